Context: an optimization exercise on an open-source flow, tuned for small area, a short achievable clock period and few clock cycles per item. The choices shown serve that exercise and are no tape-out recipe. Function was checked by simulation only, so behaviour that the tests miss may differ from the original. Order is by start time. A run may have started before the one above it ended, and the first run may already hold edits. Not every run is shown, and edits may drop behaviour that the tests do not exercise. Power is estimated from default activity; no workload was simulated. The clock port is modelled as an ideal driver; clocking choices that lean on that would not hold on a real chip.

===== flow/design.v =====
package lmgb_pkg;
  localparam int WIDTH  = 128;
  localparam int HEIGHT = 64;
  localparam int LS     = 6 * WIDTH;
  localparam logic [7:0] THR_LOW     = 8'd30;
  localparam logic [7:0] THR_HIGH    = 8'd220;
  localparam logic [7:0] GLARE_LEVEL = 8'd220;
  localparam int DIV_K = 17;
  localparam logic REG_MARGIN_IDX = 1'b0;
endpackage
module lmgb_divider (
  input  logic [13:0]       sum,
  input  logic              m2,      
  input  logic              m3,      
  input  logic [8:0]        offset,  
  output logic signed [9:0] x
);
  localparam int PW = 28;
  logic [PW-1:0] h;
  logic [PW-1:0] pa, pb, pc, pd, na, nb, bias, offs;
  logic [PW-1:0] p;
  logic [9:0]    ptop;
  always_comb begin
    h = PW'(sum);
    pa = m3 ? (h << 2) : m2 ? (h << 7)  : (h << 8);
    pb = m3 ? (h << 7) : m2 ? (h << 10) : (h << 14);
    pc = m3 ? (h << 9) : m2 ? (h << 12) : '0;
    pd = m3 ? (h << 11) : '0;
    na = (m2 | m3) ? h : (h << 5);
    nb = m3 ? (h << 4) : m2 ? (h << 2) : (h << 11);
    bias = (m2 | m3) ? '0 : PW'(14528);
    offs = PW'({{(PW-9){offset[8]}}, offset}) << lmgb_pkg::DIV_K;
    p = pa + pb + pc + pd + bias - na - nb - offs;
  end
  assign ptop = p >> lmgb_pkg::DIV_K;
  assign x    = $signed(ptop);
endmodule
module local_mean_glare_binarizer (
  input  logic       clk,
  input  logic       rst_n,
  input  logic       in_valid,
  output logic       in_ready,
  input  logic [7:0] in_pixel,
  output logic       out_valid,
  input  logic       out_ready,
  output logic [5:0] out_row,
  output logic [6:0] out_col,
  output logic       out_is_white,
  output logic       out_frame_last,
  input  logic       cfg_we,
  input  logic       cfg_index,
  input  logic [8:0] cfg_data
);
  localparam int W  = lmgb_pkg::WIDTH;
  localparam int LS = lmgb_pkg::LS;
  localparam int F  = 8;             
  logic [1:0] wm_r;
  logic [8:0] off_r;
  logic       m2, m3;
  logic [2:0] m;                     
  assign m2 = wm_r[1];
  assign m3 = (wm_r == 2'd3);
  assign m  = m3 ? 3'd3 : m2 ? 3'd2 : 3'd1;
  always_ff @(posedge clk) begin
    if (!rst_n) begin
      wm_r  <= 2'd1;
      off_r <= '0;
    end else if (cfg_we) begin
      if (cfg_index == lmgb_pkg::REG_MARGIN_IDX) wm_r <= cfg_data[1:0];
      else off_r <= cfg_data;
    end
  end
  logic       rdy_r;
  logic       acc;
  logic       v0;
  logic [7:0] p0;
  assign in_ready = rdy_r;
  assign acc      = in_valid & rdy_r;
  always_ff @(posedge clk) begin
    if (!rst_n) v0 <= 1'b0;
    else        v0 <= acc;
    p0 <= in_pixel;
  end
  logic [5:0] row_r;
  logic [6:0] col_r;
  always_ff @(posedge clk) begin
    if (!rst_n) begin
      row_r <= '0;
      col_r <= '0;
    end else if (v0) begin
      col_r <= col_r + 1'b1;
      if (col_r == 7'(W - 1)) row_r <= row_r + 1'b1;
    end
  end
  logic emit;
  assign emit = (row_r >= {2'b0, m, 1'b0}) && (col_r >= {3'b0, m, 1'b0});
  logic [8*LS-1:0] ls;
  always_ff @(posedge clk) begin
    if (v0) ls <= {ls[8*(LS-1)-1:0], p0};
  end
  logic [7:0] t1, t2, t3, t4, t5, t6;
  assign t1 = ls[8*(1*W)-1 -: 8];
  assign t2 = ls[8*(2*W)-1 -: 8];
  assign t3 = ls[8*(3*W)-1 -: 8];
  assign t4 = ls[8*(4*W)-1 -: 8];
  assign t5 = ls[8*(5*W)-1 -: 8];
  assign t6 = ls[8*(6*W)-1 -: 8];
  logic [9:0]  cs1;
  logic [10:0] cs2, cs3;
  always_comb begin
    cs1 = 10'(p0) + 10'(t1) + 10'(t2);
    cs2 = 11'(cs1) + 11'(t3) + 11'(t4);
    cs3 = cs2 + 11'(t5) + 11'(t6);
  end
  logic [9:0]  h1 [3];
  logic [10:0] h2 [5];
  logic [10:0] h3 [7];
  always_ff @(posedge clk) begin
    if (v0) begin
      h1[0] <= cs1;
      h2[0] <= cs2;
      h3[0] <= cs3;
      for (int j = 1; j < 3; j++) h1[j] <= h1[j-1];
      for (int j = 1; j < 5; j++) h2[j] <= h2[j-1];
      for (int j = 1; j < 7; j++) h3[j] <= h3[j-1];
    end
  end
  logic e1, e2, e3;
  always_ff @(posedge clk) begin
    if (!rst_n) begin
      e1 <= 1'b0;
      e2 <= 1'b0;
      e3 <= 1'b0;
    end else begin
      e1 <= v0 & emit;
      e2 <= e1;
      e3 <= e2;
    end
  end
  logic [13:0] hsum;
  always_comb begin
    if (m3) begin
      hsum = 14'(h3[0]) + 14'(h3[1]) + 14'(h3[2]) + 14'(h3[3]) + 14'(h3[4]) + 14'(h3[5])
           + 14'(h3[6]);
    end else if (m2) begin
      hsum = 14'(h2[0]) + 14'(h2[1]) + 14'(h2[2]) + 14'(h2[3]) + 14'(h2[4]);
    end else begin
      hsum = 14'(h1[0]) + 14'(h1[1]) + 14'(h1[2]);
    end
  end
  logic [2:0][2:0][7:0] blk;
  for (genvar a = 0; a < 3; a++) begin : g_blk_r
    for (genvar b = 0; b < 3; b++) begin : g_blk_c
      assign blk[a][b] = m3 ? ls[8*(W*(a+2)+b+3)-1 -: 8]
                       : m2 ? ls[8*(W*(a+1)+b+2)-1 -: 8]
                       :      ls[8*(W*a+b+1)-1 -: 8];
    end
  end
  logic [13:0] hsum_r;
  logic [2:0][2:0][7:0] b2;
  always_ff @(posedge clk) begin
    hsum_r <= hsum;
    b2     <= blk;
  end
  logic signed [9:0] xq;
  lmgb_divider u_div (
    .sum    (hsum_r),
    .m2     (m2),
    .m3     (m3),
    .offset (off_r),
    .x      (xq)
  );
  logic signed [9:0] x_r;
  logic [2:0][2:0][7:0] b3;
  always_ff @(posedge clk) begin
    x_r <= xq;
    b3  <= b2;
  end
  logic [8:0] dark;
  for (genvar a = 0; a < 9; a++) begin : g_dark
    logic [7:0] pv;
    assign pv = b3[a/3][a%3];
    assign dark[a] = (pv < lmgb_pkg::THR_LOW)
                  || ((pv < lmgb_pkg::THR_HIGH) && ($signed({2'b00, pv}) < x_r));
  end
  logic [3:0] ndark;
  logic       white;
  logic [7:0] cen;
  assign cen = b3[1][1];
  always_comb begin
    ndark = '0;
    for (int a = 0; a < 9; a++) ndark = ndark + {3'b0, dark[a]};
    if (cen > lmgb_pkg::GLARE_LEVEL) begin
      white = (ndark < 4'd4);
    end else begin
      white = (cen > 8'd250)
           || ((cen > 8'd60) && ($signed({3'b000, cen}) - 11'sd30 > 11'(x_r)));
    end
  end
  logic       q_r [F];
  logic [3:0] cnt_r;
  logic       ov_r;
  logic       pop, push;
  assign push = e3;
  assign pop  = ov_r & out_ready;
  logic [3:0] wr_idx;
  assign wr_idx = cnt_r - {3'b0, pop};
  always_ff @(posedge clk) begin
    for (int i = 0; i < F; i++) begin
      if (push && (wr_idx == 4'(i))) q_r[i] <= white;
      else if (pop) q_r[i] <= (i + 1 < F) ? q_r[(i + 1) % F] : 1'b0;
    end
  end
  logic [3:0] cnt_nxt;
  assign cnt_nxt = cnt_r + {3'b0, push} - {3'b0, pop};
  always_ff @(posedge clk) begin
    if (!rst_n) begin
      cnt_r <= '0;
      ov_r  <= 1'b0;
    end else begin
      cnt_r <= cnt_nxt;
      ov_r  <= (cnt_nxt != 4'd0);
    end
  end
  logic [3:0] tk_r, tk_nxt;
  assign tk_nxt = tk_r + {3'b0, acc} - {3'b0, v0 & ~emit} - {3'b0, pop};
  always_ff @(posedge clk) begin
    if (!rst_n) begin
      tk_r  <= '0;
      rdy_r <= 1'b1;
    end else begin
      tk_r  <= tk_nxt;
      rdy_r <= (tk_nxt < 4'(F));
    end
  end
  logic [5:0] orow_r;
  logic [6:0] ocol_r;
  logic       olast_r;
  logic       idle;
  assign idle = ~(v0 | e1 | e2 | e3 | ov_r);
  logic [5:0] f_row, s_row;
  logic [6:0] f_col, s_col;
  always_comb begin
    if (row_r >= {2'b0, m, 1'b0}) begin
      f_row = row_r - {3'b0, m};
      f_col = (col_r >= {3'b0, m, 1'b0}) ? col_r - {4'b0, m} : {4'b0, m};
    end else begin
      f_row = {3'b0, m};
      f_col = {4'b0, m};
    end
    if (ocol_r == 7'(W - 1) - {4'b0, m}) begin
      s_col = {4'b0, m};
      s_row = (orow_r == 6'(lmgb_pkg::HEIGHT - 1) - {3'b0, m}) ? {3'b0, m} : orow_r + 1'b1;
    end else begin
      s_col = ocol_r + 1'b1;
      s_row = orow_r;
    end
  end
  always_ff @(posedge clk) begin
    if (idle) begin
      orow_r  <= f_row;
      ocol_r  <= f_col;
      olast_r <= (f_row == 6'(lmgb_pkg::HEIGHT - 1) - {3'b0, m})
              && (f_col == 7'(W - 1) - {4'b0, m});
    end else if (pop) begin
      orow_r  <= s_row;
      ocol_r  <= s_col;
      olast_r <= (s_row == 6'(lmgb_pkg::HEIGHT - 1) - {3'b0, m})
              && (s_col == 7'(W - 1) - {4'b0, m});
    end
  end
  assign out_valid      = ov_r;
  assign out_is_white   = q_r[0];
  assign out_row        = orow_r;
  assign out_col        = ocol_r;
  assign out_frame_last = olast_r;
endmodule

===== flow/run.sh =====
#!/bin/bash
# synth_recipe.tcl (not shown) runs the flow's synth.tcl, then flattens the netlist and writes it again
# the make line also repeats each setting of config.mk as NAME=value (left out here)
make -C /OpenROAD-flow-scripts/flow DESIGN_CONFIG=/design/flow/config.mk WORK_HOME=/design/flow/orfs CLKGATE_MAP_FILE= SYNTH_SCRIPT=/design/flow/synth_recipe.tcl finish

===== flow/config.mk =====
export PLATFORM = sky130hd
export DESIGN_NAME = local_mean_glare_binarizer
export DESIGN_NICKNAME = local_mean_glare_binarizer
export VERILOG_FILES = /design/flow/design.v
export SDC_FILE = /design/flow/constraint.sdc
export NUM_CORES = 4
export LEC_CHECK = 0
export CAP_MARGIN = 20
export CORE_MARGIN = 2
export CORE_UTILIZATION = 45
export PLACE_DENSITY = 0.6
export SLEW_MARGIN = 20
export SYNTH_MEMORY_MAX_BITS = 16384

===== flow/constraint.sdc =====
create_clock -name core_clock -period 10.0 [get_ports {clk}]
set_input_delay 2.0000 -clock core_clock [delete_from_list [all_inputs] [get_ports {clk}]]
set_output_delay 2.0000 -clock core_clock [all_outputs]
set_load 0.01 [all_outputs]

==> impl_metrics.toml, run 1 <==
[run_status]
status = "no timing/DRC/antenna violations"

[placement]
dpl.hpwl_um = 153000
post_dp_cell_area_um2 = 218000
portBuffers = 39
place.gp.congestion = 0.785
dp.cells = 14600
pre_cts_slack_ns = 3.32

[clock_network]
h-tree-depth = 6
insertion_delay_ns = 1.04
clk_path_buf_depth = 4
postCtsHoldBufs = 0
clk_pin_slew_worst_paths_ns = 0.07
clockRootBuffer = "clkbuf_16"
clock_sinks = 6542
cts_tree = "done"
cts-resized-gates = 0
cts_buffers = 624
post_cts_buffers = 0

[sta]
period_share = 0.627
setup_tns_ns = 0
max_freq_mhz = 159
rsz0062_at_grt = "no"
hold_ws_ns = 0.280
period_needed_ns = 6.27
clock-skew-final_ns = 0.0818
setup_viol = 0
worstMarginPinSlew_ns = 1.14
fin_ws_ns = 3.73
relSlewSlack = 0.239
hold_viol = 0
finalMaxSlewViolations = 0

[min_path]
hold_path_class = "reg2reg"
whs_path_depth = 0
hold_start = "b2[54]$_DFF_P_"
min_to = "b3[54]$_DFF_P_"

[grt]
grtUsageMet1 = 0.191
antenna_found_initial = 17
grtUsageMet2 = 0.176
track_usage = 0.122
first_global_vias = 76000
overflow = 0
grt_start_max_net_pins = 201
grt-busiest-layer = "met1"
use_met3 = 0.0214
grt_pass1_wl_um = 454000

[synth]
synth-seq-cells = 6542
yosysUniqueCellTypes = 73
synth_top_area_frac = 0.909
synth_cells = 8352
syn_area_per_cell_um2 = 25.0
synth_largest_area_cell = "edfxtp_1"
synth_area_leaders = "edfxtp_1 (91%), dfxtp_1 (2.0%), fa_1 (1.9%)"
yosysSeqAreaShare = 0.929
synth.cell_area_um2 = 209000
yosysMostFrequentCell = "edfxtp_1"
synthArstFlopShare = 0
yosys_warnings = 6
synth_commonest_cells = "edfxtp_1 (6328), ha_1 (238), dfxtp_1 (214), inv_1 (202), fa_1 (200)"
synthFlopType = "edfxtp_1"
synth_edf_count = 6328
syn-num-nets = 8813

[floorplan]
die_h_um = 686
io-pin-count = 40
coreArea_um2 = 463000
start_util = 0.451
num_rows = 250
die-area_um2 = 470000
fp.dieW_um = 686

[pwr]
p_per_area_nw_per_um2 = 258
p_total_mw = 61.2
power.leakage_nw = 59.5
ir_drop_mv = 0.259

[drt]
routed_wl_um = 295000
dr.pass1.iters = 7
avgRoutedWirePerCell_um = 18.8
num_vias = 74900
drt_iter0_drc = 7400
viasPerCell = 4.77
drc = 0
postRouteAntennaNets = 0

[worst_setup_path]
endpoint_kind = "flip-flop"
reg2reg_setup_slack_ns = 3.73
crit_path_start_kind = "flip-flop"
crit_family = "adder cells"
max_stage_delay_ns = 0.71
critPathRequiredTime_ns = 10.93
crit_path_cell_trace = "and2_1 -> nand2_1 -> o21ai_0 -> inv_1 -> fa_1 -> fa_1 -> inv_1 -> fa_1 -> fa_1 -> ha_1 -> nand4_1 -> or3_1 -> o2111ai_1 -> a41oi_2 -> o21bai_2 -> a21oi_1 -> xnor2_1"
crit_slowest_cell = "and2_1"
critical_path_arrival_ns = 7.20
critical_path.max_fanout = 32
path_class = "reg2reg"
r2r_cells = 17
crit_top_cell = "fa_1"
r2r_start = "wm_r[1]$_SDFFE_PN0P_"
rr_endpoint = "x_r[8]$_DFF_P_"
critPathBufInv = 2

[final_layout]
finalInstanceArea_um2 = 238000
drive_gt1_frac = 0.102
stdcell_count = 15700
area_growth_pct = 13.6
final_util = 0.513
fin_nets = 9470

[flow_run]
max_cap_violations = 0
## placed cells by master (no fill, tap or decap), types with 9 or more instances in the layout
master | netlist | layout
a31oi_1 | 26 | 26
buf_12 | 0 | 25
clkinv_1 | 0 | 142
clkinv_8 | 0 | 14
edfxtp_1 | 6328 | 6328
clkbuf_16 | 0 | 649
o21a_1 | 16 | 16
and3_1 | 16 | 16
ha_1 | 238 | 236
fa_1 | 200 | 198
o211ai_1 | 15 | 15
clkdlybuf4s50_1 | 0 | 39
nor2_1 | 143 | 143
nor3_1 | 26 | 26
inv_1 | 202 | 200
clkbuf_1 | 53 | 131
bufinv_16 | 0 | 34
xor2_1 | 28 | 28
dfxtp_1 | 214 | 211
a211oi_1 | 9 | 9
nand4_1 | 20 | 20
a21oi_1 | 155 | 155
nand2b_1 | 36 | 36
mux2i_1 | 82 | 82
nand3_1 | 34 | 34
xnor2_1 | 65 | 65
or3_1 | 9 | 9
and2_1 | 25 | 26
nand2_1 | 133 | 132
o21ai_0 | 70 | 70
clkinv_2 | 0 | 112
clkbuf_8 | 0 | 10
inv_6 | 0 | 15
a21o_1 | 43 | 43
buf_4 | 0 | 37
a21boi_0 | 13 | 13
nor2b_1 | 22 | 22
mux2_2 | 10 | 10
## flip-flops by register name, indices dropped and copies added (netlist names), 2 cells and up
register / flops
b2: 72
b3: 72
cnt_r: 4
col_r: 7
h1: 30
h2: 55
h3: 77
hsum_r: 14
ls: 6144
ocol_r: 7
off_r: 9
orow_r: 6
p0: 8
q_r: 8
row_r: 6
tk_r: 4
wm_r: 2
x_r: 10
## cell families (layout without fill, tap and decap cells)
| group | after synthesis | in the layout | synth area share |
|---|---|---|---|
| other cells | 1 | 3 | 0.0000179 |
| compound gates | 424 | 424 | 0.0128 |
| xor+xnor | 93 | 93 | 0.00390 |
| flops | 6542 | 6542 | 0.929 |
| simple gates | 486 | 486 | 0.0110 |
| buf+inv | 276 | 1440 | 0.00511 |
| fa+ha+maj | 438 | 438 | 0.0334 |
| mux | 92 | 92 | 0.00446 |
## worst max-delay path by stage
stage | from | to | slack, ns | cells past startpoint
after floorplan | v0$_SDFF_PN0_ | rdy_r$_SDFF_PN1_ | -38.43 | 12
after global placement | wm_r[1]$_SDFFE_PN0P_ | x_r[9]$_DFF_P_ | 3.25 | 17
after detailed placement | wm_r[1]$_SDFFE_PN0P_ | x_r[8]$_DFF_P_ | 3.32 | 17
after CTS | wm_r[1]$_SDFFE_PN0P_ | x_r[8]$_DFF_P_ | 3.32 | 17
after global routing | wm_r[1]$_SDFFE_PN0P_ | x_r[9]$_DFF_P_ | 3.35 | 17
final | wm_r[1]$_SDFFE_PN0P_ | x_r[8]$_DFF_P_ | 3.73 | 17
## power by group
part,total [mW],internal [mW],leakage [nW],switching [mW]
sequential,31.3,30.9,41.8,0.339
clock,22.5,12.9,9.71,9.67
combinational,7.38,2.66,7.97,4.71
## worst register-to-register path, stage by stage, from the launching register on
cell       delay, ns
dfxtp_4         0.61
and2_1          0.71
nand2_1         0.39
o21ai_0         0.27
inv_1           0.11
fa_1            0.51
fa_1            0.50
inv_1           0.05
fa_1            0.50
fa_1            0.49
ha_1            0.35
nand4_1         0.13
or3_1           0.41
o2111ai_1       0.47
a41oi_2         0.26
o21bai_2        0.20
a21oi_1         0.11
xnor2_1         0.13
## final cells by class
class | count | area, µm²
Antenna cell | 2 | 5.00
Clock buffer | 790 | 16900
Clock inverter | 343 | 2940
Fill cell | 35200 | 226000
Inverter | 202 | 758
Multi-Input combinational cell | 1534 | 13800
Sequential cell | 6542 | 194000
Tap cell | 6174 | 7720
Timing Repair Buffer | 105 | 1210
## routing by layer
metal	share of wire	up-vias
li1	-	34300
met1	0.50	38800
met2	0.44	1258
met3	0.039	550
met4	0.025	0
met5	0	-
Testbench counts, summed over its fixed seeds: cycles 49,212, items 49,152.
==> inputs of run 2 (changes only) <==
==> flow/design.v (replaced) <==
package lmgb_pkg;
  localparam int WIDTH  = 128;
  localparam int HEIGHT = 64;
  localparam int LS     = 6 * WIDTH;
  localparam logic [7:0] THR_LOW     = 8'd30;
  localparam logic [7:0] THR_HIGH    = 8'd220;
  localparam logic [7:0] GLARE_LEVEL = 8'd220;
  localparam int DIV_K = 17;
  localparam int PW    = 27;
  localparam logic REG_MARGIN_IDX = 1'b0;
endpackage
module lmgb_divider (
  input  logic [11:0] h1,       
  input  logic [12:0] h2,       
  input  logic [13:0] h3,       
  input  logic [2:0]  sel,      
  input  logic [8:0]  offset,   
  output logic [lmgb_pkg::PW-1:0] vs,
  output logic [lmgb_pkg::PW-1:0] vc
);
  localparam int PW = lmgb_pkg::PW;
  localparam int K  = lmgb_pkg::DIV_K;
  logic [PW-1:0] a1, a2, a3;
  logic [PW-1:0] pa, pb, pc, pd, na, nb, kc;
  assign a1 = PW'(h1);
  assign a2 = PW'(h2);
  assign a3 = PW'(h3);
  always_comb begin
    pa = ({PW{sel[0]}} & (a1 << 8))  | ({PW{sel[1]}} & (a2 << 7))  | ({PW{sel[2]}} & (a3 << 2));
    pb = ({PW{sel[0]}} & (a1 << 14)) | ({PW{sel[1]}} & (a2 << 10)) | ({PW{sel[2]}} & (a3 << 7));
    pc =                               ({PW{sel[1]}} & (a2 << 12)) | ({PW{sel[2]}} & (a3 << 9));
    pd =                                                             ({PW{sel[2]}} & (a3 << 11));
    na = ~(({PW{sel[0]}} & (a1 << 5))  | ({PW{sel[1]}} & a2)        | ({PW{sel[2]}} & a3));
    nb = ~(({PW{sel[0]}} & (a1 << 11)) | ({PW{sel[1]}} & (a2 << 2)) | ({PW{sel[2]}} & (a3 << 4)));
    kc = {~offset[8], ~offset, 17'd0} + PW'(sel[0] ? 14528 + 2 : 2) + (PW'(1) << K);
  end
  logic [PW-1:0] s1, c1, s2, c2, s3, c3, s4, c4, s5, c5;
  assign s1 = pa ^ pb ^ pc;
  assign c1 = ((pa & pb) | (pa & pc) | (pb & pc)) << 1;
  assign s2 = pd ^ na ^ nb;
  assign c2 = ((pd & na) | (pd & nb) | (na & nb)) << 1;
  assign s3 = s1 ^ c1 ^ s2;
  assign c3 = ((s1 & c1) | (s1 & s2) | (c1 & s2)) << 1;
  assign s4 = s3 ^ c3 ^ c2;
  assign c4 = ((s3 & c3) | (s3 & c2) | (c3 & c2)) << 1;
  assign s5 = s4 ^ c4 ^ kc;
  assign c5 = ((s4 & c4) | (s4 & kc) | (c4 & kc)) << 1;
  assign vs = s5;
  assign vc = c5;
endmodule
module local_mean_glare_binarizer (
  input  logic       clk,
  input  logic       rst_n,
  input  logic       in_valid,
  output logic       in_ready,
  input  logic [7:0] in_pixel,
  output logic       out_valid,
  input  logic       out_ready,
  output logic [5:0] out_row,
  output logic [6:0] out_col,
  output logic       out_is_white,
  output logic       out_frame_last,
  input  logic       cfg_we,
  input  logic       cfg_index,
  input  logic [8:0] cfg_data
);
  localparam int W  = lmgb_pkg::WIDTH;
  localparam int HT = lmgb_pkg::HEIGHT;
  localparam int LS = lmgb_pkg::LS;
  localparam int PW = lmgb_pkg::PW;
  localparam int K  = lmgb_pkg::DIV_K;
  localparam int F  = 8;             
  logic [1:0] wm_r;
  logic [2:0] sel_r;
  logic [8:0] off_r;
  logic [2:0] m;                     
  assign m = {1'b0, sel_r[2] | sel_r[1], sel_r[2] | sel_r[0]};
  always_ff @(posedge clk) begin
    if (!rst_n) begin
      wm_r  <= 2'd1;
      sel_r <= 3'b001;
      off_r <= '0;
    end else if (cfg_we) begin
      if (cfg_index == lmgb_pkg::REG_MARGIN_IDX) begin
        wm_r  <= cfg_data[1:0];
        sel_r <= {cfg_data[1:0] == 2'd3, cfg_data[1:0] == 2'd2, ~cfg_data[1]};
      end else begin
        off_r <= cfg_data;
      end
    end
  end
  logic       rdy_r;
  logic       acc;
  logic       v0;
  logic [7:0] p0;
  assign in_ready = rdy_r;
  assign acc      = in_valid & rdy_r;
  always_ff @(posedge clk) begin
    if (!rst_n) v0 <= 1'b0;
    else        v0 <= acc;
    p0 <= in_pixel;
  end
  logic [5:0] row_r;
  logic [6:0] col_r;
  always_ff @(posedge clk) begin
    if (!rst_n) begin
      row_r <= '0;
      col_r <= '0;
    end else if (v0) begin
      col_r <= col_r + 1'b1;
      if (col_r == 7'(W - 1)) row_r <= row_r + 1'b1;
    end
  end
  logic emit;
  assign emit = (row_r >= {2'b0, m, 1'b0}) && (col_r >= {3'b0, m, 1'b0});
  logic [8*LS-1:0] ls;
  always_ff @(posedge clk) begin
    if (v0) ls <= {ls[8*(LS-1)-1:0], p0};
  end
  logic [7:0] t1, t2, t3, t4, t5, t6;
  assign t1 = ls[8*(1*W)-1 -: 8];
  assign t2 = ls[8*(2*W)-1 -: 8];
  assign t3 = ls[8*(3*W)-1 -: 8];
  assign t4 = ls[8*(4*W)-1 -: 8];
  assign t5 = ls[8*(5*W)-1 -: 8];
  assign t6 = ls[8*(6*W)-1 -: 8];
  logic [9:0]  a1_r;                 
  logic [8:0]  a2_r;                 
  logic [9:0]  a3_r;                 
  logic        v1, e1;
  logic        cz1, cg1_1, cg2_1, cg3_1;
  always_ff @(posedge clk) begin
    a1_r  <= 10'(p0) + 10'(t1) + 10'(t2);
    a2_r  <= 9'(t3) + 9'(t4);
    a3_r  <= 10'(t3) + 10'(t4) + 10'(t5) + 10'(t6);
    cz1   <= (col_r == 7'd0);
    cg1_1 <= (col_r >= 7'd3);
    cg2_1 <= (col_r >= 7'd5);
    cg3_1 <= (col_r >= 7'd7);
  end
  always_ff @(posedge clk) begin
    if (!rst_n) begin
      v1 <= 1'b0;
      e1 <= 1'b0;
    end else begin
      v1 <= v0;
      e1 <= v0 & emit;
    end
  end
  logic [9:0]  h1 [1:3];
  logic [10:0] h2 [1:5];
  logic [10:0] h3 [1:7];
  logic [9:0]  cs1;
  logic [10:0] cs2, cs3;
  assign cs1 = a1_r;
  assign cs2 = 11'(a1_r) + 11'(a2_r);
  assign cs3 = 11'(a1_r) + 11'(a3_r);
  always_ff @(posedge clk) begin
    if (v1) begin
      h1[1] <= cs1;
      h2[1] <= cs2;
      h3[1] <= cs3;
      for (int j = 2; j <= 3; j++) h1[j] <= h1[j-1];
      for (int j = 2; j <= 5; j++) h2[j] <= h2[j-1];
      for (int j = 2; j <= 7; j++) h3[j] <= h3[j-1];
    end
  end
  logic [11:0] ws1_r;
  logic [12:0] ws2_r;
  logic [13:0] ws3_r;
  always_ff @(posedge clk) begin
    if (v1) begin
      ws1_r <= (cz1 ? 12'd0 : ws1_r) + 12'(a1_r)
             - (cg1_1 ? 12'(h1[3]) : 12'd0);
      ws2_r <= (cz1 ? 13'd0 : ws2_r) + 13'(a1_r) + 13'(a2_r)
             - (cg2_1 ? 13'(h2[5]) : 13'd0);
      ws3_r <= (cz1 ? 14'd0 : ws3_r) + 14'(a1_r) + 14'(a3_r)
             - (cg3_1 ? 14'(h3[7]) : 14'd0);
    end
  end
  logic [2:0][2:0][7:0] blk, b3_r, b4_r;
  for (genvar a = 0; a < 3; a++) begin : g_blk_r
    for (genvar b = 0; b < 3; b++) begin : g_blk_c
      assign blk[a][b] = ({8{sel_r[2]}} & ls[8*(W*(a+2)+b+3)-1 -: 8])
                       | ({8{sel_r[1]}} & ls[8*(W*(a+1)+b+2)-1 -: 8])
                       | ({8{sel_r[0]}} & ls[8*(W*a+b+1)-1 -: 8]);
    end
  end
  logic e2;
  always_ff @(posedge clk) begin
    if (!rst_n) e2 <= 1'b0;
    else        e2 <= e1;
    b3_r <= blk;
  end
  logic [PW-1:0] dvs, dvc, dvs_r, dvc_r;
  lmgb_divider u_div (
    .h1     (ws1_r),
    .h2     (ws2_r),
    .h3     (ws3_r),
    .sel    (sel_r),
    .offset (off_r),
    .vs     (dvs),
    .vc     (dvc)
  );
  logic e3;
  logic [8:0] cm30_r;                
  always_ff @(posedge clk) begin
    if (!rst_n) e3 <= 1'b0;
    else        e3 <= e2;
    dvs_r  <= dvs;
    dvc_r  <= dvc;
    b4_r   <= b3_r;
    cm30_r <= 9'(b3_r[1][1]) - 9'd30;
  end
  logic [PW-1:0]     psum;
  logic signed [9:0] x;
  assign psum = dvs_r + dvc_r;
  assign x    = $signed(psum[PW-1:K]);
  logic [8:0] dark;
  for (genvar a = 0; a < 9; a++) begin : g_dark
    logic [7:0] pv;
    assign pv = b4_r[a/3][a%3];
    assign dark[a] = (pv < lmgb_pkg::THR_LOW)
                  || ((pv < lmgb_pkg::THR_HIGH) && ($signed({2'b00, pv}) < x));
  end
  logic [7:0] cen;
  logic       wng;
  assign cen = b4_r[1][1];
  assign wng = (cen > 8'd250) || ((cen > 8'd60) && ($signed({cm30_r[8], cm30_r}) > x));
  logic       e4;
  logic [8:0] dark_r;
  logic       glare_r, wng_r;
  always_ff @(posedge clk) begin
    if (!rst_n) e4 <= 1'b0;
    else        e4 <= e3;
    dark_r  <= dark;
    glare_r <= (cen > lmgb_pkg::GLARE_LEVEL);
    wng_r   <= wng;
  end
  logic [3:0] ndark;
  logic       white;
  always_comb begin
    ndark = '0;
    for (int a = 0; a < 9; a++) ndark = ndark + {3'b0, dark_r[a]};
    white = glare_r ? (ndark < 4'd4) : wng_r;
  end
  logic       q_r [F];
  logic [3:0] cnt_r;
  logic       ov_r;
  logic       pop, push;
  assign push = e4;
  assign pop  = ov_r & out_ready;
  always_ff @(posedge clk) begin
    for (int i = 0; i < F; i++) begin
      if (pop) begin
        if (push && (cnt_r == 4'(i + 1))) q_r[i] <= white;
        else if (i + 1 < F)               q_r[i] <= q_r[(i + 1) % F];
      end else begin
        if (push && (cnt_r == 4'(i)))     q_r[i] <= white;
      end
    end
  end
  always_ff @(posedge clk) begin
    if (!rst_n) begin
      cnt_r <= '0;
      ov_r  <= 1'b0;
    end else begin
      cnt_r <= cnt_r + {3'b0, push} - {3'b0, pop};
      ov_r  <= push || (cnt_r > 4'd1) || ((cnt_r == 4'd1) && !pop);
    end
  end
  logic [3:0] tk_r, tk_b;
  assign tk_b = tk_r - {3'b0, v0 & ~emit};
  always_ff @(posedge clk) begin
    if (!rst_n) begin
      tk_r  <= '0;
      rdy_r <= 1'b1;
    end else begin
      tk_r  <= tk_b + {3'b0, acc} - {3'b0, pop};
      if (acc && !pop)      rdy_r <= (tk_b < 4'(F - 1));
      else if (!acc && pop) rdy_r <= (tk_b < 4'(F + 1));
      else                  rdy_r <= (tk_b < 4'(F));
    end
  end
  logic [5:0] orow_r;
  logic [6:0] ocol_r;
  logic       olast_r;
  logic       idle;
  assign idle = ~(v0 | e1 | e2 | e3 | e4 | ov_r);
  logic [5:0] f_row, s_row, last_row;
  logic [6:0] f_col, s_col, last_col;
  logic       f_last, s_last;
  always_comb begin
    last_row = 6'(HT - 1) - {3'b0, m};
    last_col = 7'(W - 1) - {4'b0, m};
    if (row_r >= {2'b0, m, 1'b0}) begin
      f_row = row_r - {3'b0, m};
      f_col = (col_r >= {3'b0, m, 1'b0}) ? col_r - {4'b0, m} : {4'b0, m};
    end else begin
      f_row = {3'b0, m};
      f_col = {4'b0, m};
    end
    if (ocol_r == last_col) begin
      s_col = {4'b0, m};
      s_row = (orow_r == last_row) ? {3'b0, m} : orow_r + 1'b1;
    end else begin
      s_col = ocol_r + 1'b1;
      s_row = orow_r;
    end
    f_last = (f_row == last_row) && (f_col == last_col);
    s_last = (s_row == last_row) && (s_col == last_col);
  end
  always_ff @(posedge clk) begin
    if (idle) begin
      orow_r  <= f_row;
      ocol_r  <= f_col;
      olast_r <= f_last;
    end else if (pop) begin
      orow_r  <= s_row;
      ocol_r  <= s_col;
      olast_r <= s_last;
    end
  end
  assign out_valid      = ov_r;
  assign out_is_white   = q_r[0];
  assign out_row        = orow_r;
  assign out_col        = ocol_r;
  assign out_frame_last = olast_r;
endmodule
--- a/flow/config.mk
+++ b/flow/config.mk
@@ -9,4 +9,7 @@
 export CORE_MARGIN = 2
-export CORE_UTILIZATION = 45
-export PLACE_DENSITY = 0.6
+export CORE_UTILIZATION = 55
+export CTS_BUF_LIST = sky130_fd_sc_hd__clkbuf_16
+export CTS_CLUSTER_DIAMETER = 100
+export CTS_CLUSTER_SIZE = 25
+export PLACE_DENSITY = 0.65
 export SLEW_MARGIN = 20
==> run 2 against run 1 <==
Against the previous run: largest cell class unchanged; still clean on timing, DRC and antenna; critical path depth increased by 3; sequential share of layout area grew 4.6 points; worst setup slack improved by 1.7 ns; count of clock-buffer cells in the layout decreased by 473; global-route usage grew 2.2 points; sequential power rose by 2%; register-to-register slack improved by 1.7 ns; total power down 17%; utilization rose by 8.3 points; non-clock buffer count rose by 4; maximum frequency rose by 37%; combinational power shrank 33%.
==> impl_metrics.toml, run 2 <==
[drt]
drt_iter0_drc = 7685
avgRoutedWirePerCell_um = 20.4
routed_wl_um = 287000
postRouteAntennaNets = 0
viasPerCell = 5.24
drc = 0
dr.pass1.iters = 8
num_vias = 74000

[final_layout]
top_regs = "ls: 6144 flops, h3: 77 flops, b3_r: 72 flops"
regMostFlops = "ls"
stdcell_count = 14100
largest_register_ffs = 6144
drive_gt1_frac = 0.0535
fin_nets = 9392
area_growth_pct = 7.64
final_common_cell = "edfxtp_1"
finalInstanceArea_um2 = 228000
final_cell_mix = "edfxtp_1 (6361), inv_1 (447), clkbuf_16 (317)"

[synth]
synth.cell_area_um2 = 212000
synth_largest_area_cell = "edfxtp_1"
synth_area_leaders = "edfxtp_1 (90%), dfxtp_1 (2.8%), fa_1 (1.4%)"
yosysMostFrequentCell = "edfxtp_1"
synth_cells = 8615
synth_edf_count = 6361
synth-seq-cells = 6662
synthArstFlopShare = 0
yosysSeqAreaShare = 0.929
syn_area_per_cell_um2 = 24.6
synthFlopType = "edfxtp_1"
syn-num-nets = 9034
yosysUniqueCellTypes = 80
synth_commonest_cells = "edfxtp_1 (6361), inv_1 (396), dfxtp_1 (301), ha_1 (243), fa_1 (153)"
synth_top_area_frac = 0.901
yosys_warnings = 6

[floorplan]
coreArea_um2 = 383000
io-pin-count = 40
start_util = 0.553
num_rows = 227
die-area_um2 = 390000
die_h_um = 625
fp.dieW_um = 625

[pwr]
p_per_area_nw_per_um2 = 221
p_switching_mw = 11.6
p_sw_frac = 0.229
power.leakage_nw = 55.7
p_seq_frac = 0.630
p_total_mw = 50.5
clockPowerShare = 0.273
internal_power_mw = 38.9
pwr-share-comb = 0.098
ir_drop_mv = 0.204

[clock_network]
post_cts_buffers = 0
clock_sinks = 6662
postCtsHoldBufs = 0
cts_tree = "done"
h-tree-depth = 5
cts-resized-gates = 0
clk_path_buf_depth = 4
cts_buffers = 312
clk_pin_slew_worst_paths_ns = 0.10
insertion_delay_ns = 0.95
clockRootBuffer = "clkbuf_16"

[grt]
track_usage = 0.145
grt_start_max_net_pins = 210
grt_pass1_wl_um = 438000
first_global_vias = 72900
overflow = 0
antenna_found_initial = 9

[sta]
period_share = 0.458
worstMarginPinSlew_ns = 1.15
setup_tns_ns = 0
relSlewSlack = 0.236
finalMaxSlewViolations = 0
max_freq_mhz = 218
clock-skew-final_ns = 0.0526
rsz0062_at_grt = "no"
setup_viol = 0
hold_viol = 0
period_needed_ns = 4.58
hold_ws_ns = 0.332

[worst_setup_path]
r2r_cells = 20
critPathRequiredTime_ns = 10.82
critical_path_arrival_ns = 5.40
crit_path_cell_trace = "ha_1 -> a31o_2 -> a21oi_1 -> nor2b_1 -> o21ai_0 -> nand2b_1 -> a21oi_1 -> o21ai_0 -> nand2_1 -> a31oi_1 -> xnor2_2 -> ha_1 -> nor2b_1 -> o21ai_0 -> nand2b_1 -> maj3_1 -> maj3_2 -> a31oi_1 -> mux2i_1 -> o22ai_2"
critical_path.max_fanout = 10
path_class = "reg2reg"
r2r_start = "dvs_r[3]$_DFF_P_"
crit_top_cell = "o21ai_0"
crit_path_start_kind = "flip-flop"
max_stage_delay_ns = 0.70
endpoint_kind = "flip-flop"
crit_slowest_cell = "xnor2_2"
rr_endpoint = "wng_r$_DFF_P_"
reg2reg_setup_slack_ns = 5.42

[placement]
post_dp_cell_area_um2 = 219000
place.gp.congestion = 0.801
dp.cells = 13700
portBuffers = 39
dpl.hpwl_um = 158000

[min_path]
whs_path_depth = 0
hold_path_class = "reg2reg"
hold_start = "b3_r[51]$_DFF_P_"
min_to = "b4_r[51]$_DFF_P_"

[run_status]
status = "no timing/DRC/antenna violations"

[flow_run]
max_cap_violations = 0
[run 2: how the worst max path moves through the flow]
stage,from,endpoint,cells past startpoint
4_1_cts,dvs_r[3]$_DFF_P_,wng_r$_DFF_P_,20
3_5_place_dp,out_ready,cnt_r[2]$_SDFF_PN0_,10
5_1_grt,dvs_r[3]$_DFF_P_,wng_r$_DFF_P_,20
6_report,dvs_r[3]$_DFF_P_,wng_r$_DFF_P_,20
2_1_floorplan,v0$_SDFF_PN0_,tk_r[2]$_SDFF_PN0_,9
3_3_place_gp,out_ready,tk_r[3]$_SDFF_PN0_,10
[run 2: area by class of cell]
class                   count  area [µm²]
diodes                      4        10.0
clock buffers             317        7930
clock inverters            95         870
fillers                 26000      155000
inverters                 397        1490
multi-input cells        1491       13200
flip-flops and latches   6662      197000
well taps                5038        6300
repair buffers            109        1290
[run 2: logic make-up (layout without fill, tap and decap cells)]
logic type / count (synthesis) / in the layout / synth area share
other: 0 / 4 / 0
buffers and inverters: 462 / 918 / 0.00826
xor gates and xnor gates: 118 / 118 / 0.00496
DFF: 6662 / 6662 / 0.929
and+or+nand+nor: 521 / 521 / 0.0127
adders and majority gates: 401 / 401 / 0.0290
muxes: 25 / 25 / 0.00125
AOI/OAI and AO/OA: 426 / 426 / 0.0144
[run 2: worst max-delay path, delay by kind of cell, from the launching register on]
kind,cells,cell delay (ns)
compound gates,9,1.36
xor+xnor,1,0.70
fa+ha+maj,4,1.39
flops,1,0.31
mux,1,0.25
simple gates,5,0.44
[run 2: per-layer routing]
layer / track usage / up-vias / wire [µm] / share of wire
li1: - / 34000 / - / -
met1: 0.238 / 38500 / 144000 / 0.50
met2: 0.209 / 1079 / 126000 / 0.44
met3: 0.0180 / 412 / 10500 / 0.036
met4: 0.0369 / 0 / 6700 / 0.023
met5: 0 / - / 0 / 0
[run 2: metrics by stage]
stage	worst slack (ns)	utilization
2_1_floorplan	-33.46	-
3_3_place_gp	5.40	0.572
3_5_place_dp	5.45	0.572
4_1_cts	5.50	0.595
5_1_grt	5.13	0.596
6_report	5.42	0.596
[run 2: power groups by stage]
stage / logic (mW) / registers (mW) / clock network [mW]
CTS: 4.99 / 31.8 / 14.4
detailed placement: 4.98 / 32.4 / 0
global route: 5.59 / 31.9 / 15.3
floorplan: 2.46 / 38.2 / 0
finish: 4.92 / 31.8 / 13.8
global placement: 4.85 / 32.4 / 0
Testbench counts for the RTL of run 2, summed over its fixed seeds: cycles 49,224, items 49,152.
==> inputs of run 3 (changes only) <==
==> flow/flow/run.sh (new file) <==
#!/bin/bash
# Own layout flow: the standard ORFS flow (standard.sh, unchanged synthesis, floorplan, power
# grid, placement, CTS and routing), with two settings changed:
#  - timing repair aims for setup slack of 6.4 ns at the 10 ns clock, so that paths are sized for
#    a ~3.6 ns cycle rather than left at whatever speed first meets 10 ns;
set -euo pipefail
bash standard.sh SETUP_SLACK_MARGIN=6.4 "BUFFER_PORTS_ARGS=-buffer_cell sky130_fd_sc_hd__buf_4" finish \
  > standard_flow.log 2>&1
==> flow/standard.sh (new file) <==
#!/bin/bash
# synth_recipe.tcl (not shown) runs the flow's synth.tcl, then flattens the netlist and writes it again
# the make line also repeats each setting of config.mk as NAME=value (left out here)
make -C /OpenROAD-flow-scripts/flow DESIGN_CONFIG=/design/flow/config.mk WORK_HOME=/design/flow/orfs CLKGATE_MAP_FILE= SYNTH_SCRIPT=/design/flow/synth_recipe.tcl "${@:-finish}"
removed: flow/run.sh
==> run 3 against run 2 <==
Against the previous run: clock power is essentially flat; still clean; flip-flop and latch count stayed put; wire length is 0.95% higher; critical path depth stayed put; critical endpoint is now ws3_r[7]$_DFFE_PP_; sequential power barely moved; count of clock-buffer cells in the layout increased by 2; register-to-register slack gained 0.77 ns; worst setup slack improved by 0.77 ns; total power increased by 1.6%.
==> impl_metrics.toml, run 3 <==
[grt]
grt-busiest-layer = "met1"
overflow = 0
track_usage = 0.145
grtUsageMet1 = 0.231
first_global_vias = 73200
antenna_found_initial = 12
use_met3 = 0.0241
grt_start_max_net_pins = 222
grtUsageMet2 = 0.210
grt_pass1_wl_um = 437000

[sta]
rsz0062_at_grt = "yes"
clock-skew-final_ns = 0.0608
hold_viol = 0
hold_ws_ns = 0.328
setup_viol = 0
max_freq_mhz = 262
relSlewSlack = 0.194
worstMarginPinSlew_ns = 1.21
period_share = 0.381
setup_tns_ns = 0
finalMaxSlewViolations = 0
period_needed_ns = 3.81

[synth]
synthFlopType = "edfxtp_1"
synth_area_leaders = "edfxtp_1 (90%), dfxtp_1 (2.8%), fa_1 (1.4%)"
synth_commonest_cells = "edfxtp_1 (6361), inv_1 (396), dfxtp_1 (301), ha_1 (243), fa_1 (153)"
synth_edf_count = 6361
yosys_warnings = 6
synth.cell_area_um2 = 212000
yosysMostFrequentCell = "edfxtp_1"
yosysSeqAreaShare = 0.929
synth-seq-cells = 6662
synth_cells = 8615
synth_top_area_frac = 0.901
synthArstFlopShare = 0
syn-num-nets = 9034
syn_area_per_cell_um2 = 24.6
synth_largest_area_cell = "edfxtp_1"
yosysUniqueCellTypes = 80

[pwr]
clockPowerShare = 0.268
pwr-share-comb = 0.113
internal_power_mw = 39.4
p_per_area_nw_per_um2 = 223
p_switching_mw = 11.9
p_total_mw = 51.3
p_sw_frac = 0.231
power.leakage_nw = 56.4
p_seq_frac = 0.619
ir_drop_mv = 0.217

[flow_run]
max_cap_violations = 0

[worst_setup_path]
crit_path_start_kind = "flip-flop"
max_stage_delay_ns = 0.57
startpoint = "cg3_1$_DFF_P_"
path_class = "reg2reg"
critPathRequiredTime_ns = 10.69
endpoint_kind = "flip-flop"
critical_path.max_fanout = 5
crit_top_cell = "buf_6"
crit_path_cell_trace = "and2_4 -> fa_1 -> inv_2 -> fa_1 -> ha_2 -> inv_2 -> fa_2 -> nor2b_2 -> o21ai_2 -> a21boi_2 -> o21ai_2 -> a21boi_2 -> buf_4 -> buf_6 -> buf_6 -> buf_6 -> buf_6 -> buf_6 -> buf_6 -> nor2_2"
r2r_start = "cg3_1$_DFF_P_"
crit_slowest_cell = "fa_1"
critical_path_arrival_ns = 4.50

[drt]
routed_wl_um = 290000
num_vias = 74800
drt_iter0_drc = 7737
viasPerCell = 5.27
avgRoutedWirePerCell_um = 20.4
postRouteAntennaNets = 0
drc = 0
dr.pass1.iters = 8

[clock_network]
clock_sinks = 6662
cts_buffers = 312
cts_tree = "done"
insertion_delay_ns = 0.94
clockRootBuffer = "clkbuf_16"
h-tree-depth = 5
clk_pin_slew_worst_paths_ns = 0.10
clk_path_buf_depth = 4

[floorplan]
start_util = 0.553
io-pin-count = 40
num_rows = 227
fp.dieW_um = 625
die_h_um = 625
die-area_um2 = 390000
coreArea_um2 = 383000

[min_path]
hold_path_class = "reg2reg"
hold_start = "b3_r[20]$_DFF_P_"

[final_layout]
drive_gt1_frac = 0.0793
fin_nets = 9478
regMostFlops = "ls"
area_growth_pct = 8.39
fillers = 25900
final_cell_mix = "edfxtp_1 (6361), inv_1 (438), clkbuf_16 (328)"
largest_register_ffs = 6144
top_regs = "ls: 6144 flops, h3: 77 flops, b3_r: 72 flops"
final_common_cell = "edfxtp_1"

[placement]
dpl.hpwl_um = 155000
place.gp.congestion = 0.806
portBuffers = 39

[run_status]
status = "no timing/DRC/antenna violations"
-- run 3: cell counts after synthesis --
Identical to the previous run, type by type.
-- run 3: repair_timing --
action | 4_1_cts | 5_1_grt
hold buffers | 0 | 0
endpoints found under the setup margin | 545 | 2066
setup buffers | 62 | 26
resized for setup | 121 | 111
cloned | 0 | 8
pin swaps | 59 | 97
-- run 3: cell families after synthesis --
group / share of synthesized area
adder cells (fa/ha/maj): 0.0290
multiplexers: 0.00125
AND/OR/NAND/NOR: 0.0127
AO/OA/AOI/OAI: 0.0144
XOR/XNOR: 0.00496
flip-flops: 0.929
buffers and inverters: 0.00826
-- run 3: worst max-delay path: cells and delay by family (launching register included) --
| family | cells | cell delay (ns) |
|---|---|---|
| AO/OA/AOI/OAI | 4 | 0.53 |
| adder cells (fa/ha/maj) | 4 | 1.63 |
| buffers and inverters | 9 | 0.72 |
| flip-flops | 1 | 0.37 |
| AND/OR/NAND/NOR | 3 | 0.30 |
-- run 3: power by group through the flow --
stage	registers [mW]	logic, mW	clock network [mW]
floorplan	38.2	2.46	0
global route	31.8	6.46	15.3
CTS	31.8	5.43	14.4
global placement	32.4	4.89	0
finish	31.8	5.80	13.7
detailed placement	32.4	5.00	0
-- run 3: worst paths after layout --
kind                         to  slack, ns  depth (start not counted)
max          ws3_r[7]$_DFFE_PP_       6.19                         20
max reg2reg  ws3_r[7]$_DFFE_PP_       6.19                         20
min            b4_r[20]$_DFF_P_       0.33                          0
min reg2reg    b4_r[20]$_DFF_P_       0.33                          0
-- run 3: routing by layer --
layer / share of wire / vias to the layer above
li1: - / 34200
met1: 0.49 / 39100
met2: 0.44 / 1181
met3: 0.045 / 401
met4: 0.024 / 0
met5: 0 / -
-- run 3: final cells by class --
class / instances / area (µm²) / area share
Multi-Input combinational cell: 1491 / 13900 / 0.0604
Clock buffer: 319 / 7980 / 0.0347
Sequential cell: 6662 / 197000 / 0.858
Timing Repair Buffer: 195 / 2280 / 0.00992
Clock inverter: 87 / 781 / 0.00340
Inverter: 397 / 1500 / 0.00651
Antenna cell: 4 / 10.0 / 0.0000436
Tap cell: 5038 / 6300 / 0.0274
-- run 3: through the flow --
step / instance area (µm²) / util / worst slack, ns / instances
finish: 230000 / 0.600 / 6.19 / 14200
global route: 230000 / 0.600 / 6.01 / 14200
CTS: 229000 / 0.597 / 6.16 / 14200
floorplan: 212000 / - / -33.46 / 8615
detailed placement: 219000 / 0.572 / 5.54 / 13700
global placement: 219000 / 0.572 / 5.58 / 13700
==> inputs of run 4 (changes only) <==
--- a/flow/design.v
+++ b/flow/design.v
@@ -7,4 +7,4 @@
   localparam logic [7:0] GLARE_LEVEL = 8'd220;
-  localparam int DIV_K = 17;
-  localparam int PW    = 27;
+  localparam int DW = 18;
+  localparam int DF = 8;
   localparam logic REG_MARGIN_IDX = 1'b0;
@@ -17,22 +17,21 @@
   input  logic [8:0]  offset,   
-  output logic [lmgb_pkg::PW-1:0] vs,
-  output logic [lmgb_pkg::PW-1:0] vc
+  output logic [lmgb_pkg::DW-1:0] vs,
+  output logic [lmgb_pkg::DW-1:0] vc
 );
-  localparam int PW = lmgb_pkg::PW;
-  localparam int K  = lmgb_pkg::DIV_K;
-  logic [PW-1:0] a1, a2, a3;
-  logic [PW-1:0] pa, pb, pc, pd, na, nb, kc;
-  assign a1 = PW'(h1);
-  assign a2 = PW'(h2);
-  assign a3 = PW'(h3);
-  always_comb begin
-    pa = ({PW{sel[0]}} & (a1 << 8))  | ({PW{sel[1]}} & (a2 << 7))  | ({PW{sel[2]}} & (a3 << 2));
-    pb = ({PW{sel[0]}} & (a1 << 14)) | ({PW{sel[1]}} & (a2 << 10)) | ({PW{sel[2]}} & (a3 << 7));
-    pc =                               ({PW{sel[1]}} & (a2 << 12)) | ({PW{sel[2]}} & (a3 << 9));
-    pd =                                                             ({PW{sel[2]}} & (a3 << 11));
-    na = ~(({PW{sel[0]}} & (a1 << 5))  | ({PW{sel[1]}} & a2)        | ({PW{sel[2]}} & a3));
-    nb = ~(({PW{sel[0]}} & (a1 << 11)) | ({PW{sel[1]}} & (a2 << 2)) | ({PW{sel[2]}} & (a3 << 4)));
-    kc = {~offset[8], ~offset, 17'd0} + PW'(sel[0] ? 14528 + 2 : 2) + (PW'(1) << K);
-  end
-  logic [PW-1:0] s1, c1, s2, c2, s3, c3, s4, c4, s5, c5;
+  localparam int DW = lmgb_pkg::DW;
+  localparam int DF = lmgb_pkg::DF;
+  logic [DW-1:0] a1, a2, a3;
+  logic [DW-1:0] pa, pb, pc, pd, na, nb, kc;
+  logic [DW-1:0] s1, c1, s2, c2, s3, c3, s4, c4, s5, c5;
+  assign a1 = DW'(h1);
+  assign a2 = DW'(h2);
+  assign a3 = DW'(h3);
+  assign pa = ({DW{sel[0]}} & (a1 >> 1)) | ({DW{sel[1]}} & (a2 >> 2)) | ({DW{sel[2]}} & (a3 >> 7));
+  assign pb = ({DW{sel[0]}} & (a1 << 5)) | ({DW{sel[1]}} & (a2 << 1)) | ({DW{sel[2]}} & (a3 >> 2));
+  assign pc =                              ({DW{sel[1]}} & (a2 << 3)) | ({DW{sel[2]}} & a3);
+  assign pd =                                                           ({DW{sel[2]}} & (a3 << 2));
+  assign na = ~(({DW{sel[0]}} & (a1 >> 4)) | ({DW{sel[1]}} & (a2 >> 9)) | ({DW{sel[2]}} & (a3 >> 9)));
+  assign nb = ~(({DW{sel[0]}} & (a1 << 2)) | ({DW{sel[1]}} & (a2 >> 7)) | ({DW{sel[2]}} & (a3 >> 5)));
+  assign kc = {~offset[8], ~offset, DF'(0)} + DW'(1 << DF)
+            + (sel[0] ? DW'(24 + 2) : sel[1] ? DW'(3 + 2) : DW'(2 + 2));
   assign s1 = pa ^ pb ^ pc;
@@ -69,5 +68,5 @@
   localparam int LS = lmgb_pkg::LS;
-  localparam int PW = lmgb_pkg::PW;
-  localparam int K  = lmgb_pkg::DIV_K;
-  localparam int F  = 8;             
+  localparam int DW = lmgb_pkg::DW;
+  localparam int DF = lmgb_pkg::DF;
+  localparam int F  = 12;            
   logic [1:0] wm_r;
@@ -93,24 +92,34 @@
   logic       acc;
-  logic       v0;
-  logic [7:0] p0;
+  logic [5:0] nrow_r;
+  logic [6:0] ncol_r;
+  logic       ef;                    
   assign in_ready = rdy_r;
   assign acc      = in_valid & rdy_r;
+  assign ef       = (nrow_r >= {2'b0, m, 1'b0}) && (ncol_r >= {3'b0, m, 1'b0});
   always_ff @(posedge clk) begin
-    if (!rst_n) v0 <= 1'b0;
-    else        v0 <= acc;
-    p0 <= in_pixel;
+    if (!rst_n) begin
+      nrow_r <= '0;
+      ncol_r <= '0;
+    end else if (acc) begin
+      ncol_r <= ncol_r + 1'b1;
+      if (ncol_r == 7'(W - 1)) nrow_r <= nrow_r + 1'b1;
+    end
   end
-  logic [5:0] row_r;
-  logic [6:0] col_r;
+  logic       v0, e0;
+  logic [7:0] p0;
+  logic       cz0, cg1_0, cg2_0, cg3_0;
   always_ff @(posedge clk) begin
     if (!rst_n) begin
-      row_r <= '0;
-      col_r <= '0;
-    end else if (v0) begin
-      col_r <= col_r + 1'b1;
-      if (col_r == 7'(W - 1)) row_r <= row_r + 1'b1;
+      v0 <= 1'b0;
+      e0 <= 1'b0;
+    end else begin
+      v0 <= acc;
+      e0 <= acc & ef;
     end
+    p0    <= in_pixel;
+    cz0   <= (ncol_r == 7'd0);
+    cg1_0 <= (ncol_r >= 7'd3);
+    cg2_0 <= (ncol_r >= 7'd5);
+    cg3_0 <= (ncol_r >= 7'd7);
   end
-  logic emit;
-  assign emit = (row_r >= {2'b0, m, 1'b0}) && (col_r >= {3'b0, m, 1'b0});
   logic [8*LS-1:0] ls;
@@ -135,6 +144,6 @@
     a3_r  <= 10'(t3) + 10'(t4) + 10'(t5) + 10'(t6);
-    cz1   <= (col_r == 7'd0);
-    cg1_1 <= (col_r >= 7'd3);
-    cg2_1 <= (col_r >= 7'd5);
-    cg3_1 <= (col_r >= 7'd7);
+    cz1   <= cz0;
+    cg1_1 <= cg1_0;
+    cg2_1 <= cg2_0;
+    cg3_1 <= cg3_0;
   end
@@ -146,3 +155,3 @@
       v1 <= v0;
-      e1 <= v0 & emit;
+      e1 <= e0;
     end
@@ -167,16 +176,13 @@
   end
-  logic [11:0] ws1_r;
-  logic [12:0] ws2_r;
-  logic [13:0] ws3_r;
-  always_ff @(posedge clk) begin
-    if (v1) begin
-      ws1_r <= (cz1 ? 12'd0 : ws1_r) + 12'(a1_r)
-             - (cg1_1 ? 12'(h1[3]) : 12'd0);
-      ws2_r <= (cz1 ? 13'd0 : ws2_r) + 13'(a1_r) + 13'(a2_r)
-             - (cg2_1 ? 13'(h2[5]) : 13'd0);
-      ws3_r <= (cz1 ? 14'd0 : ws3_r) + 14'(a1_r) + 14'(a3_r)
-             - (cg3_1 ? 14'(h3[7]) : 14'd0);
-    end
+  logic [11:0] d1_r;
+  logic [12:0] d2_r;
+  logic [13:0] d3_r;
+  logic        v2, e2, cz2;
+  always_ff @(posedge clk) begin
+    d1_r <= 12'(a1_r) - (cg1_1 ? 12'(h1[3]) : 12'd0);
+    d2_r <= 13'(a1_r) + 13'(a2_r) - (cg2_1 ? 13'(h2[5]) : 13'd0);
+    d3_r <= 14'(a1_r) + 14'(a3_r) - (cg3_1 ? 14'(h3[7]) : 14'd0);
+    cz2  <= cz1;
   end
-  logic [2:0][2:0][7:0] blk, b3_r, b4_r;
+  logic [2:0][2:0][7:0] blk, b3_r, b4_r, b5_r;
   for (genvar a = 0; a < 3; a++) begin : g_blk_r
@@ -188,9 +194,29 @@
   end
-  logic e2;
   always_ff @(posedge clk) begin
-    if (!rst_n) e2 <= 1'b0;
-    else        e2 <= e1;
+    if (!rst_n) begin
+      v2 <= 1'b0;
+      e2 <= 1'b0;
+    end else begin
+      v2 <= v1;
+      e2 <= e1;
+    end
     b3_r <= blk;
   end
-  logic [PW-1:0] dvs, dvc, dvs_r, dvc_r;
+  logic [11:0] ws1_r;
+  logic [12:0] ws2_r;
+  logic [13:0] ws3_r;
+  always_ff @(posedge clk) begin
+    if (v2) begin
+      ws1_r <= (cz2 ? 12'd0 : ws1_r) + d1_r;
+      ws2_r <= (cz2 ? 13'd0 : ws2_r) + d2_r;
+      ws3_r <= (cz2 ? 14'd0 : ws3_r) + d3_r;
+    end
+  end
+  logic e3;
+  always_ff @(posedge clk) begin
+    if (!rst_n) e3 <= 1'b0;
+    else        e3 <= e2;
+    b4_r <= b3_r;
+  end
+  logic [DW-1:0] dvs, dvc, dvs_r, dvc_r;
   lmgb_divider u_div (
@@ -204,16 +230,16 @@
   );
-  logic e3;
+  logic e4;
   logic [8:0] cm30_r;                
   always_ff @(posedge clk) begin
-    if (!rst_n) e3 <= 1'b0;
-    else        e3 <= e2;
+    if (!rst_n) e4 <= 1'b0;
+    else        e4 <= e3;
     dvs_r  <= dvs;
     dvc_r  <= dvc;
-    b4_r   <= b3_r;
-    cm30_r <= 9'(b3_r[1][1]) - 9'd30;
+    b5_r   <= b4_r;
+    cm30_r <= 9'(b4_r[1][1]) - 9'd30;
   end
-  logic [PW-1:0]     psum;
+  logic [DW-1:0]     psum;
   logic signed [9:0] x;
   assign psum = dvs_r + dvc_r;
-  assign x    = $signed(psum[PW-1:K]);
+  assign x    = $signed(psum[DW-1:DF]);
   logic [8:0] dark;
@@ -221,3 +247,3 @@
     logic [7:0] pv;
-    assign pv = b4_r[a/3][a%3];
+    assign pv = b5_r[a/3][a%3];
     assign dark[a] = (pv < lmgb_pkg::THR_LOW)
@@ -227,5 +253,5 @@
   logic       wng;
-  assign cen = b4_r[1][1];
+  assign cen = b5_r[1][1];
   assign wng = (cen > 8'd250) || ((cen > 8'd60) && ($signed({cm30_r[8], cm30_r}) > x));
-  logic       e4;
+  logic       e5;
   logic [8:0] dark_r;
@@ -233,4 +259,4 @@
   always_ff @(posedge clk) begin
-    if (!rst_n) e4 <= 1'b0;
-    else        e4 <= e3;
+    if (!rst_n) e5 <= 1'b0;
+    else        e5 <= e4;
     dark_r  <= dark;
@@ -247,2 +273,3 @@
   logic       q_r [F];
+  logic       q0_nxt;
   logic [3:0] cnt_r;
@@ -250,6 +277,11 @@
   logic       pop, push;
-  assign push = e4;
+  assign push = e5;
   assign pop  = ov_r & out_ready;
+  always_comb begin
+    if (pop) q0_nxt = (push && (cnt_r == 4'd1)) ? white : q_r[1];
+    else     q0_nxt = (push && (cnt_r == 4'd0)) ? white : q_r[0];
+  end
   always_ff @(posedge clk) begin
-    for (int i = 0; i < F; i++) begin
+    q_r[0] <= q0_nxt;
+    for (int i = 1; i < F; i++) begin
       if (pop) begin
@@ -271,4 +303,5 @@
   end
-  logic [3:0] tk_r, tk_b;
-  assign tk_b = tk_r - {3'b0, v0 & ~emit};
+  logic [3:0] tk_r;
+  logic       inc;
+  assign inc = acc & ef;
   always_ff @(posedge clk) begin
@@ -278,6 +311,6 @@
     end else begin
-      tk_r  <= tk_b + {3'b0, acc} - {3'b0, pop};
-      if (acc && !pop)      rdy_r <= (tk_b < 4'(F - 1));
-      else if (!acc && pop) rdy_r <= (tk_b < 4'(F + 1));
-      else                  rdy_r <= (tk_b < 4'(F));
+      tk_r <= tk_r + {3'b0, inc} - {3'b0, pop};
+      if (inc && !pop)      rdy_r <= (tk_r < 4'(F - 1));
+      else if (!inc && pop) rdy_r <= (tk_r < 4'(F + 1));
+      else                  rdy_r <= (tk_r < 4'(F));
     end
@@ -288,6 +321,6 @@
   logic       idle;
-  assign idle = ~(v0 | e1 | e2 | e3 | e4 | ov_r);
-  logic [5:0] f_row, s_row, last_row;
-  logic [6:0] f_col, s_col, last_col;
-  logic       f_last, s_last;
+  assign idle = ~(v0 | e1 | e2 | e3 | e4 | e5 | ov_r);
+  logic [5:0] f_row, s_row, last_row, n_row;
+  logic [6:0] f_col, s_col, last_col, n_col;
+  logic       f_last, s_last, n_last;
   always_comb begin
@@ -295,5 +328,5 @@
     last_col = 7'(W - 1) - {4'b0, m};
-    if (row_r >= {2'b0, m, 1'b0}) begin
-      f_row = row_r - {3'b0, m};
-      f_col = (col_r >= {3'b0, m, 1'b0}) ? col_r - {4'b0, m} : {4'b0, m};
+    if (nrow_r >= {2'b0, m, 1'b0}) begin
+      f_row = nrow_r - {3'b0, m};
+      f_col = (ncol_r >= {3'b0, m, 1'b0}) ? ncol_r - {4'b0, m} : {4'b0, m};
     end else begin
@@ -311,14 +344,21 @@
     s_last = (s_row == last_row) && (s_col == last_col);
-  end
-  always_ff @(posedge clk) begin
     if (idle) begin
-      orow_r  <= f_row;
-      ocol_r  <= f_col;
-      olast_r <= f_last;
+      n_row  = f_row;
+      n_col  = f_col;
+      n_last = f_last;
     end else if (pop) begin
-      orow_r  <= s_row;
-      ocol_r  <= s_col;
-      olast_r <= s_last;
+      n_row  = s_row;
+      n_col  = s_col;
+      n_last = s_last;
+    end else begin
+      n_row  = orow_r;
+      n_col  = ocol_r;
+      n_last = olast_r;
     end
   end
+  always_ff @(posedge clk) begin
+    orow_r  <= n_row;
+    ocol_r  <= n_col;
+    olast_r <= n_last;
+  end
   assign out_valid      = ov_r;
==> flow/flow/run.sh (replaced) <==
#!/bin/bash
# Own layout flow: the standard ORFS flow (standard.sh, unchanged synthesis, floorplan, power
# grid, placement, CTS and routing), with two settings changed:
#  - timing repair aims for setup slack of 6.5 ns at the 10 ns clock, so that paths are sized for
#    a ~3.5 ns cycle rather than left at whatever speed first meets 10 ns;
set -euo pipefail
bash standard.sh SETUP_SLACK_MARGIN=6.5 "BUFFER_PORTS_ARGS=-buffer_cell sky130_fd_sc_hd__buf_4" finish \
  > standard_flow.log 2>&1
--- a/flow/config.mk
+++ b/flow/config.mk
@@ -9,7 +9,7 @@
 export CORE_MARGIN = 2
-export CORE_UTILIZATION = 55
+export CORE_UTILIZATION = 60
 export CTS_BUF_LIST = sky130_fd_sc_hd__clkbuf_16
 export CTS_CLUSTER_DIAMETER = 100
-export CTS_CLUSTER_SIZE = 25
-export PLACE_DENSITY = 0.65
+export CTS_CLUSTER_SIZE = 30
+export PLACE_DENSITY = 0.7
 export SLEW_MARGIN = 20
==> run 4 against run 3 <==
Against the previous run: still clean; worst hold slack got worse by 0.014 ns; global-route usage rose by 0.90 points; first-iteration DRC count rose by 3.1%; non-clock buffer count fell by 18; critical path depth fell by 6; total power fell by 5.3%; synthesized cell count rose by 1.1%; flip-flop and latch count rose by 103; count of clock-buffer cells in the layout fell by 39; largest power group unchanged.
==> impl_metrics.toml, run 4 <==
[clock_network]
clockRootBuffer = "clkbuf_16"
insertion_delay_ns = 0.94
postCtsHoldBufs = 0
cts_tree = "done"
clk_path_buf_depth = 4
clock_sinks = 6765
cts_buffers = 267
h-tree-depth = 5
clk_pin_slew_worst_paths_ns = 0.11

[flow_run]
max_cap_violations = 0

[synth]
synth_compound_area_frac = 0.0140
synth_top_area_frac = 0.895
synthFlopType = "edfxtp_1"
synth_edf_count = 6361
yosysMostFrequentCell = "edfxtp_1"
synthSimpleGateAreaFrac = 0.0130
synth-adder-area-share = 0.0257
syn_area_per_cell_um2 = 24.5
synth_commonest_cells = "edfxtp_1 (6361), dfxtp_1 (404), inv_1 (361), ha_1 (239), nand2_1 (159)"
synth-seq-cells = 6765
synth_xor_area_frac = 0.00529
synth_comb_area_leader = "adder cells"
synth_largest_area_cell = "edfxtp_1"
synthArstFlopShare = 0
syn-num-nets = 9087
yosysSeqAreaShare = 0.933
yosys_warnings = 5
synth_area_leaders = "edfxtp_1 (90%), dfxtp_1 (3.8%), ha_1 (1.4%)"
synth_cells = 8709
yosysUniqueCellTypes = 68
synth.cell_area_um2 = 213000
synth.area.mux_share = 0.00144

[floorplan]
io-pin-count = 40
num_rows = 218
coreArea_um2 = 353000
die-area_um2 = 360000
die_h_um = 600
start_util = 0.604
fp.dieW_um = 600

[grt]
track_usage = 0.154
grt_start_max_net_pins = 224
first_global_vias = 72700
antenna_found_initial = 7
grt_pass1_wl_um = 429000
overflow = 0

[worst_setup_path]
critPathRequiredTime_ns = 10.85
crit_slowest_cell = "o41a_1"
path_class = "reg2reg"
startpoint = "dvc_r[5]$_DFF_P_"
crit_path_start_kind = "flip-flop"
crit_path_cell_trace = "ha_4 -> a211oi_4 -> nor2_2 -> o41a_1 -> buf_4 -> or2_4 -> ha_1 -> or3_1 -> o21ai_1 -> a21oi_1 -> maj3_2 -> maj3_2 -> o31a_1 -> a21oi_1"
r2r_cells = 14
r2r_start = "dvc_r[5]$_DFF_P_"
max_stage_delay_ns = 0.49
critical_path_arrival_ns = 4.60
rr_endpoint = "dark_r[3]$_DFF_P_"
reg2reg_setup_slack_ns = 6.25
critical_path.max_fanout = 5
endpoint_kind = "flip-flop"

[min_path]
hold_path_class = "reg2reg"
hold_start = "cg3_0$_DFF_P_"
min_to = "cg3_1$_DFF_P_"
whs_path_depth = 0

[sta]
period_needed_ns = 3.75
relSlewSlack = 0.249
hold_viol = 0
max_freq_mhz = 267
setup_tns_ns = 0
rsz0062_at_grt = "yes"
finalMaxSlewViolations = 0
fin_ws_ns = 6.25
worstMarginPinSlew_ns = 1.13
period_share = 0.375
setup_viol = 0
clock-skew-final_ns = 0.0697

[final_layout]
regMostFlops = "ls"
drive_gt1_frac = 0.0673
final_cell_mix = "edfxtp_1 (6361), inv_1 (397), dfxtp_1 (390)"
largest_register_ffs = 6144
fillers = 22000
fin_nets = 9469
area_growth_pct = 7.45
top_regs = "ls: 6144 flops, h3: 77 flops"
final_common_cell = "edfxtp_1"

[drt]
dr.pass1.iters = 8
routed_wl_um = 285000
num_vias = 74500
drc = 0
drt_iter0_drc = 7977
viasPerCell = 5.36
postRouteAntennaNets = 0
avgRoutedWirePerCell_um = 20.5

[pwr]
ir_drop_mv = 0.254
p_per_area_nw_per_um2 = 212
power.leakage_nw = 56.6

[run_status]
status = "no timing/DRC/antenna violations"

[placement]
dpl.hpwl_um = 150000
pre_cts_slack_ns = 5.54
place.gp.congestion = 0.835
portBuffers = 39
run 4: cell type report:
cell class,instances,area (µm²),area share
clock buffer,280,7010,0.0306
tap,4730,5920,0.0258
sequential,6765,199000,0.868
inverter,363,1370,0.00595
antenna,4,10.0,0.0000437
multi-input combinational,1517,13200,0.0576
timing repair buffer,177,2140,0.00934
clock inverter,63,519,0.00226
run 4: timing repair:
action,4_1_cts,5_1_grt
pin swaps,55,32
cloned,6,1
setup buffers,43,23
gates resized for setup,146,55
endpoints found under the setup margin,3109,2652
endpoints found under the hold margin,0,0
run 4: worst max-delay path, delay by kind of cell, from the launching register on:
kind | cells | cell delay (ns)
AOI/OAI and AO/OA | 6 | 1.25
adders and majority gates | 4 | 1.21
and+or+nand+nor | 3 | 0.73
DFF | 1 | 0.35
buffers and inverters | 1 | 0.17
run 4: kinds of logic (layout without fill, tap and decap cells):
| logic type | after synthesis | in the layout |
|---|---|---|
| adder cells (fa/ha/maj) | 371 | 371 |
| buffers and inverters | 428 | 883 |
| XOR/XNOR | 128 | 128 |
| flip-flops | 6765 | 6765 |
| multiplexers | 28 | 28 |
| AND/OR/NAND/NOR | 564 | 565 |
| AO/OA/AOI/OAI | 425 | 425 |
| other | 0 | 4 |
run 4: layer usage:
layer,vias to the layer above,GRT usage,share of wire
met2,1272,0.224,0.44
met1,38500,0.250,0.49
met5,-,0,0
met4,0,0.0368,0.023
met3,392,0.0222,0.044
li1,34300,-,-
run 4: through the flow:
step                      power [mW]  hold slack, ns   util  cell area [µm²]  std cells
final                           48.6           0.314  0.649           229000      13900
after detailed placement        35.6           0.312  0.623           220000      13500
after floorplan                 36.6           0.310      -           213000       8709
after global placement          35.5           0.312  0.623           220000      13500
after global routing            50.4           0.318  0.649           229000      13900
after CTS                       49.0           0.318  0.648           229000      13900
run 4: worst max-delay path by stage:
stage,cells past startpoint,slack (ns),end
2_1_floorplan,1,-33.33,v1$_SDFF_PN0_
3_3_place_gp,15,5.43,tk_r[2]$_SDFF_PN0_
3_5_place_dp,15,5.54,tk_r[2]$_SDFF_PN0_
4_1_cts,1,6.16,out_frame_last
5_1_grt,14,6.15,dark_r[2]$_DFF_P_
6_report,14,6.25,dark_r[3]$_DFF_P_
run 4: report_power, final:
| part | total, mW | internal (mW) | switching (mW) |
|---|---|---|---|
| Combinational | 4.37 | 1.85 | 2.52 |
| Clock | 12.8 | 5.17 | 7.59 |
| Sequential | 31.4 | 31.2 | 0.212 |
Testbench counts for the RTL of run 4, summed over its fixed seeds: cycles 49,236, items 49,152.
==> inputs of run 5 (changes only) <==
--- a/flow/design.v
+++ b/flow/design.v
@@ -70,3 +70,3 @@
   localparam int DF = lmgb_pkg::DF;
-  localparam int F  = 12;            
+  localparam int F  = 10;            
   logic [1:0] wm_r;
@@ -231,3 +231,2 @@
   logic e4;
-  logic [8:0] cm30_r;                
   always_ff @(posedge clk) begin
@@ -238,3 +237,2 @@
     b5_r   <= b4_r;
-    cm30_r <= 9'(b4_r[1][1]) - 9'd30;
   end
@@ -244,6 +242,7 @@
   assign x    = $signed(psum[DW-1:DF]);
-  logic [8:0] dark;
-  for (genvar a = 0; a < 9; a++) begin : g_dark
+  logic [7:0] dark;
+  for (genvar a = 0; a < 8; a++) begin : g_dark
+    localparam int IDX = (a < 4) ? a : a + 1;
     logic [7:0] pv;
-    assign pv = b5_r[a/3][a%3];
+    assign pv = b5_r[IDX/3][IDX%3];
     assign dark[a] = (pv < lmgb_pkg::THR_LOW)
@@ -254,5 +253,6 @@
   assign cen = b5_r[1][1];
-  assign wng = (cen > 8'd250) || ((cen > 8'd60) && ($signed({cm30_r[8], cm30_r}) > x));
+  assign wng = (cen > 8'd250)
+            || ((cen > 8'd60) && ($signed({3'b000, cen}) - 11'sd30 > 11'(x)));
   logic       e5;
-  logic [8:0] dark_r;
+  logic [7:0] dark_r;
   logic       glare_r, wng_r;
@@ -269,3 +269,3 @@
     ndark = '0;
-    for (int a = 0; a < 9; a++) ndark = ndark + {3'b0, dark_r[a]};
+    for (int a = 0; a < 8; a++) ndark = ndark + {3'b0, dark_r[a]};
     white = glare_r ? (ndark < 4'd4) : wng_r;
==> flow/flow/run.sh (replaced) <==
#!/bin/bash
# Own layout flow: the standard ORFS flow (standard.sh: unchanged synthesis, floorplan, power
# grid, placement, CTS and routing), with three settings changed:
#  - timing repair aims for setup slack of 6.5 ns at the 10 ns clock, so that paths are sized for
#    a ~3.5 ns cycle rather than left at whatever speed first meets 10 ns;
#  - ports are buffered with plain buf_4 cells rather than the flow's default choice;
set -euo pipefail
CTS="-sink_clustering_enable -repair_clock_nets -sink_clustering_size 30"
CTS="$CTS -sink_clustering_max_diameter 100 -buf_list sky130_fd_sc_hd__clkbuf_16 -dont_use_dummy_load"
bash standard.sh SETUP_SLACK_MARGIN=6.5 "BUFFER_PORTS_ARGS=-buffer_cell sky130_fd_sc_hd__buf_4" \
  "CTS_ARGS=$CTS" finish > standard_flow.log 2>&1
==> run 5 against run 4 <==
Against the previous run: still clean; first-iteration DRC count up 2.7%; worst setup slack gained 0.16 ns; non-clock buffer count decreased by 1; maximum frequency is 4.5% higher; critical path type is now reg2out.
==> impl_metrics.toml, run 5 <==
[drt]
drt_iter0_drc = 8190
avgRoutedWirePerCell_um = 20.7
postRouteAntennaNets = 0
drc = 0
dr.pass1.iters = 9
num_vias = 74400
routed_wl_um = 286000
viasPerCell = 5.39

[worst_setup_path]
max_stage_delay_ns = 0.53
crit_family = "flip-flops"
r2r_cells = 19
critical_path_arrival_ns = 1.59
endpoint_kind = "primary output"
crit_path_cell_trace = "buf_6"
path_class = "reg2out"
critPathBufInv = 1
crit_end = "out_frame_last"
crit_cells = 1
critPathRequiredTime_ns = 8.00
crit_slowest_cell = "edfxtp_1"
critical_path.max_fanout = 1
crit_path_start_kind = "flip-flop"
r2r_start = "dvs_r[3]$_DFF_P_"
startpoint = "olast_r$_DFFE_PP_"
reg2reg_setup_slack_ns = 6.46
rr_endpoint = "wng_r$_DFF_P_"

[final_layout]
final_util = 0.647
largest_register_ffs = 6144
top_regs = "ls: 6144 flops, h3: 77 flops"
area_growth_pct = 7.14
finalInstanceArea_um2 = 228000
final_cell_mix = "edfxtp_1 (6361), dfxtp_1 (381), inv_1 (359)"
fin_nets = 9449
regMostFlops = "ls"
final_common_cell = "edfxtp_1"
drive_gt1_frac = 0.0644

[grt]
track_usage = 0.154
grtUsageMet1 = 0.249
grt-busiest-layer = "met1"
grtUsageMet2 = 0.230
grt_start_max_net_pins = 222
use_met3 = 0.0200
first_global_vias = 72400
overflow = 0
antenna_found_initial = 5
grt_pass1_wl_um = 428000

[min_path]
whs_path_depth = 0
hold_path_class = "reg2reg"

[synth]
syn_area_per_cell_um2 = 24.5
yosysSeqAreaShare = 0.933
syn-num-nets = 9070
synth_commonest_cells = "edfxtp_1 (6361), dfxtp_1 (393), inv_1 (363), ha_1 (224), nand2_1 (157)"
yosysUniqueCellTypes = 82
synth-seq-cells = 6754
synth_top_area_frac = 0.896
synthArstFlopShare = 0
synth_cells = 8707
synth_edf_count = 6361
yosysMostFrequentCell = "edfxtp_1"
synthFlopType = "edfxtp_1"
yosys_warnings = 5
synth_largest_area_cell = "edfxtp_1"
synth.cell_area_um2 = 213000
synth_area_leaders = "edfxtp_1 (90%), dfxtp_1 (3.7%), ha_1 (1.3%)"

[sta]
clock-skew-final_ns = 0.0842
worstMarginPinSlew_ns = 1.12
finalMaxSlewViolations = 0
rsz0062_at_grt = "yes"
setup_tns_ns = 0
relSlewSlack = 0.255
period_needed_ns = 3.59
setup_viol = 0
max_freq_mhz = 279
hold_viol = 0
hold_ws_ns = 0.315
period_share = 0.359

[flow_run]
max_cap_violations = 0

[pwr]
p_per_area_nw_per_um2 = 211
ir_drop_mv = 0.194
p_total_mw = 48.2
power.leakage_nw = 56.0

[clock_network]
cts_buffers = 268
clockRootBuffer = "clkbuf_16"
clk_pin_slew_worst_paths_ns = 0.10
insertion_delay_ns = 0.95
clk_path_buf_depth = 4
cts_tree = "done"
h-tree-depth = 5
clock_sinks = 6754

[placement]
portBuffers = 39
post_dp_cell_area_um2 = 220000
dpl.hpwl_um = 152000
place.gp.congestion = 0.802

[floorplan]
io-pin-count = 40
fp.dieW_um = 600
start_util = 0.604
num_rows = 218
coreArea_um2 = 353000
die_h_um = 600
die-area_um2 = 360000

[run_status]
status = "no timing/DRC/antenna violations"
[run 5: changes by cell type in the layout (fill, tap and decap cells not counted), sizes merged, moves of 11 or more]
cell / before / now
nor4: 8 / 20
mux2i: 7 / 20
nand2b: 16 / 28
nor3: 38 / 49
mux2: 21 / 5
ha: 239 / 224
inv: 415 / 361
dfxtp: 404 / 393
[run 5: cells by family after synthesis]
| kind of cell | after synthesis | share of synthesized area |
|---|---|---|
| DFF | 6754 | 0.933 |
| AOI/OAI and AO/OA | 432 | 0.0147 |
| buffers and inverters | 431 | 0.00775 |
| and+or+nand+nor | 590 | 0.0138 |
| muxes | 25 | 0.00120 |
| adders and majority gates | 348 | 0.0245 |
| xor gates and xnor gates | 127 | 0.00535 |
[run 5: per-stage QoR]
| stage | std cells | setup slack, ns |
|---|---|---|
| detailed placement | 13500 | 5.16 |
| global route | 13800 | 6.26 |
| global placement | 13500 | 5.20 |
| finish | 13800 | 6.41 |
| CTS | 13800 | 6.30 |
| floorplan | 8707 | -33.73 |
[run 5: what timing repair did]
action / CTS / global route
pin swaps: 42 / 55
endpoints found under the setup margin: 1528 / 2556
resized for setup: 107 / 91
gates cloned: 2 / 13
setup buffers: 34 / 32
hold buffers: 0 / 0
hold endpoints to repair: 0 / 0
[run 5: how the worst min path moves through the flow]
stage,startpoint,to,slack (ns)
after floorplan,b3_r[0]$_DFF_P_,b4_r[0]$_DFF_P_,0.31
after global placement,b4_r[38]$_DFF_P_,b5_r[38]$_DFF_P_,0.31
after detailed placement,b4_r[25]$_DFF_P_,b5_r[25]$_DFF_P_,0.31
after CTS,b3_r[56]$_DFF_P_,b4_r[56]$_DFF_P_,0.32
after global routing,b4_r[50]$_DFF_P_,b5_r[50]$_DFF_P_,0.32
final,b4_r[50]$_DFF_P_,b5_r[50]$_DFF_P_,0.32
[run 5: area by class of cell]
cell class	instances	area (µm²)
diodes	4	10.0
flip-flops and latches	6754	199000
inverters	364	1380
clock buffers	268	6710
fillers	22100	125000
well taps	4730	5920
repair buffers	176	2250
multi-input cells	1522	13300
[run 5: metal layers]
metal | share of wire | vias to the layer above
li1 | - | 34300
met1 | 0.49 | 38700
met2 | 0.45 | 1165
met3 | 0.043 | 348
met4 | 0.020 | 0
met5 | 0 | -
[run 5: report_power, final]
part | leakage (nW) | total (mW) | switching (mW) | internal, mW
clock | 3.30 | 12.2 | 7.34 | 4.85
sequential | 44.3 | 31.6 | 0.222 | 31.4
combinational | 8.41 | 4.42 | 2.74 | 1.68
Testbench counts for the RTL of run 5, summed over its fixed seeds: cycles 49,236, items 49,152.
==> inputs of run 6 (changes only) <==
--- a/flow/design.v
+++ b/flow/design.v
@@ -274,2 +274,3 @@
   logic       q0_nxt;
+  logic       wo_r;
   logic [3:0] cnt_r;
@@ -284,3 +285,6 @@
   always_ff @(posedge clk) begin
-    q_r[0] <= q0_nxt;
+    wo_r <= q0_nxt;
+    if (pop || (push && (cnt_r == 4'd0))) begin
+      q_r[0] <= pop ? ((push && (cnt_r == 4'd1)) ? white : q_r[1]) : white;
+    end
     for (int i = 1; i < F; i++) begin
@@ -317,5 +321,5 @@
   end
-  logic [5:0] orow_r;
-  logic [6:0] ocol_r;
-  logic       olast_r;
+  logic [5:0] orow_r, orow_o;
+  logic [6:0] ocol_r, ocol_o;
+  logic       olast_r, olast_o;
   logic       idle;
@@ -359,11 +363,16 @@
   always_ff @(posedge clk) begin
-    orow_r  <= n_row;
-    ocol_r  <= n_col;
-    olast_r <= n_last;
+    orow_o  <= n_row;
+    ocol_o  <= n_col;
+    olast_o <= n_last;
+    if (idle || pop) begin
+      orow_r  <= idle ? f_row : s_row;
+      ocol_r  <= idle ? f_col : s_col;
+      olast_r <= idle ? f_last : s_last;
+    end
   end
   assign out_valid      = ov_r;
-  assign out_is_white   = q_r[0];
-  assign out_row        = orow_r;
-  assign out_col        = ocol_r;
-  assign out_frame_last = olast_r;
+  assign out_is_white   = wo_r;
+  assign out_row        = orow_o;
+  assign out_col        = ocol_o;
+  assign out_frame_last = olast_o;
 endmodule
==> flow/flow/run.sh (replaced) <==
#!/bin/bash
# Own layout flow: the standard ORFS flow (standard.sh: unchanged synthesis, floorplan, power
# grid, placement, CTS and routing), with three settings changed:
#  - timing repair aims for setup slack of 6.65 ns at the 10 ns clock, so that paths are sized for
#    a ~3.35 ns cycle rather than left at whatever speed first meets 10 ns;
#  - ports are buffered with plain buf_4 cells rather than the flow's default choice;
set -euo pipefail
CTS="-sink_clustering_enable -repair_clock_nets -sink_clustering_size 30"
CTS="$CTS -sink_clustering_max_diameter 100 -buf_list sky130_fd_sc_hd__clkbuf_16 -dont_use_dummy_load"
bash standard.sh SETUP_SLACK_MARGIN=6.65 "BUFFER_PORTS_ARGS=-buffer_cell sky130_fd_sc_hd__buf_4" \
  "CTS_ARGS=$CTS" finish > standard_flow.log 2>&1
==> run 6 against run 5 <==
Against the previous run: still clean; count of clock-buffer cells in the layout stayed put; cell count is 0.43% higher; combinational power rose by 1%; clock power hardly changed; register-to-register slack hardly changed; global-route usage fell by 0.16 points; largest cell class unchanged; largest power group unchanged.
==> impl_metrics.toml, run 6 <==
[pwr]
power.leakage_nw = 56.4
p_per_area_nw_per_um2 = 211
p_total_mw = 48.4
ir_drop_mv = 0.220

[synth]
synth_edf_count = 6361
synth-seq-cells = 6769
synth.cell_area_um2 = 213000
synth_area_leaders = "edfxtp_1 (89%), dfxtp_1 (3.8%), ha_1 (1.3%)"
yosys_warnings = 5
synthFlopType = "edfxtp_1"
synth_top_area_frac = 0.895
yosysMostFrequentCell = "edfxtp_1"
yosysSeqAreaShare = 0.933
synth_cells = 8734
synth_commonest_cells = "edfxtp_1 (6361), dfxtp_1 (408), inv_1 (369), ha_1 (224), nand2_1 (157)"
yosysUniqueCellTypes = 69
syn-num-nets = 9097
synth_largest_area_cell = "edfxtp_1"
syn_area_per_cell_um2 = 24.4
synthArstFlopShare = 0

[sta]
finalMaxSlewViolations = 0
period_share = 0.355
worstMarginPinSlew_ns = 1.21
setup_tns_ns = 0
hold_viol = 0
fin_ws_ns = 6.45
clock-skew-final_ns = 0.102
rsz0062_at_grt = "yes"
period_needed_ns = 3.55
relSlewSlack = 0.196
hold_ws_ns = 0.279
max_freq_mhz = 281
setup_viol = 0

[final_layout]
final_common_cell = "edfxtp_1"
drive_gt1_frac = 0.0717
largest_register_ffs = 6144
stdcell_count = 13900
top_regs = "ls: 6144 flops, h3: 77 flops"
fillers = 22400
final_cell_mix = "edfxtp_1 (6361), dfxtp_1 (374), inv_1 (355)"
regMostFlops = "ls"
finalInstanceArea_um2 = 229000
fin_nets = 9490
area_growth_pct = 7.45
final_util = 0.646

[floorplan]
start_util = 0.602
die-area_um2 = 361000
die_h_um = 600
fp.dieW_um = 600
num_rows = 219
io-pin-count = 40
coreArea_um2 = 355000

[grt]
first_global_vias = 72700
grt_pass1_wl_um = 429000
overflow = 0
track_usage = 0.153
grt_start_max_net_pins = 231
antenna_found_initial = 9

[worst_setup_path]
endpoint_kind = "flip-flop"
critical_path.max_fanout = 4
critPathRequiredTime_ns = 10.78
critical_path_arrival_ns = 4.33
crit_path_start_kind = "flip-flop"
path_class = "reg2reg"

[clock_network]
clock_sinks = 6769
cts_tree = "done"
clk_pin_slew_worst_paths_ns = 0.11
clockRootBuffer = "clkbuf_16"
cts_buffers = 268
clk_path_buf_depth = 4
h-tree-depth = 5
insertion_delay_ns = 0.93

[placement]
dpl.hpwl_um = 148000
place.gp.congestion = 0.822
dp.cells = 13500
pre_cts_slack_ns = 4.73
post_dp_cell_area_um2 = 220000
portBuffers = 39

[flow_run]
max_cap_violations = 0

[drt]
avgRoutedWirePerCell_um = 20.5
postRouteAntennaNets = 0
dr.pass1.iters = 8
routed_wl_um = 284000
num_vias = 74900
viasPerCell = 5.39
drc = 0
drt_iter0_drc = 7810

[run_status]
status = "no timing/DRC/antenna violations"

[min_path]
hold_path_class = "reg2reg"
## run 6: cell types whose count changed after synthesis, moves of 10 or more
cell / previous run / this run
o21ai_0: 84 / 103
dfxtp_1: 393 / 408
nor2_1: 114 / 94
xnor2_1: 92 / 106
a21boi_0: 37 / 26
a21oi_1: 94 / 109
clkbuf_1: 50 / 71
and3_1: 25 / 15
a21o_1: 20 / 32
## run 6: routing by layer
layer / vias up / track usage / share of wire
met4: 0 / 0.0379 / 0.024
met1: 38800 / 0.253 / 0.49
met3: 397 / 0.0213 / 0.048
met2: 1300 / 0.219 / 0.44
li1: 34400 / - / -
met5: - / 0 / 0
## run 6: where the power goes
part	switching, mW	internal, mW
combinational	2.68	1.79
clock	7.37	4.85
sequential	0.310	31.4
total	10.4	38.1
## run 6: final cells by class
type | instances | area [µm²] | area share
timing repair buffer | 197 | 2690 | 0.0117
timing repair inverter | 1 | 5.00 | 0.0000218
multi-input combinational | 1520 | 13300 | 0.0581
tap | 4751 | 5940 | 0.0259
clock buffer | 268 | 6710 | 0.0292
inverter | 370 | 1410 | 0.00614
sequential | 6769 | 199000 | 0.869
antenna | 2 | 5.00 | 0.0000218
## run 6: path summary, 6_finish.rpt
path	endpoint	startpoint	cells after the start	slack, ns
max	wng_r$_DFF_P_	dvs_r[9]$_DFF_P_	17	6.45
min	cz1$_DFF_P_	cz0$_DFF_P_	0	0.28
max reg2reg	wng_r$_DFF_P_	dvs_r[9]$_DFF_P_	17	6.45
min reg2reg	cz1$_DFF_P_	cz0$_DFF_P_	0	0.28
## run 6: critical path: stages (launching register included)
cell      delay, ns
dfxtp_2        0.35
ha_4           0.27
a21o_1         0.18
a21o_1         0.16
a21oi_1        0.14
a21bo_4        0.26
a221oi_4       0.30
nor2_1         0.10
a211oi_2       0.18
buf_4          0.18
inv_4          0.04
ha_4           0.26
nand4_1        0.14
o21bai_4       0.23
nor4_4         0.18
nor3_2         0.07
xnor2_1        0.13
o31ai_1        0.23
## run 6: cells by family (layout without fill, tap and decap cells)
kind of cell               count (synthesis)  in the layout  synth area share
other                                      0              2                 0
and+or+nand+nor                          540            540            0.0125
muxes                                     25             26           0.00118
AOI/OAI and AO/OA                        464            464            0.0150
DFF                                     6769           6769             0.933
adders and majority gates                346            346            0.0243
xor gates and xnor gates                 144            144           0.00591
buffers and inverters                    446            836           0.00788
## run 6: repair_timing
item | 4_1_cts | 5_1_grt
pin swaps | 74 | 86
endpoints found under the setup margin | 2037 | 1207
gates cloned | 14 | 9
resized for setup | 183 | 123
setup buffers | 29 | 47
hold buffers | 0 | 0
Testbench counts for the RTL of run 6, summed over its fixed seeds: cycles 49,236, items 49,152.
==> inputs of run 7 (changes only) <==
--- a/flow/design.v
+++ b/flow/design.v
@@ -242,2 +242,7 @@
   assign x    = $signed(psum[DW-1:DF]);
+  logic       xle30, xge220;
+  logic [7:0] xlo;
+  assign xle30  = (x <= 10'sd30);
+  assign xge220 = (x >= 10'sd220);
+  assign xlo    = x[7:0];
   logic [7:0] dark;
@@ -248,9 +253,10 @@
     assign dark[a] = (pv < lmgb_pkg::THR_LOW)
-                  || ((pv < lmgb_pkg::THR_HIGH) && ($signed({2'b00, pv}) < x));
+                  || ((pv < lmgb_pkg::THR_HIGH) && (xge220 || (!xle30 && (pv < xlo))));
   end
-  logic [7:0] cen;
+  logic [7:0] cen, cm30;
   logic       wng;
-  assign cen = b5_r[1][1];
-  assign wng = (cen > 8'd250)
-            || ((cen > 8'd60) && ($signed({3'b000, cen}) - 11'sd30 > 11'(x)));
+  assign cen  = b5_r[1][1];
+  assign cm30 = cen - 8'd30;
+  assign wng  = (cen > 8'd250)
+             || ((cen > 8'd60) && (xle30 || (!xge220 && (cm30 > xlo))));
   logic       e5;
==> run 7 against run 6 <==
Against the previous run: synthesized cell count down 0.11%; sequential power hardly changed; wire length rose by 3.6%; synthesized area about the same; final area about the same; global-route usage up 0.65 points; count of clock-buffer cells in the layout increased by 1; maximum frequency rose by 3.4%; via count barely moved; flip-flop and latch count unchanged; worst setup slack improved by 0.12 ns; clock power hardly changed; highest routed layer unchanged.
==> impl_metrics.toml, run 7 <==
[grt]
grt_start_max_net_pins = 216
overflow = 0
track_usage = 0.159
antenna_found_initial = 15
grt_pass1_wl_um = 440000
first_global_vias = 72800

[min_path]
min_to = "b5_r[25]$_DFF_P_"
whs_path_depth = 0
hold_start = "b4_r[25]$_DFF_P_"
hold_path_class = "reg2reg"

[clock_network]
clock_sinks = 6769
clk_pin_slew_worst_paths_ns = 0.10
clk_path_buf_depth = 4
clockRootBuffer = "clkbuf_16"
cts_tree = "done"
cts_buffers = 269
h-tree-depth = 5
insertion_delay_ns = 0.92

[synth]
synth_cells = 8724
synthArstFlopShare = 0
yosys_warnings = 5
synth-seq-cells = 6769
synth_edf_count = 6361
syn-num-nets = 9086
yosysUniqueCellTypes = 82
synth_top_area_frac = 0.895
synth_largest_area_cell = "edfxtp_1"
yosysMostFrequentCell = "edfxtp_1"
synth_area_leaders = "edfxtp_1 (89%), dfxtp_1 (3.8%), ha_1 (1.3%)"
syn_area_per_cell_um2 = 24.5
synth.cell_area_um2 = 214000
yosysSeqAreaShare = 0.933
synth_commonest_cells = "edfxtp_1 (6361), dfxtp_1 (408), inv_1 (358), ha_1 (223), nand2_1 (150)"
synthFlopType = "edfxtp_1"

[run_status]
status = "no timing/DRC/antenna violations"

[floorplan]
coreArea_um2 = 355000
num_rows = 219
io-pin-count = 40
die-area_um2 = 361000
fp.dieW_um = 601
start_util = 0.601
die_h_um = 601

[final_layout]
multi_input_area_um2 = 13400
largest_register_ffs = 6144
area_growth_pct = 7.32
final_cell_mix = "edfxtp_1 (6361), dfxtp_1 (377), inv_1 (351)"
regArea_um2 = 199000
finalInstanceArea_um2 = 229000
regMostFlops = "ls"
stdcell_count = 13900
final_common_cell = "edfxtp_1"
fillers = 22500
drive_gt1_frac = 0.0707
top_regs = "ls: 6144 flops, h3: 77 flops"
fin_nets = 9473
final_util = 0.645

[sta]
clock-skew-final_ns = 0.0816
relSlewSlack = 0.251
period_needed_ns = 3.44
max_freq_mhz = 291
rsz0062_at_grt = "yes"
fin_ws_ns = 6.56
worstMarginPinSlew_ns = 1.12
finalMaxSlewViolations = 0
hold_ws_ns = 0.323
setup_viol = 0
period_share = 0.344
hold_viol = 0
setup_tns_ns = 0

[pwr]
p_total_mw = 48.6
power.leakage_nw = 56.2
ir_drop_mv = 0.214
p_per_area_nw_per_um2 = 212

[worst_setup_path]
critical_path_arrival_ns = 1.44
reg2reg_setup_slack_ns = 6.65
critical_path.max_fanout = 1
crit_path_cell_trace = "buf_8"
critPathRequiredTime_ns = 8.00
r2r_start = "sel_r[2]$_SDFFE_PN0P_"
crit_family = "flip-flops"
crit_slowest_cell = "dfxtp_4"
path_class = "reg2out"
crit_path_start_kind = "flip-flop"
max_stage_delay_ns = 0.38
rr_endpoint = "dvs_r[2]$_DFF_P_"
r2r_cells = 10
critPathBufInv = 1
endpoint_kind = "primary output"

[placement]
portBuffers = 39
dp.cells = 13500
dpl.hpwl_um = 160000
post_dp_cell_area_um2 = 220000
pre_cts_slack_ns = 4.62
place.gp.congestion = 0.818

[drt]
drt_iter0_drc = 8089
drc = 0
viasPerCell = 5.40
avgRoutedWirePerCell_um = 21.2
num_vias = 74900
postRouteAntennaNets = 0
routed_wl_um = 294000
dr.pass1.iters = 7

[flow_run]
max_cap_violations = 0
## run 7: cell count changes after synthesis, sizes merged, moves of 7 or more
| cell | delta |
|---|---|
| nor2 | +14 |
| o211ai | +12 |
| buf | +11 |
| clkbuf | -11 |
| inv | -10 |
| nor3 | -10 |
| a2bb2oi | +7 |
| a32oi | +7 |
| nand2 | -7 |
| nor4 | -7 |
## run 7: cells by family (layout without fill, tap and decap cells)
logic type,after synthesis,count (layout),synth area share
adders and majority gates,341,341,0.0240
and+or+nand+nor,526,526,0.0123
buffers and inverters,436,821,0.00779
muxes,25,25,0.00119
AOI/OAI and AO/OA,481,481,0.0158
other,0,7,0
DFF,6769,6769,0.933
xor gates and xnor gates,146,146,0.00611
## run 7: cell type report
type                    count  area share
diodes                      7   0.0000764
flip-flops and latches   6769       0.870
inverters                 360     0.00598
repair buffers            192      0.0104
well taps                4751      0.0259
multi-input cells        1519      0.0587
clock buffers             269      0.0294
## run 7: worst max-delay path by stage
stage / startpoint / to / slack (ns) / cells after the start
5_1_grt: ocol_o[6]$_DFF_P_ / out_col[6] / 6.47 / 1
4_1_cts: ocol_o[6]$_DFF_P_ / out_col[6] / 6.45 / 1
3_3_place_gp: sel_r[0]$_SDFFE_PN1P_ / tk_r[2]$_SDFF_PN0_ / 4.77 / 16
2_1_floorplan: v0$_SDFF_PN0_ / v1$_SDFF_PN0_ / -33.33 / 1
3_5_place_dp: sel_r[0]$_SDFFE_PN1P_ / tk_r[2]$_SDFF_PN0_ / 4.62 / 16
6_report: ocol_o[0]$_DFF_P_ / out_col[0] / 6.56 / 1
## run 7: timing repair
action | in CTS | in global routing
hold buffers | 0 | 0
gates cloned | 5 | 5
setup endpoints to repair | 2823 | 1672
pin swaps | 20 | 93
setup buffers | 34 | 42
resized for setup | 136 | 164
## run 7: routing by layer
metal | track usage | wire (µm) | up-vias
met4 | 0.0422 | 7420 | 0
li1 | - | - | 34300
met1 | 0.254 | 141000 | 38900
met2 | 0.239 | 134000 | 1303
met3 | 0.0190 | 11800 | 373
met5 | 0 | 0 | -
## run 7: power breakdown
group | switching (mW) | total [mW] | internal, mW
sequential | 0.265 | 31.7 | 31.4
combinational | 2.84 | 4.70 | 1.85
clock | 7.36 | 12.2 | 4.87
total | 10.5 | 48.6 | 38.1
Testbench counts for the RTL of run 7, summed over its fixed seeds: cycles 49,236, items 49,152.
==> inputs of run 8 (changes only) <==
==> flow/flow/run.sh (replaced) <==
#!/bin/bash
# Own layout flow: the standard ORFS flow (standard.sh: unchanged synthesis, floorplan, power
# grid, placement, CTS and routing), with three settings changed:
#  - timing repair aims for setup slack of 6.8 ns at the 10 ns clock, so that paths are sized for
#    a ~3.2 ns cycle rather than left at whatever speed first meets 10 ns;
#  - ports are buffered with plain buf_4 cells rather than the flow's default choice;
set -euo pipefail
CTS="-sink_clustering_enable -repair_clock_nets -sink_clustering_size 30"
CTS="$CTS -sink_clustering_max_diameter 100 -buf_list sky130_fd_sc_hd__clkbuf_16 -dont_use_dummy_load"
bash standard.sh SETUP_SLACK_MARGIN=6.8 "BUFFER_PORTS_ARGS=-buffer_cell sky130_fd_sc_hd__buf_4" \
  "CTS_ARGS=$CTS" finish > standard_flow.log 2>&1
==> run 8 against run 7 <==
Against the previous run: still clean on timing, DRC and antenna; synthesized area unchanged; count of clock-buffer cells in the layout unchanged; utilization up 0.35 points; register-to-register slack worse by 0.06 ns; die area unchanged; total power up 0.32%; maximum frequency up 0.10%; clock skew down 0.00062 ns; cell count up 0.45%; worst setup slack better by 0.0035 ns; flip-flop and latch count unchanged; critical path type unchanged; largest cell class unchanged; largest power group unchanged; highest routed layer unchanged.
==> impl_metrics.toml, run 8 <==
[worst_setup_path]
reg2reg_setup_slack_ns = 6.59
critPathBufInv = 1
critical_path_arrival_ns = 1.43
crit_path_cell_trace = "buf_8"
rr_endpoint = "dvs_r[9]$_DFF_P_"
crit_end = "out_col[0]"
r2r_cells = 12
max_stage_delay_ns = 0.38
critPathRequiredTime_ns = 8.00
crit_slowest_cell = "dfxtp_4"
startpoint = "ocol_o[0]$_DFF_P_"
r2r_start = "sel_r[2]$_SDFFE_PN0P_"
critical_path.max_fanout = 1
crit_path_start_kind = "flip-flop"
endpoint_kind = "primary output"
crit_family = "flip-flops"
path_class = "reg2out"
crit_cells = 1

[grt]
antenna_found_initial = 17
grt_start_max_net_pins = 207
overflow = 0
grt_pass1_wl_um = 444000
track_usage = 0.161
first_global_vias = 73300

[drt]
drc = 0
avgRoutedWirePerCell_um = 21.4
viasPerCell = 5.41
dr.pass1.iters = 8
postRouteAntennaNets = 0
drt_iter0_drc = 8013
routed_wl_um = 299000
num_vias = 75300

[floorplan]
fp.dieW_um = 601
coreArea_um2 = 355000
start_util = 0.601
io-pin-count = 40
die-area_um2 = 361000
die_h_um = 601
num_rows = 219

[clock_network]
cts_tree = "done"
cts_buffers = 269
clockRootBuffer = "clkbuf_16"
clk_pin_slew_worst_paths_ns = 0.10
postCtsHoldBufs = 0
h-tree-depth = 5
insertion_delay_ns = 0.92
clock_sinks = 6769
clk_path_buf_depth = 4

[sta]
period_share = 0.343
rsz0062_at_grt = "yes"
hold_viol = 0
clock-skew-final_ns = 0.0809
period_needed_ns = 3.43
relSlewSlack = 0.237
worstMarginPinSlew_ns = 1.15
setup_tns_ns = 0
hold_ws_ns = 0.324
setup_viol = 0
max_freq_mhz = 291
finalMaxSlewViolations = 0

[pwr]
p_switching_mw = 10.5
p_sw_frac = 0.216
p_per_area_nw_per_um2 = 212
clockPowerShare = 0.251
pwr-share-comb = 0.099
p_total_mw = 48.8
internal_power_mw = 38.3
ir_drop_mv = 0.214
power.leakage_nw = 56.6
p_seq_frac = 0.650

[synth]
synth_area_leaders = "edfxtp_1 (89%), dfxtp_1 (3.8%), ha_1 (1.3%)"
yosys_warnings = 5
synth.area.mux_share = 0.00119
synthSimpleGateAreaFrac = 0.0123
synth_largest_area_cell = "edfxtp_1"
synthArstFlopShare = 0
synth-seq-cells = 6769
synthFlopType = "edfxtp_1"
yosysSeqAreaShare = 0.933
synth_edf_count = 6361
yosysMostFrequentCell = "edfxtp_1"
synth_commonest_cells = "edfxtp_1 (6361), dfxtp_1 (408), inv_1 (358), ha_1 (223), nand2_1 (150)"
synth_top_area_frac = 0.895
yosysUniqueCellTypes = 82
syn_area_per_cell_um2 = 24.5
synth-adder-area-share = 0.0240
syn-num-nets = 9086
synth_cells = 8724
synth_xor_area_frac = 0.00611
synth_comb_area_leader = "adder cells"
synth.cell_area_um2 = 214000
synth_compound_area_frac = 0.0158

[final_layout]
final_cell_mix = "edfxtp_1 (6361), dfxtp_1 (374), inv_1 (326)"
fin_nets = 9537
fillers = 22400
final_common_cell = "edfxtp_1"
top_regs = "ls: 6144 flops, h3: 77 flops"
regMostFlops = "ls"
largest_register_ffs = 6144
area_growth_pct = 7.90
drive_gt1_frac = 0.0868

[min_path]
hold_start = "b4_r[25]$_DFF_P_"
hold_path_class = "reg2reg"

[placement]
place.gp.congestion = 0.818
dpl.hpwl_um = 160000
portBuffers = 39

[flow_run]
max_cap_violations = 0

[run_status]
status = "no timing/DRC/antenna violations"
run 8: worst min-delay path by stage:
stage	endpoint	depth (start not counted)	slack, ns
after floorplan	b4_r[0]$_DFF_P_	0	0.31
after global placement	b5_r[25]$_DFF_P_	0	0.31
after detailed placement	b4_r[63]$_DFF_P_	0	0.31
after CTS	b5_r[25]$_DFF_P_	0	0.32
after global routing	b5_r[26]$_DFF_P_	0	0.34
final	b5_r[25]$_DFF_P_	0	0.32
run 8: layout make-up:
cell class / count / area, µm² / share of cell area
flip-flops and latches: 6769 / 199000 / 0.865
inverters: 360 / 1370 / 0.00595
well taps: 4751 / 5940 / 0.0258
clock buffers: 269 / 6730 / 0.0292
diodes: 6 / 15.0 / 0.0000652
repair buffers: 256 / 3190 / 0.0139
multi-input cells: 1519 / 13900 / 0.0602
run 8: cells by family after synthesis:
| logic type | Yosys count |
|---|---|
| compound gates | 481 |
| simple gates | 526 |
| mux | 25 |
| fa+ha+maj | 341 |
| xor+xnor | 146 |
| flops | 6769 |
| buf+inv | 436 |
run 8: per-stage QoR:
| stage | setup WS, ns | instance area, µm² | instances | utilization |
|---|---|---|---|---|
| 6_report | 6.57 | 230000 | 13900 | 0.649 |
| 5_1_grt | 6.47 | 230000 | 13900 | 0.649 |
| 4_1_cts | 6.45 | 229000 | 13900 | 0.645 |
| 3_5_place_dp | 4.62 | 220000 | 13500 | 0.620 |
| 3_3_place_gp | 4.77 | 220000 | 13500 | 0.620 |
| 2_1_floorplan | -33.33 | 214000 | 8724 | - |
run 8: repair_timing:
action	in CTS	in global routing
hold endpoints to repair	0	0
gates resized for setup	260	192
setup buffers	78	55
gates cloned	10	7
endpoints found under the setup margin	2896	1985
pin swaps	67	133
run 8: routing by layer:
layer,global-route usage,share of wire
met3,0.0193,0.042
met2,0.242,0.46
met1,0.256,0.48
met5,0,0
met4,0.0424,0.025
run 8: power groups by stage:
| stage | clock, mW | sequential (mW) | combinational (mW) |
|---|---|---|---|
| finish | 12.2 | 31.7 | 4.84 |
| global route | 13.6 | 31.7 | 5.35 |
| CTS | 12.8 | 31.7 | 4.35 |
| detailed placement | 0 | 32.3 | 3.81 |
| global placement | 0 | 32.3 | 3.68 |
| floorplan | 0 | 35.4 | 2.22 |

-- port drivers added, routing unchanged --
How much do the figures lean on ideal ports? The routed layouts below were timed once more, with nothing changed but the port constraints.
Step 1 sets driving cells, clkbuf_16 on the clock port and buf_2 on the other inputs (assumed; they add their load-dependent delay and slew).
Step 2 adds t to the input delays and takes it off the output delays; t is the mean of the earliest and latest rising clock arrival at the registers after step 1. Input paths then give back, and output paths get back, about the clock's delay inside the block.
Slacks: ideal ports / drivers / drivers and shift; pairs: ideal ports / drivers.
run	shift t [ns]	slack for setup (ns)	worst setup path at the end	pins driven straight from the clock port
run 1	1.101	3.726 / 3.726 / 3.726	register to register	1
run 2	1.022	5.419 / 5.419 / 5.419	register to register	1
run 3	1.016	6.190 / 6.190 / 5.811	input to register	1
run 4	1.002	6.250 / 6.171 / 5.704	input to register	1
run 5	0.984	6.412 / 6.313 / 5.942	input to register	1
run 6	0.981	6.445 / 6.427 / 5.944	input to register	1
run 7	0.996	6.562 / 6.461 / 5.832	input to register	1
run 8	0.994	6.565 / 6.465 / 5.746	input to register	1
After both steps setup and hold are still met in every run listed. For run 8, which loses most, drivers alone change the setup slack by -0.100 ns; drivers and shift together by -0.819 ns.
